Context: an optimization exercise on an open-source flow, tuned for small area. The choices shown serve that exercise and are no tape-out recipe. RTL that was checked went through simulation tests only; none was proved equivalent to the original. Runs are listed by start time; runs that overlapped did not see each other's results, and the first one shown may already differ from the original design. Not every run is shown, and edits may drop behaviour that the tests do not exercise. Only the layout flow was run in runs 1 and 11; the RTL was not checked for function there. Power and IR drop assume default switching activity. The flow treats the clock pin as an ideal source, which a real chip does not have.

`config.mk`:
```
export PLATFORM = sky130hd
export DESIGN_NAME = qpu_exu
export DESIGN_NICKNAME = qpu_exu
export VERILOG_FILES = /design/flow/design.v
export SDC_FILE = /design/flow/constraint.sdc
export NUM_CORES = 4
export LEC_CHECK = 0
export CAP_MARGIN = 20
export CORE_MARGIN = 2
export CORE_UTILIZATION = 65
export CTS_CLUSTER_DIAMETER = 100
export CTS_CLUSTER_SIZE = 25
export GPL_TIMING_DRIVEN = 0
export SLEW_MARGIN = 20
export SYNTH_HIERARCHICAL = 1
export SYNTH_MINIMUM_KEEP_SIZE = 0
```
`constraint.sdc`:
```
create_clock -name core_clock -period 7.0 [get_ports {clk}]
set_input_delay 1.4000 -clock core_clock [delete_from_list [all_inputs] [get_ports {clk}]]
set_output_delay 1.4000 -clock core_clock [all_outputs]
set_load 0.01 [all_outputs]
```
`design.v`:
```
package qpu_pkg;
  localparam int XLEN         = 32;
  localparam int RF_NUM       = 16;
  localparam int RFIDX_W      = 4;
  localparam int TIME_W       = 32;
  localparam int EVENT_NUM    = 8;
  localparam int EVENT_DATA_W = 16;
  localparam int TIQ_DEPTH    = 4;
  localparam int IMM_W        = 16;
  localparam logic [3:0] OP_ADDI = 4'h1;  
  localparam logic [3:0] OP_ADD  = 4'h2;
  localparam logic [3:0] OP_SUB  = 4'h3;
  localparam logic [3:0] OP_LUI  = 4'h4;  
  localparam logic [3:0] OP_SETT = 4'h5;  
  localparam logic [3:0] OP_SETE = 4'h6;  
  localparam logic [3:0] OP_TPT  = 4'h7;  
endpackage
`timescale 1ns/1ps
module qpu_exu_rdmux (
  input  logic [15:1] i_sel,
  input  logic [15:1] i_d,
  output logic        o_q
);
  assign o_q = |(i_sel & i_d);
endmodule
`timescale 1ns/1ps
module qpu_exu (
  input  logic        clk,
  input  logic        i_reset,
  input  logic        i_valid,
  input  logic [31:0] i_instr,
  input  logic        i_trigger,
  input  logic [31:0] i_trigger_clk,
  output logic        o_ready,
  output logic        o_clk_ena,
  output logic [7:0]  o_event_valid,
  output logic [15:0] o_event_data
);
  logic        full;
  logic        accept;
  assign o_ready = ~full;
  assign accept  = i_valid & ~full;
  logic [3:0]  op;
  logic [15:0] imm;
  logic        is_addi, is_add, is_sub, is_lui, is_sett, is_sete, is_tpt;
  assign op  = {i_instr[31] | i_reset, i_instr[30:28]};
  assign imm = i_instr[15:0];
  assign is_addi = (op == qpu_pkg::OP_ADDI);
  assign is_add  = (op == qpu_pkg::OP_ADD);
  assign is_sub  = (op == qpu_pkg::OP_SUB);
  assign is_lui  = (op == qpu_pkg::OP_LUI);
  assign is_sett = (op == qpu_pkg::OP_SETT);
  assign is_sete = (op == qpu_pkg::OP_SETE);
  assign is_tpt  = (op == qpu_pkg::OP_TPT);
  logic [31:0] rf_q [1:15];
  logic [15:1] vld_q;
  logic        rf_wen;
  logic [3:0]  rd;
  logic [31:0] sum;
  logic [15:1] sel1, sel2;
  logic [31:0] rs1, rs2;
  assign rf_wen = accept & (is_addi | is_add | is_sub | is_lui);
  assign rd     = i_instr[27:24];
  always_ff @(posedge clk) begin
    for (int i = 1; i < 16; i++) begin
      if (rf_wen && rd == 4'(i)) rf_q[i] <= sum;
    end
  end
  always_ff @(posedge clk) begin
    for (int i = 1; i < 16; i++) begin
      if (i_reset) vld_q[i] <= 1'b0;
      else if (rf_wen && rd == 4'(i)) vld_q[i] <= 1'b1;
    end
  end
  always_comb begin
    for (int i = 1; i < 16; i++) begin
      sel1[i] = vld_q[i] && !is_lui && !i_reset && i_instr[23:20] == 4'(i);
      sel2[i] = vld_q[i] && i_instr[19:16] == 4'(i);
    end
  end
  for (genvar b = 0; b < 32; b++) begin : g_rd
    logic [15:1] col;
    for (genvar i = 1; i < 16; i++) begin : g_col
      assign col[i] = rf_q[i][b];
    end
    qpu_exu_rdmux u_rd1 (.i_sel(sel1), .i_d(col), .o_q(rs1[b]));
    qpu_exu_rdmux u_rd2 (.i_sel(sel2), .i_d(col), .o_q(rs2[b]));
  end
  logic        rr;
  logic [31:0] b;
  assign rr = is_add | is_sub;
  always_comb begin
    b[15:0]  = ({16{is_addi | is_sett}} & imm)
             | ({16{rr}} & (rs2[15:0] ^ {16{is_sub}}));
    b[31:16] = ({16{is_addi & imm[15]}})
             | ({16{is_lui}} & imm)
             | ({16{rr}} & (rs2[31:16] ^ {16{is_sub}}));
  end
  logic [31:0] p, g;
  logic [31:0] gg [6];
  logic [31:0] pp [6];
  logic [31:0] c;
  always_comb begin
    p = rs1 ^ b;
    g = rs1 & b;
    g[0] = g[0] | (p[0] & is_sub);
    gg[0] = g;
    pp[0] = p;
    for (int l = 1; l <= 5; l++) begin
      gg[l] = gg[l-1];
      pp[l] = pp[l-1];
      for (int i = 0; i < 32; i++) begin
        if ((i % (1 << l)) == (1 << l) - 1) begin
          gg[l][i] = gg[l-1][i] | (pp[l-1][i] & gg[l-1][i - (1 << (l-1))]);
          pp[l][i] = pp[l-1][i] & pp[l-1][i - (1 << (l-1))];
        end
      end
    end
    for (int l = 4; l >= 1; l--) begin
      for (int i = 0; i < 32; i++) begin
        if ((i % (1 << l)) == (1 << (l-1)) - 1 && i >= (1 << l)) begin
          gg[5][i] = gg[5][i] | (pp[5][i] & gg[5][i - (1 << (l-1))]);
          pp[5][i] = pp[5][i] & pp[5][i - (1 << (l-1))];
        end
      end
    end
    c = {gg[5][30:0], is_sub};
  end
  assign sum = p ^ c;
  logic        tset, eset, push;
  logic [31:0] tm_q [4];
  logic [7:0]  mk_q [4];
  logic [15:0] dt_q [4];
  logic [1:0]  tcur_q, ecur_q;    
  logic        tref_q, eref_q;    
  logic [1:0]  twr, ewr;
  logic [1:0]  tp_q [4];          
  logic [1:0]  ep_q [4];
  logic [1:0]  wptr_q, rptr_q, lptr;
  logic [2:0]  cnt_q;
  logic        clk_ena_q;
  logic        rel_q;
  logic        empty;
  logic        pop;
  assign tset = i_reset | (accept & is_sett);
  assign eset = i_reset | (accept & is_sete);
  assign push = accept & is_tpt;
  assign twr = tcur_q + {1'b0, tref_q};
  assign ewr = ecur_q + {1'b0, eref_q};
  always_ff @(posedge clk) begin
    if (tset) tm_q[twr] <= sum;
    if (eset) begin
      mk_q[ewr] <= imm[7:0] & {8{~i_reset}};
      dt_q[ewr] <= rs1[15:0];
    end
    if (push) begin
      tp_q[wptr_q] <= tcur_q;
      ep_q[wptr_q] <= ecur_q;
    end
    if (tset) tcur_q <= twr;
    if (eset) ecur_q <= ewr;
  end
  assign full  = cnt_q[2];
  assign empty = (cnt_q == 3'd0);
  assign pop   = clk_ena_q & ~empty & (i_trigger_clk >= tm_q[tp_q[rptr_q]]);
  always_ff @(posedge clk) begin
    if (i_reset) begin
      wptr_q    <= '0;
      rptr_q    <= '0;
      cnt_q     <= '0;
      clk_ena_q <= 1'b0;
      rel_q     <= 1'b0;
      tref_q    <= 1'b0;
      eref_q    <= 1'b0;
    end else begin
      if (push) wptr_q <= wptr_q + 2'd1;
      if (pop) rptr_q <= rptr_q + 2'd1;
      if (push & ~pop) cnt_q <= cnt_q + 3'd1;
      else if (pop & ~push) cnt_q <= cnt_q - 3'd1;
      clk_ena_q <= clk_ena_q | i_trigger;
      rel_q     <= pop;
      if (push) tref_q <= 1'b1;
      else if (tset) tref_q <= 1'b0;
      if (push) eref_q <= 1'b1;
      else if (eset) eref_q <= 1'b0;
    end
  end
  assign lptr          = rptr_q - 2'd1;
  assign o_clk_ena     = clk_ena_q;
  assign o_event_valid = {8{rel_q}} & mk_q[ep_q[lptr]];
  assign o_event_data  = dt_q[ep_q[lptr]];
endmodule
```
`run.sh`:
```
#!/bin/bash
# synth_recipe.tcl (not shown) runs the flow's synth.tcl, then flattens the netlist and writes it again
# the make line also repeats each setting of config.mk as NAME=value (left out here)
make -C /OpenROAD-flow-scripts/flow DESIGN_CONFIG=/design/flow/config.mk WORK_HOME=/design/flow/orfs CLKGATE_MAP_FILE= SYNTH_SCRIPT=/design/flow/synth_recipe.tcl finish
```
==> run_results.csv, run 1 <==
group,metric,value,unit
run_status,outcome,"failed layout checks",
run_status,so.violations,"negative setup slack",
grt,grt_pass1_wl,139000,um
synth,ys.warnings.count,10,
floorplan,core_area,49000,um2
hold_path,hold_path_depth,2,
timing,fin_worst_skew,0.0449,ns
synth,synth-seq-cells,752,
clock_tree,root_buffer,"clkbuf_16",
synth,yosysSeqAreaShare,69.3,%
clock_tree,cts_tree,"done",
timing,tightest_slew,1.05,ns
floorplan,rows,81,
cells_and_area,area_growth,15.8,%
timing,report.final.setup_viol,52,
synth,synth_cell_type_count,58,
clock_tree,clock_path_buffers,3,
power_and_ir_drop,vdd_drop_max,0.289,mV
timing,slew_headroom,29.5,%
worst_setup_path,worstSetupStartpointType,"input port",
clock_tree,cts.sinks,752,
power_and_ir_drop,p_leak,13.1,nW
worst_setup_path,arrival,7.41,ns
synth,synthTopCellsByArea,"edfxtp_1 68%, a22oi_1 6.0%, mux4_2 4.2%, ha_1 2.6%, a222oi_1 2.0%",
floorplan,start_util,65.8,%
cells_and_area,fin_area,37300,um2
placement,place_area,35800,um2
clock_tree,insertion_delay,0.62,ns
placement,pre_cts_slack,-2.14,ns
worst_setup_path,path_class,"in -> reg",
detailed_routing,avgViaCountPerCell,7.52,
clock_tree,clk_transition_reported_paths,0.10,ns
grt,met1_usage,47.4,%
synth,synthCells,1971,
detailed_routing,drc,0,
timing,fin_crit_sh,101,%
worst_setup_path,max_stage_delay,0.61,ns
grt,use_met3,10.0,%
grt,grt_max_degree,27,
detailed_routing,drt_iter0_drc,3690,
grt,grt_pass1_vias,21802,
flow_run,cap_violations,0,
placement,dp_hpwl,67400,um
hold_path,hold_end,"eref_q$_SDFFE_PP0P_",
grt,grt_usage,38.1,%
worst_setup_path,critPathMaxFanout,19,
placement,gp_congestion,0.891,
clock_tree,htree_levels,2,
detailed_routing,postRouteWirelength,96700,um
placement,numPortBuffers,93,
worst_setup_path,endpoint_kind,"flip-flop",
synth,synth_nets,2124,
grt,busiest_layer,"met2",
worst_setup_path,r2r_cells,22,
synth,synthArstFlopShare,0,%
worst_setup_path,cp_data_required_time,7.35,ns
worst_setup_path,cp-startpoint,"i_instr[31]",
worst_setup_path,reg2reg_to,"tm_q[3][31]$_DFFE_PP_",
cells_and_area,drive_gt1_share,14.8,%
worst_setup_path,cp_slowest_cell,"clkdlybuf4s50_1",
clock_tree,cts_hold_buf,0,
worst_setup_path,r2r-start,"vld_q[8]$_SDFFE_PP0P_",
grt,grt_use_met2,61.0,%
clock_tree,cts_buffers,36,
detailed_routing,drt-pass1-iter-count,9,
detailed_routing,vias,21825,
synth,synth_top_cell_by_area,"edfxtp_1",
timing,final_hold_viol_count,0,
timing,maxSlewViolCount,0,
grt,overflow,0,
timing,fmax,0.142,GHz
power_and_ir_drop,p_per_area,205,nW/um2
cells_and_area,layout_commonest_cell,"edfxtp_1",
cells_and_area,layout_common_cells,"724 x edfxtp_1, 257 x a22oi_1, 91 x clkdlybuf4s50_1, 74 x inv_1, 72 x nand4_1",
detailed_routing,routedWlPerCell,33.3,um
floorplan,ios,94,
floorplan,fp.dieW,227,um
hold_path,hp-start,"eref_q$_SDFFE_PP0P_",
synth,avgSynthCellArea,16.3,um2
hold_path,hold_path_class,"reg -> reg",
floorplan,fp.dieH,227,um
cells_and_area,num-nets-final,2384,
grt,antenna_found_initial,7,
synth,synth_top_area_share,67.5,%
timing,post-route-worst-setup-slack,-0.0618,ns
synth,synthFlopType,"edfxtp_1",
worst_setup_path,r2r_setup_slack,1.38,ns
floorplan,die-area,51300,um2
detailed_routing,antenna_left,0,
timing,fin_crit,7.06,ns
synth,synth_edf_count,724,
synth,syn-cell-area,32200,um2
synthesized netlist by cell type, types with 9 or more instances:
master and number:
a222oi_1 64, ha_1 67, dfxtp_1 28, nand4_1 72
nand2_1 30, a21oi_1 30, mux4_2 60, nor2b_1 19
a221oi_1 65, edfxtp_1 724, a22oi_1 257, and3_1 102
nor3_1 9, buf_2 10, xnor2_1 41, inv_1 75
and2_1 18, fa_1 18, clkbuf_1 13, a22o_1 66
o21ai_0 24, xor2_1 14, a21o_1 19, nor2_1 78
layer usage:
metal	up-vias	share of wire [%]	wire [um]
met5	-	0.069	67
met3	467	13	12800
met4	6	6.6	6360
li1	8874	-	-
met2	1765	47	45100
met1	10713	33	32400
per-module statistics from Yosys, one instance, submodules excluded:
module	cells inside	times used	cell area [um2]
qpu_exu	1395	1	27700
qpu_exu_rdmux	9	64	70.1
cell families after synthesis:
family,after synthesis,share of synthesized area [%]
AOI/OAI and AO/OA,558,13.8
xor gates and xnor gates,55,1.50
adders and majority gates,85,3.72
buffers and inverters,103,1.31
DFF,752,69.3
muxes,65,4.37
and+or+nand+nor,353,6.02
how the worst max path moves through the flow:
stage	to	slack, ns	cells past startpoint
6_report	tm_q[3][31]$_DFFE_PP_	-0.06	26
5_1_grt	tm_q[2][31]$_DFFE_PP_	-0.12	25
4_1_cts	tm_q[1][31]$_DFFE_PP_	0.008	26
3_5_place_dp	tm_q[3][31]$_DFFE_PP_	-2.14	23
3_3_place_gp	rf_q[8][25]$_DFFE_PP_	-4.16	5
2_1_floorplan	rf_q[10][31]$_DFFE_PP_	0.48	24
registers in the layout, summed over array words and instances (netlist names), 3 cells and up, named ones only:
| register | flops |
|---|---|
| cnt_q | 3 |
| dt_q | 64 |
| ep_q | 8 |
| mk_q | 32 |
| rf_q | 480 |
| tm_q | 128 |
| tp_q | 8 |
| vld_q | 15 |
area by class of cell:
| type | count | area (um2) |
|---|---|---|
| sequential | 752 | 22300 |
| fill | 2895 | 11700 |
| multi-input combinational | 1116 | 9920 |
| timing repair buffer | 223 | 2790 |
| clock buffer | 43 | 948 |
| tap | 664 | 831 |
| inverter | 76 | 289 |
| buffer | 26 | 135 |
| clock inverter | 1 | 30.0 |
| antenna | 2 | 5.00 |
where the power goes:
group          switching (mW)  leakage, nW  internal, mW  total, mW
logic                   0.204         4.75         0.133      0.337
clock network            1.36        0.474         0.973       2.33
registers              0.0161         7.83          4.96       4.98
total                    1.58         13.1          6.07       7.65
stage by stage:
| step | total power [mW] | cells | hold WS, ns | TNS [ns] | utilization (%) |
|---|---|---|---|---|---|
| finish | 7.65 | 2903 | 0.503 | -1.28 | 76.1 |
| global placement | 5.37 | 2728 | 0.459 | -1557.93 | 69.4 |
| floorplan | 5.24 | 1971 | 0.441 | 0 | - |
| detailed placement | 5.41 | 2833 | 0.471 | -466.68 | 73.2 |
| global route | 7.81 | 2901 | 0.515 | -6.41 | 76.1 |
| CTS | 7.63 | 2884 | 0.496 | 0 | 75.5 |
repair_timing:
action | CTS | global route
setup buffers | 8 | 17
resized for setup | 20 | 16
pin swaps | 5 | 12
setup endpoints to repair | 367 | 171
worst max-delay path: cells and delay by family:
kind                       cells  cell delay (ns)
adders and majority gates      2             0.93
AOI/OAI and AO/OA              7             1.31
xor gates and xnor gates       2             0.37
and+or+nand+nor               10             2.13
buffers and inverters          5             1.22
==> run 2, diff against run 1 <==
--- a/design.v
+++ b/design.v
@@ -75,5 +75,5 @@
   always_comb begin
     for (int i = 1; i < 16; i++) begin
-      sel1[i] = vld_q[i] && !is_lui && !i_reset && i_instr[23:20] == 4'(i);
+      sel1[i] = vld_q[i] && i_instr[23:20] == 4'(i);
       sel2[i] = vld_q[i] && i_instr[19:16] == 4'(i);
     end
@@ -88,5 +88,7 @@
   end
   logic        rr;
+  logic [31:0] a;
   logic [31:0] b;
+  assign a = rs1 & {32{~(is_lui | i_reset)}};
   assign rr = is_add | is_sub;
   always_comb begin
@@ -102,6 +104,6 @@
   logic [31:0] c;
   always_comb begin
-    p = rs1 ^ b;
-    g = rs1 & b;
+    p = a ^ b;
+    g = a & b;
     g[0] = g[0] | (p[0] & is_sub);
     gg[0] = g;
==> flow/run.sh (new file) <==
#!/bin/bash
# Standard layout with two changes after synthesis:
#  - ports are buffered with buf_2 instead of the default delay-cell buffer;
#  - the buffer repair may not use the largest buffers (buf_8/12/16), so it
#    drives high-fanout nets with several small buffers instead.
# Synthesis is the standard one, unchanged.
set -euo pipefail

bash standard.sh synth > synth.log 2>&1

PLAT_DU=$(make -s -C "$FLOW_HOME" DESIGN_CONFIG="$FLOW_CONFIG" WORK_HOME="$PWD/orfs" \
  print-DONT_USE_CELLS 2>/dev/null | sed -n 's/^DONT_USE_CELLS: //p')
[ -n "$PLAT_DU" ] || { echo "could not read DONT_USE_CELLS" >&2; exit 1; }
echo "platform dont-use: $PLAT_DU" > layout.log

bash standard.sh \
  "DONT_USE_CELLS=$PLAT_DU sky130_fd_sc_hd__buf_8 sky130_fd_sc_hd__buf_12 sky130_fd_sc_hd__buf_16" \
  "BUFFER_PORTS_ARGS=-buffer_cell sky130_fd_sc_hd__buf_2" \
  finish >> layout.log 2>&1
==> standard.sh (new file) <==
#!/bin/bash
# synth_recipe.tcl (not shown) runs the flow's synth.tcl, then flattens the netlist and writes it again
# the make line also repeats each setting of config.mk as NAME=value (left out here)
make -C /OpenROAD-flow-scripts/flow DESIGN_CONFIG=/design/flow/config.mk WORK_HOME=/design/flow/orfs CLKGATE_MAP_FILE= SYNTH_SCRIPT=/design/flow/synth_recipe.tcl "${@:-finish}"
--- a/config.mk
+++ b/config.mk
@@ -11,5 +11,4 @@
 export CTS_CLUSTER_DIAMETER = 100
 export CTS_CLUSTER_SIZE = 25
-export GPL_TIMING_DRIVEN = 0
 export SLEW_MARGIN = 20
 export SYNTH_HIERARCHICAL = 1
removed: run.sh
==> run 2 against run 1 <==
Net effect:
- now clean on timing, DRC and antenna
- register-to-register slack improved by 0.25 ns
- critical endpoint is now tm_q[1][31]$_DFFE_PP_
- flip-flop and latch count unchanged
- highest routed layer is now met4
- clock power about the same
- die area is 0.36% higher
- utilization decreased by 3.1 points
==> run_results.csv, run 2 <==
group,metric,value,unit
detailed_routing,postRouteWirelength,90900,um
placement,dp_hpwl,63200,um
floorplan,core_area,49000,um2
floorplan,rows,81,
grt,grt_pass1_vias,20912,
grt,antenna_found_initial,1,
cells_and_area,num-nets-final,2454,
clock_tree,root_buffer,"clkbuf_16",
synth,synth_nets,2148,
synth,synth_cell_type_count,58,
synth,synth_compound_area_share,13.8,%
synth,synth_edf_count,724,
grt,grt_max_degree,37,
synth,synth-xor-area-share,1.46,%
worst_setup_path,worstSetupStartpointType,"input port",
worst_setup_path,critPathMaxFanout,11,
clock_tree,cts_hold_buf,0,
timing,fin_worst_skew,0.0384,ns
power_and_ir_drop,p_leak,12.5,nW
synth,synth_comb_area_leader,"compound AO/OA/AOI/OAI gates",
synth,synth_top_area_share,67.3,%
detailed_routing,avgViaCountPerCell,7.22,
synth,synthTopCellsByArea,"edfxtp_1 67%, a22oi_1 5.9%, mux4_2 4.2%, ha_1 2.6%, a222oi_1 2.0%",
detailed_routing,drc,0,
clock_tree,clk_transition_reported_paths,0.10,ns
synth,synth_simple_gate_area_share,6.38,%
detailed_routing,met2WireLength,42900,um
cells_and_area,top_register,"rf_q",
synth,synthAdderAreaFrac,3.71,%
clock_tree,htree_levels,2,
detailed_routing,drt-pass1-iter-count,10,
worst_setup_path,endpoint_kind,"flip-flop",
clock_tree,cts_tree,"done",
synth,yosysSeqAreaShare,69.0,%
timing,slew_headroom,28.3,%
worst_setup_path,arrival,6.60,ns
worst_setup_path,cp-startpoint,"i_instr[18]",
cells_and_area,area_growth,10.6,%
detailed_routing,routed.top_layer,"met4",
floorplan,die-area,51500,um2
cells_and_area,largest_reg_flops,480,
clock_tree,cts.sinks,752,
synth,synthFlopType,"edfxtp_1",
clock_tree,insertion_delay,0.61,ns
cells_and_area,drive_gt1_share,19.1,%
grt,grt_usage,35.9,%
timing,fin_crit,6.17,ns
cells_and_area,layout_commonest_cell,"edfxtp_1",
floorplan,start_util,66.0,%
timing,rsz0062_at_grt,"no",
hold_path,hp-start,"eref_q$_SDFFE_PP0P_",
flow_run,cap_violations,0,
detailed_routing,routedWlPerCell,30.5,um
synth,synth-seq-cells,752,
timing,post-route-worst-setup-slack,0.830,ns
synth,avgSynthCellArea,16.2,um2
detailed_routing,wl_met1,33400,um
floorplan,fp.dieH,227,um
synth,synthMuxAreaShare,4.35,%
synth,syn-cell-area,32300,um2
power_and_ir_drop,vdd_drop_max,0.259,mV
timing,fin_crit_sh,88.1,%
cells_and_area,reg_top3,"rf_q: 480 flops, tm_q: 128 flops, dt_q: 64 flops",
floorplan,fp.dieW,227,um
synth,synthCells,1995,
power_and_ir_drop,p_per_area,214,nW/um2
floorplan,ios,94,
synth,synth_top_cell_by_area,"edfxtp_1",
clock_tree,cts_resized,0,
placement,numPortBuffers,93,
worst_setup_path,cp_data_required_time,7.43,ns
detailed_routing,antenna_left,0,
synth,synthArstFlopShare,0,%
grt,grt_pass1_wl,133000,um
detailed_routing,drt_iter0_drc,3196,
hold_path,hold_path_class,"reg -> reg",
detailed_routing,vias,21514,
run_status,outcome,"complete, no violations",
timing,final_hold_viol_count,0,
synth,ys.warnings.count,10,
timing,fin_tns_setup,0,ns
worst_setup_path,r2r-start,"vld_q[6]$_SDFFE_PP0P_",
cells_and_area,layout_common_cells,"724 x edfxtp_1, 293 x buf_2, 256 x a22oi_1, 96 x and3_1, 74 x nand4_1",
placement,gp_congestion,0.972,
worst_setup_path,path_class,"in -> reg",
grt,overflow,0,
clock_tree,clock_path_buffers,3,
timing,maxSlewViolCount,0,
clock_tree,postCtsSetupRepairBufs,0,
timing,fmax,0.162,GHz
detailed_routing,met3WireLength,9140,um
placement,pre_cts_slack,0.397,ns
timing,tightest_slew,1.07,ns
synth,yosysMostFrequentCell,"edfxtp_1",
synth,synth_common_cells,"724 x edfxtp_1, 256 x a22oi_1, 96 x and3_1",
clock_tree,cts_buffers,36,
timing,report.final.setup_viol,0,
==> run 2: modules after synthesis, one instance, submodules excluded <==
module | copies in the design | flip-flops and latches | cell area, um2
qpu_exu | 1 | 752 | 27800
qpu_exu_rdmux | 64 | 0 | 70.1
==> run 2: report_power, final <==
part	switching (mW)	internal (mW)	total, mW
logic	0.199	0.0968	0.296
registers	0.0184	4.97	4.99
clock network	1.36	0.988	2.35
==> run 2: path summary, 6_finish.rpt <==
path	cells after the start	slack, ns	to
worst min-delay path	2	0.49	eref_q$_SDFFE_PP0P_
worst max register to register	21	1.63	tm_q[1][31]$_DFFE_PP_
worst min register to register	2	0.49	eref_q$_SDFFE_PP0P_
worst max-delay path	23	0.83	tm_q[1][31]$_DFFE_PP_
==> run 2: cell families after synthesis <==
| logic type | after synthesis |
|---|---|
| DFF | 752 |
| AOI/OAI and AO/OA | 562 |
| adders and majority gates | 85 |
| and+or+nand+nor | 374 |
| xor gates and xnor gates | 54 |
| buffers and inverters | 103 |
| muxes | 65 |
==> run 2: through the flow <==
step / power, mW / util [%] / hold WS (ns) / cells / instance area, um2
floorplan: 5.25 / - / 0.441 / 1995 / 32300
global placement: 5.37 / 70.7 / 0.458 / 2922 / 34600
detailed placement: 5.38 / 70.8 / 0.466 / 2924 / 34600
CTS: 7.64 / 72.8 / 0.492 / 2976 / 35600
global route: 7.81 / 73.0 / 0.529 / 2979 / 35700
finish: 7.63 / 73.0 / 0.493 / 2980 / 35700
==> run 2: worst max-delay path, stage by stage <==
cell      delay (ns)
buf_2           0.11
nor2b_1         0.16
and3_1          0.23
a222oi_1        0.36
and3_1          0.23
nand4_1         0.12
xnor2_1         0.15
o21ai_0         0.12
fa_1            0.45
fa_1            0.45
a211oi_2        0.21
o21ai_1         0.16
o211ai_1        0.23
nand2_2         0.12
inv_2           0.08
o21ai_2         0.09
a311oi_4        0.33
o21ai_2         0.11
o41ai_2         0.27
fa_1            0.26
xor2_1          0.08
xnor2_1         0.54
buf_2           0.34
==> run 2: layer usage <==
layer | global-route usage, % | vias up
li1 | - | 9044
met1 | 48.0 | 10675
met2 | 57.1 | 1494
met3 | 6.69 | 301
met4 | 18.3 | 0
met5 | 0 | -
==> run 2: layout make-up <==
| type | instances | area [um2] |
|---|---|---|
| multi-input combinational | 1140 | 9750 |
| clock inverter | 5 | 45.0 |
| timing repair buffer | 297 | 1550 |
| fill | 3129 | 13200 |
| antenna | 1 | 2.50 |
| sequential | 752 | 22300 |
| clock buffer | 47 | 963 |
| tap | 664 | 831 |
| inverter | 74 | 278 |
==> run 3, diff against run 2 <==
--- a/design.v
+++ b/design.v
@@ -21,4 +21,12 @@
   input  logic [15:1] i_d,
   output logic        o_q
+);
+  assign o_q = |(i_sel & i_d);
+endmodule
+`timescale 1ns/1ps
+module qpu_exu_mux4 (
+  input  logic [3:0] i_sel,
+  input  logic [3:0] i_d,
+  output logic       o_q
 );
   assign o_q = |(i_sel & i_d);
@@ -59,6 +67,8 @@
   logic [31:0] sum;
   logic [15:1] sel1, sel2;
+  logic        rr;           
   logic [31:0] rs1, rs2;
   assign rf_wen = accept & (is_addi | is_add | is_sub | is_lui);
+  assign rr     = is_add | is_sub;
   assign rd     = i_instr[27:24];
   always_ff @(posedge clk) begin
@@ -76,5 +86,5 @@
     for (int i = 1; i < 16; i++) begin
       sel1[i] = vld_q[i] && i_instr[23:20] == 4'(i);
-      sel2[i] = vld_q[i] && i_instr[19:16] == 4'(i);
+      sel2[i] = vld_q[i] && rr && i_instr[19:16] == 4'(i);
     end
   end
@@ -87,15 +97,13 @@
     qpu_exu_rdmux u_rd2 (.i_sel(sel2), .i_d(col), .o_q(rs2[b]));
   end
-  logic        rr;
   logic [31:0] a;
   logic [31:0] b;
   assign a = rs1 & {32{~(is_lui | i_reset)}};
-  assign rr = is_add | is_sub;
   always_comb begin
     b[15:0]  = ({16{is_addi | is_sett}} & imm)
-             | ({16{rr}} & (rs2[15:0] ^ {16{is_sub}}));
+             | (rs2[15:0] ^ {16{is_sub}});
     b[31:16] = ({16{is_addi & imm[15]}})
              | ({16{is_lui}} & imm)
-             | ({16{rr}} & (rs2[31:16] ^ {16{is_sub}}));
+             | (rs2[31:16] ^ {16{is_sub}});
   end
   logic [31:0] p, g;
@@ -165,5 +173,23 @@
   assign full  = cnt_q[2];
   assign empty = (cnt_q == 3'd0);
-  assign pop   = clk_ena_q & ~empty & (i_trigger_clk >= tm_q[tp_q[rptr_q]]);
+  logic [3:0]  hsel, lsel;
+  logic [31:0] head;
+  logic [7:0]  lmask;
+  always_comb begin
+    for (int j = 0; j < 4; j++) begin
+      hsel[j] = (tp_q[rptr_q] == 2'(j));
+      lsel[j] = (ep_q[lptr] == 2'(j));
+    end
+  end
+  for (genvar k = 0; k < 32; k++) begin : g_head
+    qpu_exu_mux4 u_mux (.i_sel(hsel), .i_d({tm_q[3][k], tm_q[2][k], tm_q[1][k], tm_q[0][k]}), .o_q(head[k]));
+  end
+  for (genvar k = 0; k < 8; k++) begin : g_mask
+    qpu_exu_mux4 u_mux (.i_sel(lsel), .i_d({mk_q[3][k], mk_q[2][k], mk_q[1][k], mk_q[0][k]}), .o_q(lmask[k]));
+  end
+  for (genvar k = 0; k < 16; k++) begin : g_data
+    qpu_exu_mux4 u_mux (.i_sel(lsel), .i_d({dt_q[3][k], dt_q[2][k], dt_q[1][k], dt_q[0][k]}), .o_q(o_event_data[k]));
+  end
+  assign pop   = clk_ena_q & ~empty & (i_trigger_clk >= head);
   always_ff @(posedge clk) begin
     if (i_reset) begin
@@ -190,5 +216,4 @@
   assign lptr          = rptr_q - 2'd1;
   assign o_clk_ena     = clk_ena_q;
-  assign o_event_valid = {8{rel_q}} & mk_q[ep_q[lptr]];
-  assign o_event_data  = dt_q[ep_q[lptr]];
+  assign o_event_valid = {8{rel_q}} & lmask;
 endmodule
--- a/flow/run.sh
+++ b/flow/run.sh
@@ -1,7 +1,9 @@
 #!/bin/bash
-# Standard layout with two changes after synthesis:
+# Standard layout with three changes after synthesis:
 #  - ports are buffered with buf_2 instead of the default delay-cell buffer;
 #  - the buffer repair may not use the largest buffers (buf_8/12/16), so it
-#    drives high-fanout nets with several small buffers instead.
+#    drives high-fanout nets with several small buffers instead;
+#  - clock tree: clkbuf_8 buffers over clusters of at most 16 sinks within
+#    60 um, and no dummy loads.
 # Synthesis is the standard one, unchanged.
 set -euo pipefail
@@ -17,3 +19,4 @@
   "DONT_USE_CELLS=$PLAT_DU sky130_fd_sc_hd__buf_8 sky130_fd_sc_hd__buf_12 sky130_fd_sc_hd__buf_16" \
   "BUFFER_PORTS_ARGS=-buffer_cell sky130_fd_sc_hd__buf_2" \
+  "CTS_ARGS=-sink_clustering_enable -repair_clock_nets -sink_clustering_size 16 -sink_clustering_max_diameter 60 -dont_use_dummy_load -buf_list sky130_fd_sc_hd__clkbuf_8" \
   finish >> layout.log 2>&1
--- a/config.mk
+++ b/config.mk
@@ -8,7 +8,5 @@
 export CAP_MARGIN = 20
 export CORE_MARGIN = 2
-export CORE_UTILIZATION = 65
-export CTS_CLUSTER_DIAMETER = 100
-export CTS_CLUSTER_SIZE = 25
+export CORE_UTILIZATION = 70
 export SLEW_MARGIN = 20
 export SYNTH_HIERARCHICAL = 1
==> run 3 against run 2 <==
Net effect:
- worst setup slack lost 0.24 ns
- clock skew rose by 0.0040 ns
- cell count up 1.7%
- register-to-register slack got worse by 0.53 ns
- combinational power fell by 8.4%
- highest routed layer unchanged
- cell area down 2.1%
- critical endpoint is now tm_q[3][31]$_DFFE_PP_
- sequential share of layout area grew 1.3 points
==> run_results.csv, run 3 <==
group,metric,value,unit
run_status,outcome,"complete, no violations",
placement,dp_hpwl,63900,um
grt,grt_max_degree,34,
synth,synth-seq-cells,752,
synth,synth_cell_type_count,52,
worst_setup_path,r2r_cells,20,
timing,fin_crit,6.41,ns
grt,grt_pass1_wl,138000,um
worst_setup_path,critPathMostFrequentCell,"buf_2",
synth,yosysSeqAreaShare,69.8,%
timing,fmax,0.156,GHz
floorplan,fp.dieW,218,um
floorplan,fp.dieH,218,um
synth,synth_top_cell_by_area,"edfxtp_1",
detailed_routing,drt_iter0_drc,4139,
power_and_ir_drop,vdd_drop_max,0.235,mV
clock_tree,insertion_delay,0.72,ns
floorplan,ios,94,
worst_setup_path,cp_data_required_time,7.55,ns
worst_setup_path,path_depth,25,
power_and_ir_drop,p_per_area,207,nW/um2
power_and_ir_drop,p_switching,1.51,mW
synth,syn-cell-area,31900,um2
cells_and_area,layout_commonest_cell,"edfxtp_1",
cells_and_area,fillers,2661,
timing,maxSlewViolCount,0,
clock_tree,postCtsSetupRepairBufs,0,
worst_setup_path,critPathTopFamily,"compound AO/OA/AOI/OAI gates",
power_and_ir_drop,seqPwrFrac,68.8,%
cells_and_area,reg_top3,"rf_q: 480 flops, tm_q: 128 flops, dt_q: 64 flops",
hold_path,hold_path_class,"reg -> reg",
placement,numPortBuffers,93,
floorplan,core_area,45200,um2
worst_setup_path,setup.worst_path.end,"tm_q[3][31]$_DFFE_PP_",
synth,synthFlopType,"edfxtp_1",
worst_setup_path,worstSetupStartpointType,"input port",
cells_and_area,fin_area,35000,um2
synth,synthCells,2105,
worst_setup_path,r2r_setup_slack,1.10,ns
cells_and_area,top_register,"rf_q",
power_and_ir_drop,power_frac_comb,3.7,%
timing,fin_worst_skew,0.0424,ns
detailed_routing,vias,22952,
synth,synth_common_cells,"724 x edfxtp_1, 368 x a22oi_1, 138 x nand2_1",
cells_and_area,layout_common_cells,"724 x edfxtp_1, 368 x a22oi_1, 285 x buf_2, 137 x nand2_1, 97 x and3_1",
clock_tree,cts.sinks,752,
worst_setup_path,cp_slowest_cell,"buf_2",
clock_tree,clk_transition_reported_paths,0.09,ns
clock_tree,cts_hold_buf,0,
grt,antenna_found_initial,2,
worst_setup_path,critPathMaxFanout,12,
grt,grt_pass1_vias,22175,
flow_run,cap_violations,0,
placement,place_area,34200,um2
placement,pre_cts_slack,0.0665,ns
worst_setup_path,endpoint_kind,"flip-flop",
power_and_ir_drop,p_sw_share,20.9,%
cells_and_area,largest_reg_flops,480,
timing,fin_crit_sh,91.5,%
worst_setup_path,crit_buf_inv,6,
worst_setup_path,path_class,"in -> reg",
timing,final_hold_viol_count,0,
timing,tightest_slew,1.09,ns
detailed_routing,routedWlPerCell,31.1,um
detailed_routing,avgViaCountPerCell,7.57,
power_and_ir_drop,clock_power_share,27.4,%
clock_tree,htree_levels,2,
cells_and_area,num-nets-final,2585,
synth,ys.warnings.count,10,
power_and_ir_drop,internal-power,5.73,mW
timing,rsz0062_at_grt,"no",
clock_tree,cts_resized,0,
synth,avgSynthCellArea,15.2,um2
clock_tree,root_buffer,"clkbuf_8",
worst_setup_path,reg2reg_to,"cnt_q[2]$_SDFFE_PP0P_",
synth,synth_edf_count,724,
timing,post-route-worst-setup-slack,0.592,ns
detailed_routing,drc,0,
timing,slew_headroom,27.1,%
clock_tree,cts_buffers,54,
power_and_ir_drop,p_leak,12.4,nW
detailed_routing,drt-pass1-iter-count,9,
worst_setup_path,arrival,6.96,ns
synth,synthTopCellsByArea,"edfxtp_1 68%, a22oi_1 8.6%, ha_1 2.6%, a222oi_1 2.0%, and3_1 1.9%",
cells_and_area,drive_gt1_share,15.8,%
grt,grt_usage,40.2,%
synth,yosysMostFrequentCell,"edfxtp_1",
clock_tree,clock_path_buffers,3,
grt,overflow,0,
timing,fin_tns_setup,0,ns
worst_setup_path,max_stage_delay,0.37,ns
synth,synthArstFlopShare,0,%
timing,report.final.setup_viol,0,
synth,synth_top_area_share,68.1,%
placement,gp_congestion,1.01,
detailed_routing,antenna_left,0,
cells_and_area,area_growth,9.53,%
floorplan,start_util,70.7,%
synth,synth_nets,2258,
floorplan,die-area,47400,um2
detailed_routing,postRouteWirelength,94300,um
clock_tree,cts_tree,"done",
worst_setup_path,cp-startpoint,"i_instr[29]",
floorplan,rows,78,
run 3: per-layer routing:
layer  part of all wire, %  vias up  track usage (%)
li1                      -     9413                -
met1                    34    11031             55.2
met2                    45     2107             61.0
met3                    15      401             9.51
met4                   6.5        0             20.9
met5                     0        -                0
run 3: worst min path at each step:
stage,start,endpoint,slack [ns],depth (start not counted)
detailed placement,eref_q$_SDFFE_PP0P_,eref_q$_SDFFE_PP0P_,0.47,2
floorplan,eref_q$_SDFFE_PP0P_,eref_q$_SDFFE_PP0P_,0.44,2
CTS,eref_q$_SDFFE_PP0P_,eref_q$_SDFFE_PP0P_,0.49,2
global placement,eref_q$_SDFFE_PP0P_,eref_q$_SDFFE_PP0P_,0.47,2
finish,eref_q$_SDFFE_PP0P_,eref_q$_SDFFE_PP0P_,0.49,2
global route,vld_q[5]$_SDFFE_PP0P_,vld_q[5]$_SDFFE_PP0P_,0.52,2
run 3: through the flow:
stage | hold WS [ns] | instances | utilization (%) | power [mW]
after detailed placement | 0.475 | 2976 | 75.8 | 5.36
after CTS | 0.495 | 3030 | 77.4 | 7.24
after global routing | 0.517 | 3031 | 77.4 | 7.44
after global placement | 0.469 | 2976 | 75.8 | 5.34
final | 0.490 | 3032 | 77.4 | 7.25
after floorplan | 0.441 | 2105 | - | 5.22
run 3: Yosys stat by module, one instance, submodules excluded:
module | cell area [um2] | cells | flip-flops and latches
qpu_exu_mux4 | 18.8 | 3 | 0
qpu_exu_rdmux | 70.1 | 9 | 0
qpu_exu | 26400 | 1361 | 752
run 3: cell type report:
type                       instances  area (um2)  area share (%)
inverter                          75         282           0.805
clock buffer                      54         743            2.12
timing repair buffer             285        1430            4.08
multi-input combinational       1264        9480            27.1
sequential                       752       22300            63.7
antenna                            2        5.00          0.0143
tap                              600         751            2.15
run 3: power by group through the flow:
stage                     Clock [mW]  Combinational (mW)  Sequential, mW
after floorplan                    0               0.138            5.09
after global placement             0               0.255            5.09
after detailed placement           0               0.266            5.09
after CTS                       1.98               0.266            4.99
after global routing            2.15               0.293            4.99
final                           1.99               0.271            4.99
run 3: worst min-delay path, cell delays in order, from the launching register on:
cell and delay, ns:
dfxtp_1 0.35, a21oi_1 0.04, nor2_1 0.07
run 3: logic make-up after synthesis:
kind of cell	Yosys count	share of synthesized area (%)
flip-flops	752	69.8
AO/OA/AOI/OAI	644	15.9
AND/OR/NAND/NOR	474	7.67
buffers and inverters	89	1.05
adder cells (fa/ha/maj)	85	3.75
XOR/XNOR	55	1.51
multiplexers	6	0.345
==> run 4, diff against run 3 <==
--- a/design.v
+++ b/design.v
@@ -21,12 +21,4 @@
   input  logic [15:1] i_d,
   output logic        o_q
-);
-  assign o_q = |(i_sel & i_d);
-endmodule
-`timescale 1ns/1ps
-module qpu_exu_mux4 (
-  input  logic [3:0] i_sel,
-  input  logic [3:0] i_d,
-  output logic       o_q
 );
   assign o_q = |(i_sel & i_d);
@@ -173,23 +165,5 @@
   assign full  = cnt_q[2];
   assign empty = (cnt_q == 3'd0);
-  logic [3:0]  hsel, lsel;
-  logic [31:0] head;
-  logic [7:0]  lmask;
-  always_comb begin
-    for (int j = 0; j < 4; j++) begin
-      hsel[j] = (tp_q[rptr_q] == 2'(j));
-      lsel[j] = (ep_q[lptr] == 2'(j));
-    end
-  end
-  for (genvar k = 0; k < 32; k++) begin : g_head
-    qpu_exu_mux4 u_mux (.i_sel(hsel), .i_d({tm_q[3][k], tm_q[2][k], tm_q[1][k], tm_q[0][k]}), .o_q(head[k]));
-  end
-  for (genvar k = 0; k < 8; k++) begin : g_mask
-    qpu_exu_mux4 u_mux (.i_sel(lsel), .i_d({mk_q[3][k], mk_q[2][k], mk_q[1][k], mk_q[0][k]}), .o_q(lmask[k]));
-  end
-  for (genvar k = 0; k < 16; k++) begin : g_data
-    qpu_exu_mux4 u_mux (.i_sel(lsel), .i_d({dt_q[3][k], dt_q[2][k], dt_q[1][k], dt_q[0][k]}), .o_q(o_event_data[k]));
-  end
-  assign pop   = clk_ena_q & ~empty & (i_trigger_clk >= head);
+  assign pop   = clk_ena_q & ~empty & (i_trigger_clk >= tm_q[tp_q[rptr_q]]);
   always_ff @(posedge clk) begin
     if (i_reset) begin
@@ -216,4 +190,5 @@
   assign lptr          = rptr_q - 2'd1;
   assign o_clk_ena     = clk_ena_q;
-  assign o_event_valid = {8{rel_q}} & lmask;
+  assign o_event_valid = {8{rel_q}} & mk_q[ep_q[lptr]];
+  assign o_event_data  = dt_q[ep_q[lptr]];
 endmodule
--- a/config.mk
+++ b/config.mk
@@ -8,5 +8,5 @@
 export CAP_MARGIN = 20
 export CORE_MARGIN = 2
-export CORE_UTILIZATION = 70
+export CORE_UTILIZATION = 75
 export SLEW_MARGIN = 20
 export SYNTH_HIERARCHICAL = 1
==> run 4 against run 3 <==
Net effect:
- critical path depth fell by 2
- synthesized area increased by 0.97%
- highest routed layer unchanged
- total power about the same
- still clean
- die area is 5.7% lower
- wire length decreased by 7.8%
- cell area decreased by 0.16%
- register-to-register slack improved by 0.39 ns
- fmax grew 0.55%
==> run_results.csv, run 4 <==
group,metric,value,unit
clock_tree,clock_path_buffers,3,
synth,synth_cell_type_count,64,
detailed_routing,antenna_left,0,
power_and_ir_drop,p_per_area,208,nW/um2
clock_tree,clk_transition_reported_paths,0.11,ns
synth,ys.warnings.count,10,
power_and_ir_drop,internal-power,5.75,mW
clock_tree,cts_buffers,54,
synth,yosysMostFrequentCell,"edfxtp_1",
detailed_routing,drt_iter0_drc,3812,
clock_tree,cts_hold_buf,0,
power_and_ir_drop,finalPower,7.25,mW
clock_tree,htree_levels,2,
cells_and_area,reg_top3,"rf_q: 480 flops, tm_q: 128 flops, dt_q: 64 flops",
synth,synth_common_cells,"724 x edfxtp_1, 256 x a22oi_1, 92 x and3_1",
clock_tree,postCtsSetupRepairBufs,0,
worst_setup_path,path_class,"in -> reg",
cells_and_area,top_register,"rf_q",
power_and_ir_drop,seqPwrFrac,68.8,%
grt,antenna_found_initial,3,
grt,grt_usage,40.1,%
synth,synthFlopType,"edfxtp_1",
synth,synthTopCellsByArea,"edfxtp_1 67%, a22oi_1 6.0%, mux4_2 4.2%, ha_1 2.6%, a222oi_1 2.0%",
hold_path,hold_path_class,"reg -> reg",
cells_and_area,drive_gt1_share,17.9,%
placement,numPortBuffers,93,
clock_tree,root_buffer,"clkbuf_8",
synth,synth_top_cell_by_area,"edfxtp_1",
cells_and_area,largest_reg_flops,480,
synth,synth_edf_count,724,
synth,synthArstFlopShare,0,%
synth,synth_nets,2136,
timing,fin_crit_sh,91.0,%
worst_setup_path,worstSetupStartpointType,"input port",
detailed_routing,postRouteWirelength,87000,um
floorplan,die-area,44700,um2
run_status,outcome,"complete, no violations",
worst_setup_path,cp_data_required_time,7.43,ns
detailed_routing,drt-pass1-iter-count,9,
timing,report.final.setup_viol,0,
power_and_ir_drop,p_sw_share,20.7,%
timing,fmax,0.157,GHz
timing,maxSlewViolCount,0,
timing,rsz0062_at_grt,"no",
cells_and_area,num-nets-final,2409,
floorplan,fp.dieH,211,um
cells_and_area,layout_common_cells,"724 x edfxtp_1, 256 x a22oi_1, 244 x buf_2, 92 x and3_1, 74 x inv_1",
grt,grt_pass1_vias,21975,
detailed_routing,routedWlPerCell,31.1,um
worst_setup_path,critPathMaxFanout,19,
detailed_routing,drc,0,
cells_and_area,fillers,2178,
floorplan,rows,75,
power_and_ir_drop,p_leak,12.2,nW
timing,final_hold_viol_count,0,
floorplan,start_util,76.4,%
synth,synth-seq-cells,752,
placement,gp_congestion,0.999,
worst_setup_path,endpoint_kind,"flip-flop",
timing,tightest_slew,1.21,ns
clock_tree,insertion_delay,0.73,ns
synth,yosysSeqAreaShare,69.1,%
placement,place_area,34200,um2
cells_and_area,fin_area,34900,um2
synth,synth_top_area_share,67.4,%
synth,synthCells,1983,
clock_tree,cts.sinks,752,
flow_run,cap_violations,0,
grt,grt_pass1_wl,131000,um
cells_and_area,finalNonFillerCells,2798,
power_and_ir_drop,clock_power_share,27.3,%
clock_tree,cts_tree,"done",
worst_setup_path,arrival,6.80,ns
grt,overflow,0,
grt,grt_max_degree,34,
cells_and_area,area_growth,8.31,%
timing,fin_worst_skew,0.0723,ns
synth,avgSynthCellArea,16.3,um2
clock_tree,cts_resized,0,
floorplan,core_area,42200,um2
detailed_routing,vias,21627,
placement,post-place-cells,2739,
timing,fin_crit,6.37,ns
synth,syn-cell-area,32300,um2
power_and_ir_drop,vdd_drop_max,0.263,mV
power_and_ir_drop,power_frac_comb,3.9,%
detailed_routing,avgViaCountPerCell,7.73,
floorplan,ios,94,
placement,dp_hpwl,59900,um
cells_and_area,layout_commonest_cell,"edfxtp_1",
power_and_ir_drop,p_switching,1.50,mW
timing,slew_headroom,19.6,%
floorplan,fp.dieW,211,um
timing,fin_tns_setup,0,ns
[run 4: cell count changes after synthesis, moves of 7 or more]
cell,previous run,this run
a221o_1,0,14
a22oi_1,368,256
nand2_1,138,58
nand3_1,12,5
xor2_1,36,24
and3_1,99,92
mux4_2,4,60
a21oi_1,37,23
a21o_1,10,21
o21ai_0,11,24
[run 4: per-module statistics from Yosys (local to each module, per instance)]
module	times used	cell area, um2	flip-flops and latches	cells
qpu_exu	1	27800	752	1407
qpu_exu_rdmux	64	70.1	0	9
[run 4: power by group through the flow]
stage	clock [mW]	combinational [mW]	sequential [mW]
floorplan	0	0.151	5.08
global placement	0	0.260	5.08
detailed placement	0	0.274	5.09
CTS	1.98	0.275	4.99
global route	2.12	0.301	4.99
finish	1.98	0.280	4.99
[run 4: metal layers]
| layer | vias up | GRT usage (%) | routed length [um] | share of wire [%] |
|---|---|---|---|---|
| met5 | - | 0 | 0 | 0 |
| met4 | 0 | 25.8 | 6910 | 7.9 |
| met3 | 432 | 9.55 | 10700 | 12 |
| met2 | 1773 | 62.6 | 40600 | 47 |
| met1 | 10494 | 51.5 | 28700 | 33 |
| li1 | 8928 | - | - | - |
[run 4: worst paths after layout]
kind	start	end	slack [ns]	cells after the start
max	i_instr[29]	rf_q[11][30]$_DFFE_PP_	0.63	23
min	eref_q$_SDFFE_PP0P_	eref_q$_SDFFE_PP0P_	0.51	2
max reg2reg	vld_q[1]$_SDFFE_PP0P_	rf_q[11][30]$_DFFE_PP_	1.49	17
min reg2reg	eref_q$_SDFFE_PP0P_	eref_q$_SDFFE_PP0P_	0.51	2
[run 4: worst max-delay path, cell delays in order]
cell and delay [ns]:
buf_2 0.09, inv_1 0.08, nor4_4 0.41, nand2_1 0.10, nor2_1 0.21, and3_1 0.23
buf_2 0.34, buf_2 0.40, a222oi_1 0.20, and3_1 0.20, nand4_1 0.12, o21ai_0 0.10
a221o_1 0.31, ha_1 0.35, a21oi_1 0.15, o21ai_0 0.14, nand3_1 0.12, o21ai_2 0.10
a311oi_4 0.42, o21ai_2 0.13, o41ai_2 0.29, fa_1 0.48, inv_1 0.43
[run 4: cell families (layout without fill, tap and decap cells)]
group | after synthesis | after routing | share of synthesized area, %
buf+inv | 102 | 373 | 1.26
simple gates | 388 | 388 | 6.73
flops | 752 | 752 | 69.1
fa+ha+maj | 85 | 85 | 3.72
mux | 65 | 65 | 4.36
other cells | 0 | 5 | 0
xor+xnor | 38 | 38 | 1.03
compound gates | 553 | 553 | 13.7
[run 4: through the flow]
| stage | util (%) | hold slack, ns | worst slack (ns) |
|---|---|---|---|
| 5_1_grt | 82.7 | 0.529 | 0.291 |
| 3_5_place_dp | 80.9 | 0.479 | 0.0854 |
| 4_1_cts | 82.7 | 0.506 | 0.764 |
| 6_report | 82.7 | 0.511 | 0.627 |
| 2_1_floorplan | - | 0.441 | 0.0432 |
| 3_3_place_gp | 80.9 | 0.459 | 0.191 |
[run 4: final cells by class]
type / instances / area (um2) / share of cell area (%)
Timing Repair Buffer: 244 / 1220 / 3.50
Clock buffer: 54 / 743 / 2.13
Multi-Input combinational cell: 1129 / 9700 / 27.8
Antenna cell: 5 / 12.5 / 0.0358
Sequential cell: 752 / 22300 / 63.8
Inverter: 75 / 282 / 0.806
Tap cell: 539 / 674 / 1.93
==> run 5, diff against run 4 <==
--- a/design.v
+++ b/design.v
@@ -21,4 +21,12 @@
   input  logic [15:1] i_d,
   output logic        o_q
+);
+  assign o_q = |(i_sel & i_d);
+endmodule
+`timescale 1ns/1ps
+module qpu_exu_mux4 (
+  input  logic [3:0] i_sel,
+  input  logic [3:0] i_d,
+  output logic       o_q
 );
   assign o_q = |(i_sel & i_d);
@@ -165,5 +173,23 @@
   assign full  = cnt_q[2];
   assign empty = (cnt_q == 3'd0);
-  assign pop   = clk_ena_q & ~empty & (i_trigger_clk >= tm_q[tp_q[rptr_q]]);
+  logic [3:0]  hsel, lsel;
+  logic [31:0] head;
+  logic [7:0]  lmask;
+  always_comb begin
+    for (int j = 0; j < 4; j++) begin
+      hsel[j] = (tp_q[rptr_q] == 2'(j));
+      lsel[j] = (ep_q[lptr] == 2'(j));
+    end
+  end
+  for (genvar k = 0; k < 32; k++) begin : g_head
+    qpu_exu_mux4 u_mux (.i_sel(hsel), .i_d({tm_q[3][k], tm_q[2][k], tm_q[1][k], tm_q[0][k]}), .o_q(head[k]));
+  end
+  for (genvar k = 0; k < 8; k++) begin : g_mask
+    qpu_exu_mux4 u_mux (.i_sel(lsel), .i_d({mk_q[3][k], mk_q[2][k], mk_q[1][k], mk_q[0][k]}), .o_q(lmask[k]));
+  end
+  for (genvar k = 0; k < 16; k++) begin : g_data
+    qpu_exu_mux4 u_mux (.i_sel(lsel), .i_d({dt_q[3][k], dt_q[2][k], dt_q[1][k], dt_q[0][k]}), .o_q(o_event_data[k]));
+  end
+  assign pop   = clk_ena_q & ~empty & (i_trigger_clk >= head);
   always_ff @(posedge clk) begin
     if (i_reset) begin
@@ -190,5 +216,4 @@
   assign lptr          = rptr_q - 2'd1;
   assign o_clk_ena     = clk_ena_q;
-  assign o_event_valid = {8{rel_q}} & mk_q[ep_q[lptr]];
-  assign o_event_data  = dt_q[ep_q[lptr]];
+  assign o_event_valid = {8{rel_q}} & lmask;
 endmodule
--- a/flow/run.sh
+++ b/flow/run.sh
@@ -1,5 +1,5 @@
 #!/bin/bash
 # Standard layout with three changes after synthesis:
-#  - ports are buffered with buf_2 instead of the default delay-cell buffer;
+#  - ports are buffered with buf_1 instead of the default delay-cell buffer;
 #  - the buffer repair may not use the largest buffers (buf_8/12/16), so it
 #    drives high-fanout nets with several small buffers instead;
@@ -18,5 +18,5 @@
 bash standard.sh \
   "DONT_USE_CELLS=$PLAT_DU sky130_fd_sc_hd__buf_8 sky130_fd_sc_hd__buf_12 sky130_fd_sc_hd__buf_16" \
-  "BUFFER_PORTS_ARGS=-buffer_cell sky130_fd_sc_hd__buf_2" \
+  "BUFFER_PORTS_ARGS=-buffer_cell sky130_fd_sc_hd__buf_1" \
   "CTS_ARGS=-sink_clustering_enable -repair_clock_nets -sink_clustering_size 16 -sink_clustering_max_diameter 60 -dont_use_dummy_load -buf_list sky130_fd_sc_hd__clkbuf_8" \
   finish >> layout.log 2>&1
==> run 5 against run 4 <==
Net effect:
- synthesized cell count up 6.2%
- cell area down 0.73%
- worst hold slack worse by 0.00085 ns
- total power up 0.19%
- global-route usage up 4.1 points
- critical endpoint is now tm_q[2][26]$_DFFE_PP_
- count of clock-buffer cells in the layout unchanged
- combinational power down 5%
- cell count up 5.3%
==> run_results.csv, run 5 <==
group,metric,value,unit
detailed_routing,drc,0,
timing,fin_tns_setup,0,ns
synth,synth_common_cells,"724 x edfxtp_1, 368 x a22oi_1, 138 x nand2_1",
power_and_ir_drop,power_frac_comb,3.7,%
floorplan,die-area,44300,um2
floorplan,start_util,76.1,%
placement,numPortBuffers,93,
synth,synth_edf_count,724,
placement,gp_congestion,0.983,
grt,grt_pass1_vias,22967,
grt,grt_pass1_wl,141000,um
worst_setup_path,arrival,6.86,ns
detailed_routing,vias,23278,
detailed_routing,postRouteWirelength,96700,um
floorplan,ios,94,
synth,avgSynthCellArea,15.2,um2
power_and_ir_drop,p_per_area,209,nW/um2
detailed_routing,avgViaCountPerCell,7.90,
cells_and_area,reg_top3,"rf_q: 480 flops, tm_q: 128 flops, dt_q: 64 flops",
clock_tree,cts_tree,"done",
grt,grt_usage,44.2,%
timing,final_hold_viol_count,0,
worst_setup_path,critPathMaxFanout,19,
cells_and_area,largest_reg_flops,480,
timing,fin_crit_sh,91.6,%
timing,maxSlewViolCount,0,
timing,slew_headroom,18.6,%
synth,synthTopCellsByArea,"edfxtp_1 68%, a22oi_1 8.6%, ha_1 2.6%, a222oi_1 2.0%, and3_1 1.9%",
worst_setup_path,worstSetupStartpointType,"input port",
synth,synth_cell_type_count,52,
power_and_ir_drop,clock_power_share,27.6,%
cells_and_area,layout_commonest_cell,"edfxtp_1",
synth,synthFlopType,"edfxtp_1",
synth,syn-cell-area,31900,um2
cells_and_area,num-nets-final,2561,
synth,yosysSeqAreaShare,69.8,%
power_and_ir_drop,p_switching,1.54,mW
worst_setup_path,endpoint_kind,"flip-flop",
cells_and_area,drive_gt1_share,11.1,%
clock_tree,cts_buffers,54,
clock_tree,clock_path_buffers,3,
grt,antenna_found_initial,3,
clock_tree,insertion_delay,0.74,ns
detailed_routing,routedWlPerCell,32.8,um
cells_and_area,layout_common_cells,"724 x edfxtp_1, 368 x a22oi_1, 168 x buf_2, 137 x nand2_1, 97 x and3_1",
placement,pre_cts_slack,0.0646,ns
cells_and_area,area_growth,8.55,%
worst_setup_path,cp_data_required_time,7.45,ns
detailed_routing,drt-pass1-iter-count,7,
power_and_ir_drop,internal-power,5.73,mW
synth,synth_top_area_share,68.1,%
clock_tree,cts.sinks,752,
timing,post-route-worst-setup-slack,0.589,ns
timing,report.final.setup_viol,0,
detailed_routing,drt_iter0_drc,4675,
floorplan,fp.dieW,210,um
power_and_ir_drop,seqPwrFrac,68.7,%
synth,synth_nets,2258,
grt,overflow,0,
floorplan,rows,75,
clock_tree,root_buffer,"clkbuf_8",
power_and_ir_drop,p_sw_share,21.1,%
floorplan,core_area,41900,um2
cells_and_area,top_register,"rf_q",
synth,yosysMostFrequentCell,"edfxtp_1",
clock_tree,cts_hold_buf,0,
power_and_ir_drop,vdd_drop_max,0.253,mV
floorplan,fp.dieH,210,um
synth,ys.warnings.count,10,
clock_tree,htree_levels,2,
detailed_routing,antenna_left,0,
clock_tree,postCtsSetupRepairBufs,0,
synth,synthCells,2105,
clock_tree,cts_resized,0,
timing,tightest_slew,1.22,ns
timing,fin_crit,6.41,ns
timing,fmax,0.156,GHz
power_and_ir_drop,p_leak,12.0,nW
flow_run,cap_violations,0,
timing,rsz0062_at_grt,"no",
grt,grt_max_degree,42,
synth,synth_top_cell_by_area,"edfxtp_1",
placement,dp_hpwl,64300,um
run_status,outcome,"complete, no violations",
timing,fin_worst_skew,0.0875,ns
hold_path,hold_path_class,"reg -> reg",
worst_setup_path,path_class,"in -> reg",
clock_tree,clk_transition_reported_paths,0.10,ns
synth,synth-seq-cells,752,
synth,synthArstFlopShare,0,%
==> run 5: cell types whose count changed after synthesis, moves of 7 or more <==
cell / change
o21ai_0: -13
nand2_1: +80
a21oi_1: +14
a221o_1: -14
xor2_1: +12
mux4_2: -56
a21o_1: -11
nand3_1: +7
a22oi_1: +112
and3_1: +7
==> run 5: power groups by stage <==
stage / clock network [mW] / logic, mW / registers (mW)
6_report: 2.01 / 0.267 / 4.99
5_1_grt: 2.13 / 0.286 / 4.99
4_1_cts: 1.98 / 0.259 / 4.99
3_5_place_dp: 0 / 0.258 / 5.09
3_3_place_gp: 0 / 0.244 / 5.09
2_1_floorplan: 0 / 0.138 / 5.09
==> run 5: worst paths after layout <==
kind | startpoint | to | slack (ns) | depth (start not counted)
min reg2reg | vld_q[15]$_SDFFE_PP0P_ | vld_q[15]$_SDFFE_PP0P_ | 0.51 | 2
max | i_instr[30] | tm_q[2][26]$_DFFE_PP_ | 0.59 | 21
min | vld_q[15]$_SDFFE_PP0P_ | vld_q[15]$_SDFFE_PP0P_ | 0.51 | 2
max reg2reg | flip-flop | cnt_q[2]$_SDFFE_PP0P_ | 1.25 | 20
==> run 5: kinds of logic (layout without fill, tap and decap cells) <==
group	Yosys count	count (layout)	share of synthesized area (%)
and+or+nand+nor	474	474	7.67
muxes	6	6	0.345
AOI/OAI and AO/OA	644	644	15.9
other	0	1	0
buffers and inverters	89	390	1.05
xor gates and xnor gates	55	55	1.51
DFF	752	752	69.8
adders and majority gates	85	85	3.75
==> run 5: layout make-up <==
type / instances / area [um2]
inverter: 75 / 282
multi-input combinational: 1264 / 9480
antenna: 1 / 2.50
sequential: 752 / 22300
fill: 2121 / 7270
timing repair buffer: 261 / 1190
clock buffer: 54 / 743
tap: 539 / 674
==> run 5: per-layer routing <==
layer,GRT usage (%),vias up,share of wire (%)
met5,0,-,0.014
met3,11.5,542,15
met1,56.7,11008,32
li1,-,9373,-
met2,68.2,2353,45
met4,28.5,2,8.3
==> run 5: metrics by stage <==
stage                     utilization, %  instance area, um2  std cells  hold slack, ns  total power, mW
after global routing                82.7               34700       2945           0.517             7.41
final                               82.7               34700       2946           0.510             7.26
after CTS                           82.7               34700       2945           0.503             7.23
after detailed placement            80.9               33900       2891           0.478             5.35
after global placement              80.9               33900       2891           0.465             5.33
after floorplan                        -               31900       2105           0.441             5.22
==> run 5: critical path: stages <==
cell and delay, ns:
buf_1 0.10, nor4_1 0.30, buf_2 0.25, and3_1 0.24
and3_1 0.37, buf_2 0.35, a22oi_1 0.13, and3_1 0.19
nand4_1 0.10, xor2_1 0.18, nand2_1 0.08, ha_1 0.32
a21oi_1 0.33, nor3_1 0.12, nor4_2 0.37, nand3_1 0.16
a31o_1 0.26, o41a_1 0.35, a211oi_1 0.31, fa_1 0.48
inv_1 0.43
==> run 5: Yosys stat by module, one instance, submodules excluded <==
| module | copies in the design | area (um2) | flip-flops and latches | cells |
|---|---|---|---|---|
| qpu_exu_mux4 | 56 | 18.8 | 0 | 3 |
| qpu_exu | 1 | 26400 | 752 | 1361 |
| qpu_exu_rdmux | 64 | 70.1 | 0 | 9 |
==> run 6, diff against run 5 <==
--- a/config.mk
+++ b/config.mk
@@ -8,5 +8,5 @@
 export CAP_MARGIN = 20
 export CORE_MARGIN = 2
-export CORE_UTILIZATION = 75
+export CORE_UTILIZATION = 80
 export SLEW_MARGIN = 20
 export SYNTH_HIERARCHICAL = 1
==> run 6 against run 5 <==
Net effect:
- still clean on timing, DRC and antenna
- flip-flop and latch count unchanged
- synthesized area is the same
- non-clock buffer count decreased by 9
- clock skew fell by 0.030 ns
- fmax down 5.7%
- via count grew 5.7%
- cell area about the same
- worst setup slack worse by 0.39 ns
- die area shrank 6.1%
- critical path depth rose by 5
- global-route usage is 7.8 points higher
- critical path type unchanged
- highest routed layer unchanged
==> run_results.csv, run 6 <==
group,metric,value,unit
run_status,outcome,"complete, no violations",
hold_path,hp-start,"vld_q[14]$_SDFFE_PP0P_",
grt,grt_max_degree,42,
detailed_routing,postRouteWirelength,106000,um
detailed_routing,vias,24608,
power_and_ir_drop,p_switching,1.57,mW
synth,synth_edf_count,724,
synth,synthCells,2105,
cells_and_area,drive_gt1_share,11.0,%
synth,synth_top_cell_by_area,"edfxtp_1",
grt,grt_pass1_wl,154000,um
power_and_ir_drop,clock_power_share,27.8,%
detailed_routing,drt_iter0_drc,5785,
floorplan,ios,94,
synth,yosysSeqAreaShare,69.8,%
timing,holdWs,0.508,ns
worst_setup_path,critPathMaxFanout,19,
detailed_routing,drc,0,
clock_tree,cts_buffers,54,
timing,fin_tns_setup,0,ns
hold_path,hold_end,"vld_q[14]$_SDFFE_PP0P_",
worst_setup_path,arrival,7.33,ns
power_and_ir_drop,finalPower,7.30,mW
power_and_ir_drop,vdd_drop_max,0.290,mV
synth,synthFlopType,"edfxtp_1",
clock_tree,root_buffer,"clkbuf_8",
detailed_routing,antenna_left,0,
placement,numPortBuffers,93,
clock_tree,cts_tree,"done",
timing,tightest_slew,1.32,ns
timing,maxSlewViolCount,0,
timing,fin_worst_skew,0.0577,ns
power_and_ir_drop,p_leak,12.0,nW
cells_and_area,layout_common_cells,"724 x edfxtp_1, 368 x a22oi_1, 159 x buf_2, 137 x nand2_1, 95 x and3_1",
worst_setup_path,endpoint_kind,"flip-flop",
synth,avgSynthCellArea,15.2,um2
synth,synth_top_area_share,68.1,%
detailed_routing,avgViaCountPerCell,8.41,
cells_and_area,area_growth,8.48,%
worst_setup_path,r2r_setup_slack,1.13,ns
clock_tree,cts_hold_buf,0,
clock_tree,clock_path_buffers,3,
worst_setup_path,worstSetupStartpointType,"input port",
floorplan,fp.dieW,204,um
grt,overflow,0,
grt,grt_usage,52.0,%
hold_path,hold_path_class,"reg -> reg",
cells_and_area,layout_commonest_cell,"edfxtp_1",
placement,gp_congestion,1.01,
power_and_ir_drop,p_per_area,211,nW/um2
floorplan,core_area,39500,um2
grt,grt_pass1_vias,24579,
power_and_ir_drop,seqPwrFrac,68.4,%
worst_setup_path,reg2reg_to,"cnt_q[2]$_SDFFE_PP0P_",
floorplan,fp.dieH,204,um
clock_tree,htree_levels,2,
floorplan,rows,73,
placement,dp_hpwl,68000,um
cells_and_area,finalNonFillerCells,2926,
synth,yosysMostFrequentCell,"edfxtp_1",
synth,synth_nets,2258,
synth,synth_common_cells,"724 x edfxtp_1, 368 x a22oi_1, 138 x nand2_1",
timing,post-route-worst-setup-slack,0.203,ns
timing,rsz0062_at_grt,"no",
power_and_ir_drop,power_frac_comb,3.8,%
timing,report.final.setup_viol,0,
placement,pre_cts_slack,-0.426,ns
synth,synth_cell_type_count,52,
grt,antenna_found_initial,3,
cells_and_area,largest_reg_flops,480,
detailed_routing,drt-pass1-iter-count,10,
synth,syn-cell-area,31900,um2
worst_setup_path,path_class,"in -> reg",
timing,fmax,0.147,GHz
floorplan,start_util,80.8,%
timing,fin_crit,6.80,ns
timing,fin_crit_sh,97.1,%
power_and_ir_drop,p_sw_share,21.5,%
synth,synth-seq-cells,752,
clock_tree,insertion_delay,0.74,ns
cells_and_area,num-nets-final,2552,
cells_and_area,top_register,"rf_q",
hold_path,hold_path_depth,2,
detailed_routing,routedWlPerCell,36.1,um
floorplan,die-area,41500,um2
flow_run,cap_violations,0,
synth,ys.warnings.count,10,
clock_tree,clk_transition_reported_paths,0.09,ns
placement,post-place-cells,2868,
clock_tree,cts.sinks,752,
worst_setup_path,r2r_cells,20,
timing,final_hold_viol_count,0,
synth,synthTopCellsByArea,"edfxtp_1 68%, a22oi_1 8.6%, ha_1 2.6%, a222oi_1 2.0%, and3_1 1.9%",
timing,slew_headroom,12.2,%
synth,synthArstFlopShare,0,%
cells_and_area,reg_top3,"rf_q: 480 flops, tm_q: 128 flops, dt_q: 64 flops",
power_and_ir_drop,internal-power,5.73,mW
worst_setup_path,cp_data_required_time,7.53,ns
## run 6: routing by layer
metal	up-vias	share of wire [%]	global-route usage (%)	wire length [um]
li1	9369	-	-	-
met5	-	0.023	0.238	24
met2	3005	44	76.8	46500
met1	11353	29	62.7	30700
met3	877	17	20.9	18100
met4	4	9.9	37.5	10400
## run 6: worst max path at each step
stage          slack [ns]  depth (start not counted)                      to         from
2_1_floorplan        0.04                         22  rf_q[10][31]$_DFFE_PP_      i_reset
3_3_place_gp        -0.02                         23   tm_q[0][30]$_DFFE_PP_  i_instr[30]
3_5_place_dp        -0.43                         23   tm_q[0][30]$_DFFE_PP_  i_instr[29]
4_1_cts              0.23                         23   rf_q[9][30]$_DFFE_PP_  i_instr[29]
5_1_grt              0.18                         25   tm_q[3][31]$_DFFE_PP_  i_instr[29]
6_report             0.20                         26  rf_q[12][31]$_DFFE_PP_  i_instr[29]
## run 6: timing repair
item | in CTS | in global routing
endpoints found under the setup margin | 0 | 39
setup buffers | 0 | 0
resized for setup | 0 | 6
## run 6: per-stage QoR
step | area (um2) | utilization (%)
floorplan | 31900 | -
global placement | 33900 | 85.6
detailed placement | 33900 | 85.6
CTS | 34600 | 87.5
global route | 34600 | 87.6
finish | 34700 | 87.6
## run 6: power groups by stage
stage	sequential, mW	clock (mW)	combinational, mW
after global placement	5.09	0	0.241
after CTS	4.99	1.98	0.265
after detailed placement	5.09	0	0.261
after global routing	5.00	2.14	0.293
after floorplan	5.09	0	0.138
final	4.99	2.03	0.280
## run 6: cell families after synthesis
family	count (synthesis)	share of synthesized area, %
flops	752	69.8
fa+ha+maj	85	3.75
compound gates	644	15.9
simple gates	474	7.67
buf+inv	89	1.05
mux	6	0.345
xor+xnor	55	1.51
## run 6: area by class of cell
cell class | instances | area, um2
repair buffers | 252 | 1150
multi-input cells | 1264 | 9510
diodes | 4 | 10.0
fillers | 1626 | 4900
flip-flops and latches | 752 | 22300
well taps | 525 | 657
clock buffers | 54 | 743
inverters | 75 | 285
## run 6: per-module statistics from Yosys, one instance, submodules excluded
module,flops+latches,cells inside,times used
qpu_exu_mux4,0,3,56
qpu_exu,752,1361,1
qpu_exu_rdmux,0,9,64
## run 6: critical path, cell delays in order
cell and delay, ns:
buf_1 0.12, inv_1 0.10, nor4_2 0.26, buf_2 0.23
and3_1 0.25, and3_1 0.19, buf_2 0.42, buf_2 0.24
buf_2 0.41, a22o_1 0.23, a221oi_1 0.06, nand4_1 0.20
xor2_1 0.21, nand2_1 0.12, ha_1 0.30, o21a_1 0.20
o21ai_0 0.17, a21oi_1 0.13, a31o_1 0.26, o41a_1 0.37
o221ai_2 0.22, o21a_1 0.25, fa_1 0.25, xor2_1 0.25
xnor2_1 0.14, buf_2 0.30
==> run 7, diff against run 6 <==
--- a/design.v
+++ b/design.v
@@ -85,5 +85,5 @@
   always_comb begin
     for (int i = 1; i < 16; i++) begin
-      sel1[i] = vld_q[i] && i_instr[23:20] == 4'(i);
+      sel1[i] = vld_q[i] && !is_lui && !i_reset && i_instr[23:20] == 4'(i);
       sel2[i] = vld_q[i] && rr && i_instr[19:16] == 4'(i);
     end
@@ -99,5 +99,5 @@
   logic [31:0] a;
   logic [31:0] b;
-  assign a = rs1 & {32{~(is_lui | i_reset)}};
+  assign a = rs1;
   always_comb begin
     b[15:0]  = ({16{is_addi | is_sett}} & imm)
--- a/config.mk
+++ b/config.mk
@@ -8,5 +8,5 @@
 export CAP_MARGIN = 20
 export CORE_MARGIN = 2
-export CORE_UTILIZATION = 80
+export CORE_UTILIZATION = 75
 export SLEW_MARGIN = 20
 export SYNTH_HIERARCHICAL = 1
==> run 7 against run 6 <==
Net effect:
- first-iteration DRC count decreased by 29%
- count of clock-buffer cells in the layout increased by 1
- synthesized cell count decreased by 1.7%
- critical path depth decreased by 3
- global-route usage decreased by 11 points
- sequential power about the same
- utilization decreased by 5.3 points
- register-to-register slack improved by 0.43 ns
- total power decreased by 1.2%
- highest routed layer is now met4
==> run_results.csv, run 7 <==
group,metric,value,unit
run_status,outcome,"complete, no violations",
clock_tree,cts_resized,0,
grt,grt_pass1_vias,22286,
synth,avgSynthCellArea,15.4,um2
synth,synthArstFlopShare,0,%
floorplan,fp.dieH,210,um
synth,synth_cell_type_count,54,
clock_tree,cts_hold_buf,0,
worst_setup_path,critPathMaxFanout,19,
timing,slew_headroom,25.9,%
detailed_routing,routed.top_layer,"met4",
synth,yosysMostFrequentCell,"edfxtp_1",
power_and_ir_drop,p_switching,1.48,mW
grt,grt_pass1_wl,133000,um
timing,maxSlewViolCount,0,
timing,fin_crit,6.39,ns
floorplan,ios,94,
cells_and_area,num_antenna_cells,0,
worst_setup_path,path_depth,23,
cells_and_area,finalNonFillerCells,2902,
synth,synth_nets,2222,
detailed_routing,met2WireLength,40900,um
clock_tree,clock_path_buffers,3,
power_and_ir_drop,finalPower,7.22,mW
floorplan,start_util,75.8,%
cells_and_area,reg_top3,"rf_q: 480 flops, tm_q: 128 flops, dt_q: 64 flops",
placement,numPortBuffers,93,
clock_tree,clk_transition_reported_paths,0.10,ns
grt,grt_max_degree,34,
worst_setup_path,crit_buf_inv,2,
power_and_ir_drop,vdd_drop_max,0.238,mV
placement,gp_congestion,0.956,
grt,overflow,0,
power_and_ir_drop,power_frac_comb,3.5,%
grt,antenna_found_initial,0,
placement,post-place-cells,2846,
synth,synth_simple_gate_area_share,7.24,%
cells_and_area,fin_area,34500,um2
timing,tightest_slew,1.11,ns
placement,dp_hpwl,59700,um
worst_setup_path,path_class,"in -> reg",
detailed_routing,antenna_left,0,
cells_and_area,drive_gt1_share,11.2,%
clock_tree,htree_levels,2,
placement,place_area,33700,um2
floorplan,core_area,41900,um2
cells_and_area,top_register,"rf_q",
clock_tree,cts_buffers,55,
detailed_routing,vias,22474,
timing,fmax,0.157,GHz
synth,synth_edf_count,724,
power_and_ir_drop,p_sw_share,20.5,%
placement,pre_cts_slack,0.0571,ns
floorplan,die-area,44100,um2
grt,grt_usage,41.3,%
detailed_routing,routedWlPerCell,30.8,um
timing,holdWs,0.507,ns
cells_and_area,layout_commonest_cell,"edfxtp_1",
power_and_ir_drop,p_per_area,209,nW/um2
synth,synthTopCellsByArea,"edfxtp_1 68%, a22oi_1 8.7%, ha_1 2.6%, a222oi_1 2.0%, and3_1 2.0%",
detailed_routing,wl_met1,29500,um
detailed_routing,avgViaCountPerCell,7.74,
cells_and_area,fillers,2219,
synth,synthAdderAreaFrac,3.77,%
synth,synthCells,2069,
synth,synthFlopType,"edfxtp_1",
power_and_ir_drop,clock_power_share,27.5,%
synth,synth_top_cell_by_area,"edfxtp_1",
timing,rsz0062_at_grt,"no",
hold_path,hold_path_class,"reg -> reg",
timing,fin_worst_skew,0.100,ns
cells_and_area,fin_util,82.3,%
timing,fin_crit_sh,91.3,%
worst_setup_path,crit_chain,"clkbuf_2 -> nor2_1 -> and3_1 -> nor2_1 -> and3_1 -> and3_1 -> a22o_1 -> a221oi_1 -> nand4_1 -> fa_1 -> fa_1 -> a211oi_1 -> o211ai_1 -> nand4b_1 -> nand2_2 -> a32o_1 -> a41oi_2 -> a21oi_2 -> a211oi_2 -> fa_1 -> xnor2_1 -> xnor2_1 -> buf_2",
detailed_routing,drt_iter0_drc,4120,
cells_and_area,largest_reg_flops,480,
synth,synth_compound_area_share,15.9,%
timing,final_hold_viol_count,0,
cells_and_area,layout_common_cells,"724 x edfxtp_1, 368 x a22oi_1, 158 x buf_2, 126 x nand2_1, 101 x and3_1",
cells_and_area,area_growth,8.49,%
power_and_ir_drop,p_leak,12.7,nW
cells_and_area,num-nets-final,2518,
hold_path,hold_path_depth,2,
worst_setup_path,endpoint_kind,"flip-flop",
floorplan,rows,75,
worst_setup_path,cp_data_required_time,7.50,ns
synth,ys.warnings.count,10,
clock_tree,cts_tree,"done",
detailed_routing,met3WireLength,12300,um
synth,syn-cell-area,31800,um2
synth,synth_common_cells,"724 x edfxtp_1, 368 x a22oi_1, 127 x nand2_1",
worst_setup_path,worstSetupStartpointType,"input port",
synth,synth_comb_area_leader,"compound AO/OA/AOI/OAI gates",
timing,post-route-worst-setup-slack,0.610,ns
detailed_routing,postRouteWirelength,89400,um
floorplan,fp.dieW,210,um
timing,report.final.setup_viol,0,
power_and_ir_drop,internal-power,5.73,mW
timing,fin_tns_setup,0,ns
worst_setup_path,critPathTopFamily,"compound AO/OA/AOI/OAI gates",
worst_setup_path,cp_slowest_cell,"fa_1",
flow_run,cap_violations,0,
clock_tree,insertion_delay,0.72,ns
worst_setup_path,r2r_setup_slack,1.56,ns
worst_setup_path,max_stage_delay,0.48,ns
detailed_routing,drc,0,
synth,synth-seq-cells,752,
synth,yosysSeqAreaShare,70.1,%
detailed_routing,drt-pass1-iter-count,22,
power_and_ir_drop,seqPwrFrac,69.0,%
synth,synth-xor-area-share,1.49,%
clock_tree,root_buffer,"clkbuf_8",
clock_tree,postCtsSetupRepairBufs,0,
worst_setup_path,r2r_cells,20,
worst_setup_path,arrival,6.89,ns
synth,synth_top_area_share,68.3,%
clock_tree,cts.sinks,752,
synth,synthMuxAreaShare,0.452,%
==> run 7: cell types whose count changed in the layout (fill, tap and decap cells not counted), moves of 5 or more <==
cell      delta
o211ai_1     +5
and2_1      -24
nand2_1     -11
a21oi_1     -15
o21ai_0      -7
nand3_1      +6
a21o_1      +10
and3_1       +6
==> run 7: area by class of cell <==
type	instances	area [um2]	area share (%)
repair buffers	252	1170	3.38
well taps	539	674	1.95
clock buffers	55	757	2.19
flip-flops and latches	752	22300	64.6
multi-input cells	1234	9350	27.1
inverters	70	263	0.761
==> run 7: Yosys stat by module (local to each module, per instance) <==
module,flip-flops and latches,cell area [um2],cells
qpu_exu,752,26300,1325
qpu_exu_rdmux,0,70.1,9
qpu_exu_mux4,0,18.8,3
==> run 7: cell families (layout without fill, tap and decap cells) <==
family / Yosys count / in the layout
AO/OA/AOI/OAI: 637 / 637
XOR/XNOR: 54 / 54
adder cells (fa/ha/maj): 85 / 85
buffers and inverters: 83 / 377
flip-flops: 752 / 752
multiplexers: 9 / 9
AND/OR/NAND/NOR: 449 / 449
==> run 7: worst register-to-register path, stage by stage (launching register included) <==
cell and delay, ns:
dfxtp_1 0.40, mux4_2 0.62, nor2b_2 0.83, buf_2 0.32, a22oi_1 0.09, nand2_1 0.11, inv_1 0.05, ha_1 0.28
a21o_1 0.16, a21oi_1 0.14, nor2b_1 0.06, o21ai_1 0.19, o211ai_1 0.12, nor2_1 0.42, a21bo_2 0.29, ha_1 0.20
inv_1 0.06, fa_1 0.37, xor2_1 0.18, or3_1 0.31, a21oi_1 0.15
==> run 7: power groups by stage <==
stage                     registers, mW  logic, mW  clock network (mW)
final                              4.98      0.249                1.98
after global routing               4.99      0.272                2.14
after CTS                          4.98      0.246                1.98
after detailed placement           5.08      0.245                   0
after global placement             5.08      0.233                   0
after floorplan                    5.08      0.136                   0
==> run 7: routing by layer <==
metal / global-route usage (%) / up-vias
li1: - / 9235
met1: 54.6 / 10792
met2: 64.1 / 2010
met3: 9.54 / 437
met4: 24.5 / 0
met5: 0 / -
==> run 7: worst paths after layout <==
kind | to | start
setup reg to reg | cnt_q[2]$_SDFFE_PP0P_ | flip-flop
hold reg to reg | vld_q[14]$_SDFFE_PP0P_ | vld_q[14]$_SDFFE_PP0P_
setup / recovery | rf_q[15][31]$_DFFE_PP_ | i_reset
hold / removal | vld_q[14]$_SDFFE_PP0P_ | vld_q[14]$_SDFFE_PP0P_
==> run 8, diff against run 7 <==
--- a/flow/run.sh
+++ b/flow/run.sh
@@ -4,6 +4,6 @@
 #  - the buffer repair may not use the largest buffers (buf_8/12/16), so it
 #    drives high-fanout nets with several small buffers instead;
-#  - clock tree: clkbuf_8 buffers over clusters of at most 16 sinks within
-#    60 um, and no dummy loads.
+#  - clock tree: clkbuf_16 buffers over clusters of at most 30 sinks within
+#    90 um, and no dummy loads.
 # Synthesis is the standard one, unchanged.
 set -euo pipefail
@@ -19,4 +19,4 @@
   "DONT_USE_CELLS=$PLAT_DU sky130_fd_sc_hd__buf_8 sky130_fd_sc_hd__buf_12 sky130_fd_sc_hd__buf_16" \
   "BUFFER_PORTS_ARGS=-buffer_cell sky130_fd_sc_hd__buf_1" \
-  "CTS_ARGS=-sink_clustering_enable -repair_clock_nets -sink_clustering_size 16 -sink_clustering_max_diameter 60 -dont_use_dummy_load -buf_list sky130_fd_sc_hd__clkbuf_8" \
+  "CTS_ARGS=-sink_clustering_enable -repair_clock_nets -sink_clustering_size 30 -sink_clustering_max_diameter 90 -dont_use_dummy_load -buf_list sky130_fd_sc_hd__clkbuf_16" \
   finish >> layout.log 2>&1
==> run 8 against run 7 <==
Net effect:
- global-route usage fell by 0.70 points
- via count shrank 0.44%
- first-iteration DRC count down 0.87%
- count of clock-buffer cells in the layout shrank 26
- critical endpoint is now tm_q[3][31]$_DFFE_PP_
==> run_results.csv, run 8 <==
group,metric,value,unit
synth,ys.warnings.count,10,
grt,grt_pass1_vias,21898,
clock_tree,htree_levels,1,
synth,synthTopCellsByArea,"edfxtp_1 68%, a22oi_1 8.7%, ha_1 2.6%, a222oi_1 2.0%, and3_1 2.0%",
power_and_ir_drop,vdd_drop_max,0.219,mV
synth,synth_cell_type_count,54,
worst_setup_path,cp_data_required_time,7.41,ns
synth,synth_nets,2222,
detailed_routing,routedWlPerCell,30.8,um
floorplan,start_util,75.8,%
clock_tree,cts_tree,"done",
worst_setup_path,cp_slowest_cell,"buf_2",
synth,synth-seq-cells,752,
cells_and_area,reg_top3,"rf_q: 480 flops, tm_q: 128 flops, dt_q: 64 flops",
placement,place_area,33700,um2
flow_run,cap_violations,0,
detailed_routing,avgViaCountPerCell,7.78,
cells_and_area,largest_reg_flops,480,
timing,slew_headroom,26.6,%
worst_setup_path,critPathMaxFanout,19,
synth,yosysMostFrequentCell,"edfxtp_1",
cells_and_area,layout_commonest_cell,"edfxtp_1",
clock_tree,cts_buffers,29,
power_and_ir_drop,finalPower,7.20,mW
placement,gp_congestion,0.956,
timing,maxSlewViolCount,0,
timing,fin_worst_skew,0.0447,ns
cells_and_area,fillers,2190,
floorplan,rows,75,
grt,overflow,0,
placement,dp_hpwl,59700,um
timing,fin_tns_setup,0,ns
clock_tree,root_buffer,"clkbuf_16",
timing,tightest_slew,1.10,ns
clock_tree,clock_path_buffers,3,
grt,grt_max_degree,34,
cells_and_area,regArea,22300,um2
synth,synthFlopType,"edfxtp_1",
timing,report.final.setup_viol,0,
timing,fmax,0.152,GHz
synth,synth_edf_count,724,
cells_and_area,top_register,"rf_q",
detailed_routing,drt-pass1-iter-count,13,
synth,synth_top_area_share,68.3,%
timing,fin_crit,6.57,ns
detailed_routing,antenna_left,0,
cells_and_area,multi_input_area,9350,um2
timing,rsz0062_at_grt,"no",
worst_setup_path,worstSetupStartpointType,"input port",
detailed_routing,drc,0,
synth,synth_common_cells,"724 x edfxtp_1, 368 x a22oi_1, 127 x nand2_1",
hold_path,hold_path_class,"reg -> reg",
detailed_routing,drt_iter0_drc,4084,
placement,post-place-cells,2846,
power_and_ir_drop,p_per_area,209,nW/um2
worst_setup_path,critPathMostFrequentCell,"buf_2",
clock_tree,cts_hold_buf,0,
floorplan,core_area,41900,um2
synth,synthArstFlopShare,0,%
clock_tree,cts.sinks,752,
detailed_routing,postRouteWirelength,88500,um
synth,yosysSeqAreaShare,70.1,%
floorplan,ios,94,
worst_setup_path,arrival,6.98,ns
timing,final_hold_viol_count,0,
worst_setup_path,max_stage_delay,0.42,ns
timing,holdWs,0.518,ns
synth,synthCells,2069,
synth,avgSynthCellArea,15.4,um2
cells_and_area,num-nets-final,2492,
cells_and_area,finalNonFillerCells,2877,
cells_and_area,fin_area,34500,um2
clock_tree,postCtsSetupRepairBufs,0,
synth,synth_top_cell_by_area,"edfxtp_1",
power_and_ir_drop,p_leak,12.7,nW
grt,antenna_found_initial,0,
grt,grt_usage,40.6,%
cells_and_area,layout_common_cells,"724 x edfxtp_1, 368 x a22oi_1, 158 x buf_2, 126 x nand2_1, 101 x and3_1",
floorplan,die-area,44100,um2
floorplan,fp.dieW,210,um
worst_setup_path,endpoint_kind,"flip-flop",
synth,syn-cell-area,31800,um2
clock_tree,cts_resized,0,
clock_tree,clk_transition_reported_paths,0.10,ns
grt,grt_pass1_wl,132000,um
worst_setup_path,path_class,"in -> reg",
clock_tree,insertion_delay,0.64,ns
placement,numPortBuffers,93,
floorplan,fp.dieH,210,um
detailed_routing,vias,22375,
run_status,outcome,"complete, no violations",
timing,fin_crit_sh,93.8,%
cells_and_area,area_growth,8.40,%
cells_and_area,drive_gt1_share,10.2,%
[run 8: area by class of cell]
cell class | count | share of cell area, %
sequential | 752 | 64.7
multi-input combinational | 1234 | 27.1
timing repair buffer | 252 | 3.38
clock buffer | 29 | 2.10
tap | 539 | 1.96
inverter | 70 | 0.762
antenna | 1 | 0.00726
[run 8: final timing paths]
kind,slack (ns),from,end,cells after the start
worst min-delay path,0.52,cnt_q[2]$_SDFFE_PP0P_,cnt_q[2]$_SDFFE_PP0P_,2
worst max register to register,1.55,flip-flop,cnt_q[2]$_SDFFE_PP0P_,20
worst min register to register,0.52,cnt_q[2]$_SDFFE_PP0P_,cnt_q[2]$_SDFFE_PP0P_,2
worst max-delay path,0.43,i_instr[29],tm_q[3][31]$_DFFE_PP_,25
[run 8: kinds of logic (layout without fill, tap and decap cells)]
logic type / Yosys count / in the layout / share of synthesized area [%]
simple gates: 449 / 449 / 7.24
mux: 9 / 9 / 0.452
buf+inv: 83 / 351 / 0.999
flops: 752 / 752 / 70.1
xor+xnor: 54 / 54 / 1.49
fa+ha+maj: 85 / 85 / 3.77
compound gates: 637 / 637 / 15.9
other cells: 0 / 1 / 0
[run 8: metal layers]
layer / vias up / routed length, um / part of all wire [%] / global-route usage, %
met5: - / 0 / 0 / 0
met4: 0 / 6900 / 7.8 / 25.4
met3: 407 / 11800 / 13 / 8.12
met2: 2014 / 40200 / 45 / 63.1
met1: 10747 / 29600 / 33 / 53.9
li1: 9207 / - / - / -
[run 8: worst max-delay path: cells and delay by family]
| kind | cells | cell delay [ns] |
|---|---|---|
| adder cells (fa/ha/maj) | 2 | 0.72 |
| AND/OR/NAND/NOR | 8 | 1.70 |
| buffers and inverters | 5 | 1.27 |
| XOR/XNOR | 3 | 0.47 |
| AO/OA/AOI/OAI | 7 | 1.39 |
[run 8: modules after synthesis, one instance, submodules excluded]
module | cell area, um2 | copies in the design | cells inside | flip-flops and latches
qpu_exu | 26300 | 1 | 1325 | 752
qpu_exu_rdmux | 70.1 | 64 | 9 | 0
qpu_exu_mux4 | 18.8 | 56 | 3 | 0
[run 8: per-stage QoR]
stage | setup WS (ns) | utilization [%]
final | 0.434 | 82.2
after floorplan | 0.145 | -
after global routing | 0.261 | 82.2
after detailed placement | 0.0571 | 80.4
after global placement | 0.198 | 80.4
after CTS | 0.649 | 82.1
[run 8: power breakdown]
group	switching, mW	leakage (nW)	internal [mW]	total [mW]
Sequential	0.0183	7.83	4.96	4.98
Combinational	0.181	4.49	0.0692	0.250
Clock	1.23	0.357	0.743	1.97
==> run 9, diff against run 8 <==
--- a/design.v
+++ b/design.v
@@ -22,5 +22,20 @@
   output logic        o_q
 );
-  assign o_q = |(i_sel & i_d);
+  logic [4:0] n;
+  for (genvar k = 0; k < 5; k++) begin : g_grp
+    qpu_exu_aoi222 u_aoi (
+      .i_a (i_sel[3*k+3:3*k+1]),
+      .i_b (i_d[3*k+3:3*k+1]),
+      .o_y (n[k])
+    );
+  end
+  assign o_q = ~&n;
+endmodule
+module qpu_exu_aoi222 (
+  input  logic [2:0] i_a,
+  input  logic [2:0] i_b,
+  output logic       o_y
+);
+  assign o_y = ~|(i_a & i_b);
 endmodule
 `timescale 1ns/1ps
--- a/flow/run.sh
+++ b/flow/run.sh
@@ -4,6 +4,6 @@
 #  - the buffer repair may not use the largest buffers (buf_8/12/16), so it
 #    drives high-fanout nets with several small buffers instead;
-#  - clock tree: clkbuf_16 buffers over clusters of at most 30 sinks within
-#    90 um, and no dummy loads.
+#  - clock tree: clkbuf_8 buffers over clusters of at most 16 sinks within
+#    60 um, and no dummy loads.
 # Synthesis is the standard one, unchanged.
 set -euo pipefail
@@ -19,4 +19,4 @@
   "DONT_USE_CELLS=$PLAT_DU sky130_fd_sc_hd__buf_8 sky130_fd_sc_hd__buf_12 sky130_fd_sc_hd__buf_16" \
   "BUFFER_PORTS_ARGS=-buffer_cell sky130_fd_sc_hd__buf_1" \
-  "CTS_ARGS=-sink_clustering_enable -repair_clock_nets -sink_clustering_size 30 -sink_clustering_max_diameter 90 -dont_use_dummy_load -buf_list sky130_fd_sc_hd__clkbuf_16" \
+  "CTS_ARGS=-sink_clustering_enable -repair_clock_nets -sink_clustering_size 16 -sink_clustering_max_diameter 60 -dont_use_dummy_load -buf_list sky130_fd_sc_hd__clkbuf_8" \
   finish >> layout.log 2>&1
--- a/config.mk
+++ b/config.mk
@@ -8,5 +8,5 @@
 export CAP_MARGIN = 20
 export CORE_MARGIN = 2
-export CORE_UTILIZATION = 75
+export CORE_UTILIZATION = 70
 export SLEW_MARGIN = 20
 export SYNTH_HIERARCHICAL = 1
==> run 9 against run 8 <==
Net effect:
- utilization is 4.8 points lower
- synthesized area shrank 1.7%
- wire length up 5.1%
==> run_results.csv, run 9 <==
group,metric,value,unit
detailed_routing,drc,0,
worst_setup_path,r2r_cells,20,
timing,maxSlewViolCount,0,
detailed_routing,met2WireLength,41200,um
synth,synth_cell_type_count,53,
floorplan,fp.dieH,215,um
detailed_routing,routed.top_layer,"met5",
synth,ys.warnings.count,10,
worst_setup_path,critPathMaxFanout,19,
synth,synth_top_area_share,69.5,%
synth,synthCells,1944,
timing,tightest_slew,1.09,ns
clock_tree,cts_hold_buf,0,
clock_tree,cts_resized,0,
grt,grt_max_degree,34,
grt,overflow,0,
clock_tree,insertion_delay,0.72,ns
placement,dp_hpwl,61300,um
synth,syn-cell-area,31300,um2
synth,avgSynthCellArea,16.1,um2
timing,final_hold_viol_count,0,
worst_setup_path,crit_buf_inv,6,
worst_setup_path,path_class,"in -> reg",
synth,yosysSeqAreaShare,71.3,%
synth,yosysMostFrequentCell,"edfxtp_1",
grt,grt_pass1_wl,135000,um
detailed_routing,postRouteWirelength,93000,um
detailed_routing,wl_met1,30700,um
clock_tree,htree_levels,2,
floorplan,fp.dieW,215,um
hold_path,hold_path_depth,2,
power_and_ir_drop,finalPower,7.23,mW
timing,fin_tns_setup,0,ns
timing,fin_crit,6.70,ns
power_and_ir_drop,p_per_area,212,nW/um2
placement,gp_congestion,0.939,
detailed_routing,antenna_left,0,
cells_and_area,fin_util,77.4,%
worst_setup_path,worstSetupStartpointType,"input port",
worst_setup_path,cp_data_required_time,7.46,ns
synth,synthTopCellsByArea,"edfxtp_1 70%, a222oi_1 10%, a22oi_1 2.7%, ha_1 2.7%, and3_1 2.0%",
clock_tree,root_buffer,"clkbuf_8",
timing,fmax,0.149,GHz
power_and_ir_drop,p_leak,12.8,nW
synth,synthFlopType,"edfxtp_1",
cells_and_area,area_growth,9.27,%
worst_setup_path,cp_slowest_cell,"fa_1",
worst_setup_path,arrival,7.17,ns
detailed_routing,vias,22407,
synth,synth_top_cell_by_area,"edfxtp_1",
clock_tree,cts_buffers,55,
placement,numPortBuffers,93,
clock_tree,cts.sinks,752,
synth,synth_nets,2097,
placement,place_area,33400,um2
worst_setup_path,critPathTopFamily,"simple AND/OR/NAND/NOR gates",
synth,synth-seq-cells,752,
detailed_routing,drt_iter0_drc,5175,
detailed_routing,met3WireLength,15200,um
cells_and_area,layout_common_cells,"724 x edfxtp_1, 320 x a222oi_1, 186 x buf_2, 125 x nand2_1, 112 x a22oi_1",
timing,slew_headroom,26.7,%
synth,synth_edf_count,724,
grt,grt_pass1_vias,22089,
cells_and_area,fillers,2653,
clock_tree,postCtsSetupRepairBufs,0,
cells_and_area,largest_reg_flops,480,
hold_path,hold_path_class,"reg -> reg",
cells_and_area,num-nets-final,2421,
grt,grt_usage,40.2,%
flow_run,cap_violations,0,
cells_and_area,fin_area,34200,um2
cells_and_area,reg_top3,"rf_q: 480 flops, tm_q: 128 flops, dt_q: 64 flops",
worst_setup_path,crit_chain,"buf_1 -> inv_1 -> nor4_2 -> buf_2 -> nor3b_1 -> and3_1 -> buf_2 -> buf_2 -> a222oi_1 -> and3_1 -> nand3_1 -> xor2_1 -> nand2_1 -> ha_1 -> and4_1 -> a221oi_2 -> nand2_2 -> a32o_1 -> a41oi_2 -> a21oi_2 -> a211oi_2 -> fa_1 -> inv_1",
clock_tree,cts_tree,"done",
clock_tree,clock_path_buffers,3,
worst_setup_path,max_stage_delay,0.49,ns
synth,synthArstFlopShare,0,%
floorplan,rows,77,
timing,fin_worst_skew,0.0753,ns
synth,synth_common_cells,"724 x edfxtp_1, 320 x a222oi_1, 126 x nand2_1",
detailed_routing,avgViaCountPerCell,7.83,
timing,fin_crit_sh,95.8,%
worst_setup_path,critPathMostFrequentCell,"buf_2",
grt,antenna_found_initial,1,
worst_setup_path,endpoint_kind,"flip-flop",
cells_and_area,layout_commonest_cell,"edfxtp_1",
detailed_routing,drt-pass1-iter-count,14,
cells_and_area,top_register,"rf_q",
floorplan,ios,94,
run_status,outcome,"complete, no violations",
floorplan,die-area,46400,um2
power_and_ir_drop,vdd_drop_max,0.319,mV
clock_tree,clk_transition_reported_paths,0.10,ns
timing,report.final.setup_viol,0,
cells_and_area,drive_gt1_share,12.8,%
floorplan,start_util,70.9,%
worst_setup_path,path_depth,23,
floorplan,core_area,44100,um2
detailed_routing,routedWlPerCell,32.5,um
timing,rsz0062_at_grt,"no",
==> run 9: cell types whose count changed after synthesis, sizes merged, moves of 3 or more <==
cell    change
a22o       -64
o21ai       +5
nand3      +64
a222oi    +256
a21o        +3
a221oi     -64
a22oi     -256
nand4      -66
==> run 9: cells by family after synthesis <==
kind of cell	synth area share [%]
multiplexers	0.388
flip-flops	71.3
buffers and inverters	1.02
XOR/XNOR	1.51
adder cells (fa/ha/maj)	3.83
AO/OA/AOI/OAI	14.8
AND/OR/NAND/NOR	7.06
==> run 9: path summary, 6_finish.rpt <==
check	to	from	slack (ns)
setup / recovery	tm_q[2][30]$_DFFE_PP_	i_instr[29]	0.30
hold / removal	vld_q[11]$_SDFFE_PP0P_	vld_q[11]$_SDFFE_PP0P_	0.50
setup reg to reg	cnt_q[2]$_SDFFE_PP0P_	flip-flop	1.50
hold reg to reg	vld_q[11]$_SDFFE_PP0P_	vld_q[11]$_SDFFE_PP0P_	0.50
==> run 9: stage by stage <==
stage | hold WS (ns) | instances | setup slack, ns
3_3_place_gp | 0.459 | 2803 | 0.00222
6_report | 0.501 | 2860 | 0.296
2_1_floorplan | 0.441 | 1944 | 0.192
4_1_cts | 0.503 | 2858 | 0.598
5_1_grt | 0.523 | 2859 | 0.106
3_5_place_dp | 0.481 | 2803 | -0.114
==> run 9: area by class of cell <==
cell class | instances | area, um2 | share of cell area, %
Antenna cell | 2 | 5.00 | 0.0147
Clock buffer | 55 | 757 | 2.22
Inverter | 70 | 263 | 0.769
Multi-Input combinational cell | 1109 | 8810 | 25.8
Sequential cell | 752 | 22300 | 65.3
Tap cell | 592 | 741 | 2.17
Timing Repair Buffer | 280 | 1290 | 3.77
==> run 9: per-layer routing <==
layer  vias up  track usage (%)
met2      2146             59.4
li1       9070                -
met3       442             11.5
met4         2             22.9
met5         -             1.04
met1     10747             54.1
==> run 9: per-module statistics from Yosys, one instance, submodules excluded <==
module          flip-flops and latches  cells  copies in the design
qpu_exu                            752   1328                     1
qpu_exu_mux4                         0      3                    56
qpu_exu_rdmux                        0      2                    64
qpu_exu_aoi222                       0      1                   320
==> run 9: worst register-to-register path: stages (launching register included) <==
cell and delay, ns:
dfxtp_1 0.39, mux4_2 0.60, nor2b_2 0.87, buf_2 0.33
a22oi_1 0.10, nand2_1 0.10, inv_1 0.04, ha_1 0.29
a21o_1 0.16, a21o_1 0.17, a21oi_1 0.12, o21ai_0 0.13
a21oi_1 0.50, nor2b_1 0.14, nor2_1 0.21, ha_1 0.22
inv_1 0.06, fa_1 0.37, xor2_1 0.18, or3_1 0.30
a21oi_1 0.14
==> run 9: where the power goes <==
group          switching, mW  internal (mW)  leakage, nW
registers             0.0178           4.96         7.83
clock network           1.30          0.701        0.395
logic                  0.181         0.0702         4.53
==> run 10, diff against run 9 <==
--- a/config.mk
+++ b/config.mk
@@ -8,5 +8,5 @@
 export CAP_MARGIN = 20
 export CORE_MARGIN = 2
-export CORE_UTILIZATION = 70
+export CORE_UTILIZATION = 75
 export SLEW_MARGIN = 20
 export SYNTH_HIERARCHICAL = 1
==> run 10 against run 9 <==
Net effect:
- worst setup slack gained 0.055 ns
- cell count shrank 2.5%
- synthesized cell count is the same
- total power shrank 0.16%
- sequential share of layout area grew 0.26 points
- wire length grew 2.1%
- critical path depth grew 3
- count of clock-buffer cells in the layout shrank 1
- worst hold slack gained 0.011 ns
- cell area shrank 0.40%
- fmax grew 0.82%
- first-iteration DRC count grew 11%
- critical path type unchanged
- highest routed layer unchanged
==> run_results.csv, run 10 <==
group,metric,value,unit
synth,synth_common_cells,"724 x edfxtp_1, 320 x a222oi_1, 126 x nand2_1",
detailed_routing,vias,22915,
timing,holdWs,0.511,ns
synth,synth_top_cell_by_area,"edfxtp_1",
worst_setup_path,worstSetupStartpointType,"input port",
detailed_routing,drt_iter0_drc,5719,
worst_setup_path,critPathMaxFanout,12,
worst_setup_path,arrival,7.21,ns
cells_and_area,regArea,22300,um2
worst_setup_path,path_class,"in -> reg",
clock_tree,cts_hold_buf,0,
clock_tree,clk_transition_reported_paths,0.10,ns
timing,fin_tns_setup,0,ns
clock_tree,cts_buffers,54,
placement,dp_hpwl,61900,um
synth,avgSynthCellArea,16.1,um2
timing,report.final.setup_viol,0,
floorplan,die-area,43300,um2
worst_setup_path,r2r_cells,20,
detailed_routing,drt-pass1-iter-count,17,
worst_setup_path,max_stage_delay,0.45,ns
synth,synth_cell_type_count,53,
cells_and_area,top_register,"rf_q",
synth,syn-cell-area,31300,um2
synth,synthTopCellsByArea,"edfxtp_1 70%, a222oi_1 10%, a22oi_1 2.7%, ha_1 2.7%, and3_1 2.0%",
cells_and_area,area_growth,8.84,%
clock_tree,htree_levels,2,
cells_and_area,layout_commonest_cell,"edfxtp_1",
grt,overflow,0,
detailed_routing,drc,0,
synth,ys.warnings.count,10,
synth,synth_edf_count,724,
floorplan,core_area,41000,um2
grt,antenna_found_initial,3,
hold_path,hold_path_class,"reg -> reg",
clock_tree,clock_path_buffers,3,
timing,slew_headroom,16.6,%
synth,synthFlopType,"edfxtp_1",
timing,fmax,0.150,GHz
cells_and_area,finalNonFillerCells,2789,
detailed_routing,routedWlPerCell,34.0,um
floorplan,ios,94,
placement,post-place-cells,2732,
synth,synth_nets,2097,
power_and_ir_drop,finalPower,7.22,mW
flow_run,cap_violations,0,
worst_setup_path,critPathTopFamily,"simple AND/OR/NAND/NOR gates",
clock_tree,root_buffer,"clkbuf_8",
detailed_routing,avgViaCountPerCell,8.22,
placement,numPortBuffers,93,
timing,fin_crit,6.65,ns
clock_tree,cts_tree,"done",
cells_and_area,num-nets-final,2409,
cells_and_area,drive_gt1_share,12.4,%
placement,gp_congestion,0.995,
floorplan,start_util,76.2,%
placement,place_area,33300,um2
timing,maxSlewViolCount,0,
worst_setup_path,endpoint_kind,"flip-flop",
synth,synth_top_area_share,69.5,%
clock_tree,insertion_delay,0.74,ns
timing,final_hold_viol_count,0,
cells_and_area,largest_reg_flops,480,
clock_tree,cts.sinks,752,
timing,tightest_slew,1.25,ns
timing,fin_worst_skew,0.0923,ns
hold_path,hold_path_depth,2,
power_and_ir_drop,seqPwrFrac,69.0,%
synth,synth-seq-cells,752,
power_and_ir_drop,power_frac_comb,3.5,%
power_and_ir_drop,vdd_drop_max,0.293,mV
floorplan,fp.dieH,208,um
power_and_ir_drop,p_switching,1.50,mW
cells_and_area,layout_common_cells,"724 x edfxtp_1, 320 x a222oi_1, 176 x buf_2, 125 x nand2_1, 112 x a22oi_1",
timing,rsz0062_at_grt,"no",
cells_and_area,fin_area,34000,um2
cells_and_area,multi_input_area,8810,um2
worst_setup_path,crit_buf_inv,5,
floorplan,fp.dieW,208,um
grt,grt_pass1_wl,140000,um
timing,fin_crit_sh,95.0,%
worst_setup_path,critPathMostFrequentCell,"buf_2",
power_and_ir_drop,clock_power_share,27.5,%
worst_setup_path,cp_slowest_cell,"fa_1",
worst_setup_path,cp_data_required_time,7.56,ns
power_and_ir_drop,internal-power,5.72,mW
clock_tree,cts_resized,0,
power_and_ir_drop,p_sw_share,20.7,%
detailed_routing,antenna_left,0,
synth,yosysMostFrequentCell,"edfxtp_1",
synth,synthCells,1944,
clock_tree,postCtsSetupRepairBufs,0,
power_and_ir_drop,p_per_area,212,nW/um2
grt,grt_usage,44.1,%
grt,grt_max_degree,34,
cells_and_area,fillers,2095,
grt,grt_pass1_vias,23077,
detailed_routing,postRouteWirelength,94900,um
synth,yosysSeqAreaShare,71.3,%
synth,synthArstFlopShare,0,%
cells_and_area,reg_top3,"rf_q: 480 flops, tm_q: 128 flops, dt_q: 64 flops",
worst_setup_path,path_depth,26,
floorplan,rows,74,
power_and_ir_drop,p_leak,12.7,nW
run_status,outcome,"complete, no violations",
run 10: cell counts after synthesis:
No cell type changed its count.
run 10: power by group through the flow:
| stage | Combinational, mW | Clock, mW | Sequential [mW] |
|---|---|---|---|
| 2_1_floorplan | 0.136 | 0 | 5.08 |
| 3_3_place_gp | 0.235 | 0 | 5.08 |
| 3_5_place_dp | 0.248 | 0 | 5.09 |
| 4_1_cts | 0.249 | 1.97 | 4.98 |
| 5_1_grt | 0.276 | 2.12 | 4.99 |
| 6_report | 0.255 | 1.98 | 4.98 |
run 10: area by class of cell:
| type | instances | area share [%] |
|---|---|---|
| Inverter | 70 | 0.772 |
| Clock buffer | 54 | 2.18 |
| Tap cell | 532 | 1.96 |
| Multi-Input combinational cell | 1109 | 25.9 |
| Timing Repair Buffer | 269 | 3.62 |
| Antenna cell | 3 | 0.0221 |
| Sequential cell | 752 | 65.5 |
run 10: cells by family after synthesis:
group                    Yosys count  synth area share (%)
adder cells (fa/ha/maj)           85                  3.83
AO/OA/AOI/OAI                    518                  14.8
multiplexers                       7                 0.388
XOR/XNOR                          54                  1.51
buffers and inverters             83                  1.02
AND/OR/NAND/NOR                  445                  7.06
flip-flops                       752                  71.3
run 10: per-layer routing:
metal | share of wire [%] | up-vias | global-route usage, % | routed length, um
met3 | 18 | 638 | 15.1 | 16800
li1 | - | 9049 | - | -
met5 | 0.088 | - | 0 | 84
met1 | 30 | 10700 | 56.4 | 28600
met2 | 44 | 2522 | 66.1 | 42000
met4 | 7.8 | 6 | 26.8 | 7410
run 10: path summary, 6_finish.rpt:
path,from,slack (ns),endpoint
setup / recovery,i_instr[29],0.35,tm_q[2][31]$_DFFE_PP_
hold / removal,eref_q$_SDFFE_PP0P_,0.51,eref_q$_SDFFE_PP0P_
setup reg to reg,flip-flop,1.39,cnt_q[2]$_SDFFE_PP0P_
hold reg to reg,eref_q$_SDFFE_PP0P_,0.51,eref_q$_SDFFE_PP0P_
run 10: metrics by stage:
step	utilization, %	setup slack [ns]
6_report	83.0	0.351
5_1_grt	82.9	0.230
4_1_cts	82.9	0.648
3_5_place_dp	81.1	-0.0381
3_3_place_gp	81.1	0.0397
2_1_floorplan	-	0.192
run 10: Yosys stat by module, one instance, submodules excluded:
module | area (um2) | cells inside | copies in the design
qpu_exu | 26300 | 1328 | 1
qpu_exu_mux4 | 18.8 | 3 | 56
qpu_exu_rdmux | 11.3 | 2 | 64
qpu_exu_aoi222 | 10.0 | 1 | 320
run 10: worst reg2reg max path, cell delays in order, from the launching register on:
cell and delay [ns]:
dfxtp_1 0.40, mux4_2 0.62, nor2_2 0.80, buf_2 0.47, a22oi_1 0.14, nand2_1 0.09
inv_1 0.05, ha_1 0.29, a21o_1 0.17, a21o_1 0.17, a21oi_1 0.16, o21ai_0 0.17
and3_1 0.24, a41o_1 0.22, nor2_1 0.24, ha_1 0.24, inv_1 0.06, fa_1 0.37
xor2_1 0.18, or3_1 0.30, a21oi_1 0.14
==> run 11, diff against run 10 <==
--- a/design.v
+++ b/design.v
@@ -40,4 +40,416 @@
 endmodule
 `timescale 1ns/1ps
+module qpu_exu_add (
+  input  logic [31:0] i_a,
+  input  logic [31:0] i_b,
+  input  logic        i_ci,
+  output logic [31:0] o_s
+);
+  logic w1;
+  logic w2;
+  qpu_exu_c_nand2 u_3 (.a(i_a[0]), .b(i_b[0]), .y(w1));
+  qpu_exu_c_xnor2 u_4 (.a(i_a[0]), .b(i_b[0]), .y(w2));
+  logic w5;
+  logic w6;
+  qpu_exu_c_nand2 u_7 (.a(i_a[1]), .b(i_b[1]), .y(w5));
+  qpu_exu_c_xnor2 u_8 (.a(i_a[1]), .b(i_b[1]), .y(w6));
+  logic w9;
+  logic w10;
+  qpu_exu_c_nand2 u_11 (.a(i_a[2]), .b(i_b[2]), .y(w9));
+  qpu_exu_c_xnor2 u_12 (.a(i_a[2]), .b(i_b[2]), .y(w10));
+  logic w13;
+  logic w14;
+  qpu_exu_c_nand2 u_15 (.a(i_a[3]), .b(i_b[3]), .y(w13));
+  qpu_exu_c_xnor2 u_16 (.a(i_a[3]), .b(i_b[3]), .y(w14));
+  logic w17;
+  logic w18;
+  qpu_exu_c_nand2 u_19 (.a(i_a[4]), .b(i_b[4]), .y(w17));
+  qpu_exu_c_xnor2 u_20 (.a(i_a[4]), .b(i_b[4]), .y(w18));
+  logic w21;
+  logic w22;
+  qpu_exu_c_nand2 u_23 (.a(i_a[5]), .b(i_b[5]), .y(w21));
+  qpu_exu_c_xnor2 u_24 (.a(i_a[5]), .b(i_b[5]), .y(w22));
+  logic w25;
+  logic w26;
+  qpu_exu_c_nand2 u_27 (.a(i_a[6]), .b(i_b[6]), .y(w25));
+  qpu_exu_c_xnor2 u_28 (.a(i_a[6]), .b(i_b[6]), .y(w26));
+  logic w29;
+  logic w30;
+  qpu_exu_c_nand2 u_31 (.a(i_a[7]), .b(i_b[7]), .y(w29));
+  qpu_exu_c_xnor2 u_32 (.a(i_a[7]), .b(i_b[7]), .y(w30));
+  logic w33;
+  logic w34;
+  qpu_exu_c_nand2 u_35 (.a(i_a[8]), .b(i_b[8]), .y(w33));
+  qpu_exu_c_xnor2 u_36 (.a(i_a[8]), .b(i_b[8]), .y(w34));
+  logic w37;
+  logic w38;
+  qpu_exu_c_nand2 u_39 (.a(i_a[9]), .b(i_b[9]), .y(w37));
+  qpu_exu_c_xnor2 u_40 (.a(i_a[9]), .b(i_b[9]), .y(w38));
+  logic w41;
+  logic w42;
+  qpu_exu_c_nand2 u_43 (.a(i_a[10]), .b(i_b[10]), .y(w41));
+  qpu_exu_c_xnor2 u_44 (.a(i_a[10]), .b(i_b[10]), .y(w42));
+  logic w45;
+  logic w46;
+  qpu_exu_c_nand2 u_47 (.a(i_a[11]), .b(i_b[11]), .y(w45));
+  qpu_exu_c_xnor2 u_48 (.a(i_a[11]), .b(i_b[11]), .y(w46));
+  logic w49;
+  logic w50;
+  qpu_exu_c_nand2 u_51 (.a(i_a[12]), .b(i_b[12]), .y(w49));
+  qpu_exu_c_xnor2 u_52 (.a(i_a[12]), .b(i_b[12]), .y(w50));
+  logic w53;
+  logic w54;
+  qpu_exu_c_nand2 u_55 (.a(i_a[13]), .b(i_b[13]), .y(w53));
+  qpu_exu_c_xnor2 u_56 (.a(i_a[13]), .b(i_b[13]), .y(w54));
+  logic w57;
+  logic w58;
+  qpu_exu_c_nand2 u_59 (.a(i_a[14]), .b(i_b[14]), .y(w57));
+  qpu_exu_c_xnor2 u_60 (.a(i_a[14]), .b(i_b[14]), .y(w58));
+  logic w61;
+  logic w62;
+  qpu_exu_c_nand2 u_63 (.a(i_a[15]), .b(i_b[15]), .y(w61));
+  qpu_exu_c_xnor2 u_64 (.a(i_a[15]), .b(i_b[15]), .y(w62));
+  logic w65;
+  logic w66;
+  qpu_exu_c_nand2 u_67 (.a(i_a[16]), .b(i_b[16]), .y(w65));
+  qpu_exu_c_xnor2 u_68 (.a(i_a[16]), .b(i_b[16]), .y(w66));
+  logic w69;
+  logic w70;
+  qpu_exu_c_nand2 u_71 (.a(i_a[17]), .b(i_b[17]), .y(w69));
+  qpu_exu_c_xnor2 u_72 (.a(i_a[17]), .b(i_b[17]), .y(w70));
+  logic w73;
+  logic w74;
+  qpu_exu_c_nand2 u_75 (.a(i_a[18]), .b(i_b[18]), .y(w73));
+  qpu_exu_c_xnor2 u_76 (.a(i_a[18]), .b(i_b[18]), .y(w74));
+  logic w77;
+  logic w78;
+  qpu_exu_c_nand2 u_79 (.a(i_a[19]), .b(i_b[19]), .y(w77));
+  qpu_exu_c_xnor2 u_80 (.a(i_a[19]), .b(i_b[19]), .y(w78));
+  logic w81;
+  logic w82;
+  qpu_exu_c_nand2 u_83 (.a(i_a[20]), .b(i_b[20]), .y(w81));
+  qpu_exu_c_xnor2 u_84 (.a(i_a[20]), .b(i_b[20]), .y(w82));
+  logic w85;
+  logic w86;
+  qpu_exu_c_nand2 u_87 (.a(i_a[21]), .b(i_b[21]), .y(w85));
+  qpu_exu_c_xnor2 u_88 (.a(i_a[21]), .b(i_b[21]), .y(w86));
+  logic w89;
+  logic w90;
+  qpu_exu_c_nand2 u_91 (.a(i_a[22]), .b(i_b[22]), .y(w89));
+  qpu_exu_c_xnor2 u_92 (.a(i_a[22]), .b(i_b[22]), .y(w90));
+  logic w93;
+  logic w94;
+  qpu_exu_c_nand2 u_95 (.a(i_a[23]), .b(i_b[23]), .y(w93));
+  qpu_exu_c_xnor2 u_96 (.a(i_a[23]), .b(i_b[23]), .y(w94));
+  logic w97;
+  logic w98;
+  qpu_exu_c_nand2 u_99 (.a(i_a[24]), .b(i_b[24]), .y(w97));
+  qpu_exu_c_xnor2 u_100 (.a(i_a[24]), .b(i_b[24]), .y(w98));
+  logic w101;
+  logic w102;
+  qpu_exu_c_nand2 u_103 (.a(i_a[25]), .b(i_b[25]), .y(w101));
+  qpu_exu_c_xnor2 u_104 (.a(i_a[25]), .b(i_b[25]), .y(w102));
+  logic w105;
+  logic w106;
+  qpu_exu_c_nand2 u_107 (.a(i_a[26]), .b(i_b[26]), .y(w105));
+  qpu_exu_c_xnor2 u_108 (.a(i_a[26]), .b(i_b[26]), .y(w106));
+  logic w109;
+  logic w110;
+  qpu_exu_c_nand2 u_111 (.a(i_a[27]), .b(i_b[27]), .y(w109));
+  qpu_exu_c_xnor2 u_112 (.a(i_a[27]), .b(i_b[27]), .y(w110));
+  logic w113;
+  logic w114;
+  qpu_exu_c_nand2 u_115 (.a(i_a[28]), .b(i_b[28]), .y(w113));
+  qpu_exu_c_xnor2 u_116 (.a(i_a[28]), .b(i_b[28]), .y(w114));
+  logic w117;
+  logic w118;
+  qpu_exu_c_nand2 u_119 (.a(i_a[29]), .b(i_b[29]), .y(w117));
+  qpu_exu_c_xnor2 u_120 (.a(i_a[29]), .b(i_b[29]), .y(w118));
+  logic w121;
+  logic w122;
+  qpu_exu_c_nand2 u_123 (.a(i_a[30]), .b(i_b[30]), .y(w121));
+  qpu_exu_c_xnor2 u_124 (.a(i_a[30]), .b(i_b[30]), .y(w122));
+  logic w125;
+  logic w126;
+  qpu_exu_c_nand2 u_127 (.a(i_a[31]), .b(i_b[31]), .y(w125));
+  qpu_exu_c_xnor2 u_128 (.a(i_a[31]), .b(i_b[31]), .y(w126));
+  logic w129;
+  qpu_exu_c_maj3 u_130 (.a(i_a[0]), .b(i_b[0]), .c(i_ci), .y(w129));
+  logic w131;
+  qpu_exu_c_inv u_132 (.a(w129), .y(w131));
+  logic w133;
+  qpu_exu_c_o21ai u_134 (.a1(w6), .a2(w131), .b1(w5), .y(w133));
+  logic w135;
+  qpu_exu_c_o21ai u_136 (.a1(w14), .a2(w9), .b1(w13), .y(w135));
+  logic w137;
+  qpu_exu_c_nor2 u_138 (.a(w14), .b(w10), .y(w137));
+  logic w139;
+  qpu_exu_c_o21ai u_140 (.a1(w22), .a2(w17), .b1(w21), .y(w139));
+  logic w141;
+  qpu_exu_c_nor2 u_142 (.a(w22), .b(w18), .y(w141));
+  logic w143;
+  qpu_exu_c_o21ai u_144 (.a1(w30), .a2(w25), .b1(w29), .y(w143));
+  logic w145;
+  qpu_exu_c_nor2 u_146 (.a(w30), .b(w26), .y(w145));
+  logic w147;
+  qpu_exu_c_o21ai u_148 (.a1(w38), .a2(w33), .b1(w37), .y(w147));
+  logic w149;
+  qpu_exu_c_nor2 u_150 (.a(w38), .b(w34), .y(w149));
+  logic w151;
+  qpu_exu_c_o21ai u_152 (.a1(w46), .a2(w41), .b1(w45), .y(w151));
+  logic w153;
+  qpu_exu_c_nor2 u_154 (.a(w46), .b(w42), .y(w153));
+  logic w155;
+  qpu_exu_c_o21ai u_156 (.a1(w54), .a2(w49), .b1(w53), .y(w155));
+  logic w157;
+  qpu_exu_c_nor2 u_158 (.a(w54), .b(w50), .y(w157));
+  logic w159;
+  qpu_exu_c_o21ai u_160 (.a1(w62), .a2(w57), .b1(w61), .y(w159));
+  logic w161;
+  qpu_exu_c_nor2 u_162 (.a(w62), .b(w58), .y(w161));
+  logic w163;
+  qpu_exu_c_o21ai u_164 (.a1(w70), .a2(w65), .b1(w69), .y(w163));
+  logic w165;
+  qpu_exu_c_nor2 u_166 (.a(w70), .b(w66), .y(w165));
+  logic w167;
+  qpu_exu_c_o21ai u_168 (.a1(w78), .a2(w73), .b1(w77), .y(w167));
+  logic w169;
+  qpu_exu_c_nor2 u_170 (.a(w78), .b(w74), .y(w169));
+  logic w171;
+  qpu_exu_c_o21ai u_172 (.a1(w86), .a2(w81), .b1(w85), .y(w171));
+  logic w173;
+  qpu_exu_c_nor2 u_174 (.a(w86), .b(w82), .y(w173));
+  logic w175;
+  qpu_exu_c_o21ai u_176 (.a1(w94), .a2(w89), .b1(w93), .y(w175));
+  logic w177;
+  qpu_exu_c_nor2 u_178 (.a(w94), .b(w90), .y(w177));
+  logic w179;
+  qpu_exu_c_o21ai u_180 (.a1(w102), .a2(w97), .b1(w101), .y(w179));
+  logic w181;
+  qpu_exu_c_nor2 u_182 (.a(w102), .b(w98), .y(w181));
+  logic w183;
+  qpu_exu_c_o21ai u_184 (.a1(w110), .a2(w105), .b1(w109), .y(w183));
+  logic w185;
+  qpu_exu_c_nor2 u_186 (.a(w110), .b(w106), .y(w185));
+  logic w187;
+  qpu_exu_c_o21ai u_188 (.a1(w118), .a2(w113), .b1(w117), .y(w187));
+  logic w189;
+  qpu_exu_c_nor2 u_190 (.a(w118), .b(w114), .y(w189));
+  logic w191;
+  qpu_exu_c_o21ai u_192 (.a1(w126), .a2(w121), .b1(w125), .y(w191));
+  logic w193;
+  qpu_exu_c_nor2 u_194 (.a(w126), .b(w122), .y(w193));
+  logic w195;
+  qpu_exu_c_a21oi u_196 (.a1(w137), .a2(w133), .b1(w135), .y(w195));
+  logic w197;
+  qpu_exu_c_a21oi u_198 (.a1(w145), .a2(w139), .b1(w143), .y(w197));
+  logic w199;
+  qpu_exu_c_nand2 u_200 (.a(w145), .b(w141), .y(w199));
+  logic w201;
+  qpu_exu_c_a21oi u_202 (.a1(w153), .a2(w147), .b1(w151), .y(w201));
+  logic w203;
+  qpu_exu_c_nand2 u_204 (.a(w153), .b(w149), .y(w203));
+  logic w205;
+  qpu_exu_c_a21oi u_206 (.a1(w161), .a2(w155), .b1(w159), .y(w205));
+  logic w207;
+  qpu_exu_c_nand2 u_208 (.a(w161), .b(w157), .y(w207));
+  logic w209;
+  qpu_exu_c_a21oi u_210 (.a1(w169), .a2(w163), .b1(w167), .y(w209));
+  logic w211;
+  qpu_exu_c_nand2 u_212 (.a(w169), .b(w165), .y(w211));
+  logic w213;
+  qpu_exu_c_a21oi u_214 (.a1(w177), .a2(w171), .b1(w175), .y(w213));
+  logic w215;
+  qpu_exu_c_nand2 u_216 (.a(w177), .b(w173), .y(w215));
+  logic w217;
+  qpu_exu_c_a21oi u_218 (.a1(w185), .a2(w179), .b1(w183), .y(w217));
+  logic w219;
+  qpu_exu_c_nand2 u_220 (.a(w185), .b(w181), .y(w219));
+  logic w221;
+  qpu_exu_c_a21oi u_222 (.a1(w193), .a2(w187), .b1(w191), .y(w221));
+  logic w223;
+  qpu_exu_c_nand2 u_224 (.a(w193), .b(w189), .y(w223));
+  logic w225;
+  qpu_exu_c_o21ai u_226 (.a1(w199), .a2(w195), .b1(w197), .y(w225));
+  logic w227;
+  qpu_exu_c_o21ai u_228 (.a1(w207), .a2(w201), .b1(w205), .y(w227));
+  logic w229;
+  qpu_exu_c_nor2 u_230 (.a(w207), .b(w203), .y(w229));
+  logic w231;
+  qpu_exu_c_o21ai u_232 (.a1(w215), .a2(w209), .b1(w213), .y(w231));
+  logic w233;
+  qpu_exu_c_nor2 u_234 (.a(w215), .b(w211), .y(w233));
+  logic w235;
+  qpu_exu_c_o21ai u_236 (.a1(w223), .a2(w217), .b1(w221), .y(w235));
+  logic w237;
+  qpu_exu_c_nor2 u_238 (.a(w223), .b(w219), .y(w237));
+  logic w239;
+  qpu_exu_c_a21oi u_240 (.a1(w229), .a2(w225), .b1(w227), .y(w239));
+  logic w241;
+  qpu_exu_c_a21oi u_242 (.a1(w237), .a2(w231), .b1(w235), .y(w241));
+  logic w243;
+  qpu_exu_c_nand2 u_244 (.a(w237), .b(w233), .y(w243));
+  logic w245;
+  qpu_exu_c_o21ai u_246 (.a1(w243), .a2(w239), .b1(w241), .y(w245));
+  logic w247;
+  qpu_exu_c_inv u_248 (.a(w239), .y(w247));
+  logic w249;
+  qpu_exu_c_a21oi u_250 (.a1(w233), .a2(w247), .b1(w231), .y(w249));
+  logic w251;
+  qpu_exu_c_inv u_252 (.a(w225), .y(w251));
+  logic w253;
+  qpu_exu_c_o21ai u_254 (.a1(w203), .a2(w251), .b1(w201), .y(w253));
+  logic w255;
+  qpu_exu_c_o21ai u_256 (.a1(w211), .a2(w239), .b1(w209), .y(w255));
+  logic w257;
+  qpu_exu_c_o21ai u_258 (.a1(w219), .a2(w249), .b1(w217), .y(w257));
+  logic w259;
+  qpu_exu_c_inv u_260 (.a(w195), .y(w259));
+  logic w261;
+  qpu_exu_c_a21oi u_262 (.a1(w141), .a2(w259), .b1(w139), .y(w261));
+  logic w263;
+  qpu_exu_c_a21oi u_264 (.a1(w149), .a2(w225), .b1(w147), .y(w263));
+  logic w265;
+  qpu_exu_c_a21oi u_266 (.a1(w157), .a2(w253), .b1(w155), .y(w265));
+  logic w267;
+  qpu_exu_c_a21oi u_268 (.a1(w165), .a2(w247), .b1(w163), .y(w267));
+  logic w269;
+  qpu_exu_c_a21oi u_270 (.a1(w173), .a2(w255), .b1(w171), .y(w269));
+  logic w271;
+  qpu_exu_c_inv u_272 (.a(w249), .y(w271));
+  logic w273;
+  qpu_exu_c_a21oi u_274 (.a1(w181), .a2(w271), .b1(w179), .y(w273));
+  logic w275;
+  qpu_exu_c_a21oi u_276 (.a1(w189), .a2(w257), .b1(w187), .y(w275));
+  logic w277;
+  qpu_exu_c_inv u_278 (.a(w133), .y(w277));
+  logic w279;
+  qpu_exu_c_o21ai u_280 (.a1(w10), .a2(w277), .b1(w9), .y(w279));
+  logic w281;
+  qpu_exu_c_o21ai u_282 (.a1(w18), .a2(w195), .b1(w17), .y(w281));
+  logic w283;
+  qpu_exu_c_o21ai u_284 (.a1(w26), .a2(w261), .b1(w25), .y(w283));
+  logic w285;
+  qpu_exu_c_o21ai u_286 (.a1(w34), .a2(w251), .b1(w33), .y(w285));
+  logic w287;
+  qpu_exu_c_o21ai u_288 (.a1(w42), .a2(w263), .b1(w41), .y(w287));
+  logic w289;
+  qpu_exu_c_inv u_290 (.a(w253), .y(w289));
+  logic w291;
+  qpu_exu_c_o21ai u_292 (.a1(w50), .a2(w289), .b1(w49), .y(w291));
+  logic w293;
+  qpu_exu_c_o21ai u_294 (.a1(w58), .a2(w265), .b1(w57), .y(w293));
+  logic w295;
+  qpu_exu_c_o21ai u_296 (.a1(w66), .a2(w239), .b1(w65), .y(w295));
+  logic w297;
+  qpu_exu_c_o21ai u_298 (.a1(w74), .a2(w267), .b1(w73), .y(w297));
+  logic w299;
+  qpu_exu_c_inv u_300 (.a(w255), .y(w299));
+  logic w301;
+  qpu_exu_c_o21ai u_302 (.a1(w82), .a2(w299), .b1(w81), .y(w301));
+  logic w303;
+  qpu_exu_c_o21ai u_304 (.a1(w90), .a2(w269), .b1(w89), .y(w303));
+  logic w305;
+  qpu_exu_c_o21ai u_306 (.a1(w98), .a2(w249), .b1(w97), .y(w305));
+  logic w307;
+  qpu_exu_c_o21ai u_308 (.a1(w106), .a2(w273), .b1(w105), .y(w307));
+  logic w309;
+  qpu_exu_c_inv u_310 (.a(w257), .y(w309));
+  logic w311;
+  qpu_exu_c_o21ai u_312 (.a1(w114), .a2(w309), .b1(w113), .y(w311));
+  logic w313;
+  qpu_exu_c_o21ai u_314 (.a1(w122), .a2(w275), .b1(w121), .y(w313));
+  qpu_exu_c_xnor2 u_315 (.a(w2), .b(i_ci), .y(o_s[0]));
+  qpu_exu_c_xnor2 u_316 (.a(w6), .b(w129), .y(o_s[1]));
+  qpu_exu_c_xnor2 u_317 (.a(w10), .b(w133), .y(o_s[2]));
+  qpu_exu_c_xnor2 u_318 (.a(w14), .b(w279), .y(o_s[3]));
+  qpu_exu_c_xor2 u_319 (.a(w18), .b(w195), .y(o_s[4]));
+  qpu_exu_c_xnor2 u_320 (.a(w22), .b(w281), .y(o_s[5]));
+  qpu_exu_c_xor2 u_321 (.a(w26), .b(w261), .y(o_s[6]));
+  qpu_exu_c_xnor2 u_322 (.a(w30), .b(w283), .y(o_s[7]));
+  qpu_exu_c_xnor2 u_323 (.a(w34), .b(w225), .y(o_s[8]));
+  qpu_exu_c_xnor2 u_324 (.a(w38), .b(w285), .y(o_s[9]));
+  qpu_exu_c_xor2 u_325 (.a(w42), .b(w263), .y(o_s[10]));
+  qpu_exu_c_xnor2 u_326 (.a(w46), .b(w287), .y(o_s[11]));
+  qpu_exu_c_xnor2 u_327 (.a(w50), .b(w253), .y(o_s[12]));
+  qpu_exu_c_xnor2 u_328 (.a(w54), .b(w291), .y(o_s[13]));
+  qpu_exu_c_xor2 u_329 (.a(w58), .b(w265), .y(o_s[14]));
+  qpu_exu_c_xnor2 u_330 (.a(w62), .b(w293), .y(o_s[15]));
+  qpu_exu_c_xor2 u_331 (.a(w66), .b(w239), .y(o_s[16]));
+  qpu_exu_c_xnor2 u_332 (.a(w70), .b(w295), .y(o_s[17]));
+  qpu_exu_c_xor2 u_333 (.a(w74), .b(w267), .y(o_s[18]));
+  qpu_exu_c_xnor2 u_334 (.a(w78), .b(w297), .y(o_s[19]));
+  qpu_exu_c_xnor2 u_335 (.a(w82), .b(w255), .y(o_s[20]));
+  qpu_exu_c_xnor2 u_336 (.a(w86), .b(w301), .y(o_s[21]));
+  qpu_exu_c_xor2 u_337 (.a(w90), .b(w269), .y(o_s[22]));
+  qpu_exu_c_xnor2 u_338 (.a(w94), .b(w303), .y(o_s[23]));
+  qpu_exu_c_xor2 u_339 (.a(w98), .b(w249), .y(o_s[24]));
+  qpu_exu_c_xnor2 u_340 (.a(w102), .b(w305), .y(o_s[25]));
+  qpu_exu_c_xor2 u_341 (.a(w106), .b(w273), .y(o_s[26]));
+  qpu_exu_c_xnor2 u_342 (.a(w110), .b(w307), .y(o_s[27]));
+  qpu_exu_c_xnor2 u_343 (.a(w114), .b(w257), .y(o_s[28]));
+  qpu_exu_c_xnor2 u_344 (.a(w118), .b(w311), .y(o_s[29]));
+  qpu_exu_c_xor2 u_345 (.a(w122), .b(w275), .y(o_s[30]));
+  qpu_exu_c_xnor2 u_346 (.a(w126), .b(w313), .y(o_s[31]));
+endmodule
+module qpu_exu_c_inv (
+  input  logic a,
+  output logic y
+);
+  assign y = ~a;
+endmodule
+module qpu_exu_c_nand2 (
+  input  logic a,
+  input  logic b,
+  output logic y
+);
+  assign y = ~(a & b);
+endmodule
+module qpu_exu_c_nor2 (
+  input  logic a,
+  input  logic b,
+  output logic y
+);
+  assign y = ~(a | b);
+endmodule
+module qpu_exu_c_xor2 (
+  input  logic a,
+  input  logic b,
+  output logic y
+);
+  assign y = a ^ b;
+endmodule
+module qpu_exu_c_xnor2 (
+  input  logic a,
+  input  logic b,
+  output logic y
+);
+  assign y = ~(a ^ b);
+endmodule
+module qpu_exu_c_a21oi (
+  input  logic a1,
+  input  logic a2,
+  input  logic b1,
+  output logic y
+);
+  assign y = ~((a1 & a2) | b1);
+endmodule
+module qpu_exu_c_o21ai (
+  input  logic a1,
+  input  logic a2,
+  input  logic b1,
+  output logic y
+);
+  assign y = ~((a1 | a2) & b1);
+endmodule
+module qpu_exu_c_maj3 (
+  input  logic a,
+  input  logic b,
+  input  logic c,
+  output logic y
+);
+  assign y = (a & b) | (c & (a | b));
+endmodule
+`timescale 1ns/1ps
 module qpu_exu_mux4 (
   input  logic [3:0] i_sel,
@@ -122,35 +534,10 @@
              | (rs2[31:16] ^ {16{is_sub}});
   end
-  logic [31:0] p, g;
-  logic [31:0] gg [6];
-  logic [31:0] pp [6];
-  logic [31:0] c;
-  always_comb begin
-    p = a ^ b;
-    g = a & b;
-    g[0] = g[0] | (p[0] & is_sub);
-    gg[0] = g;
-    pp[0] = p;
-    for (int l = 1; l <= 5; l++) begin
-      gg[l] = gg[l-1];
-      pp[l] = pp[l-1];
-      for (int i = 0; i < 32; i++) begin
-        if ((i % (1 << l)) == (1 << l) - 1) begin
-          gg[l][i] = gg[l-1][i] | (pp[l-1][i] & gg[l-1][i - (1 << (l-1))]);
-          pp[l][i] = pp[l-1][i] & pp[l-1][i - (1 << (l-1))];
-        end
-      end
-    end
-    for (int l = 4; l >= 1; l--) begin
-      for (int i = 0; i < 32; i++) begin
-        if ((i % (1 << l)) == (1 << (l-1)) - 1 && i >= (1 << l)) begin
-          gg[5][i] = gg[5][i] | (pp[5][i] & gg[5][i - (1 << (l-1))]);
-          pp[5][i] = pp[5][i] & pp[5][i - (1 << (l-1))];
-        end
-      end
-    end
-    c = {gg[5][30:0], is_sub};
-  end
-  assign sum = p ^ c;
+  qpu_exu_add u_add (
+    .i_a  (a),
+    .i_b  (b),
+    .i_ci (is_sub),
+    .o_s  (sum)
+  );
   logic        tset, eset, push;
   logic [31:0] tm_q [4];
--- a/flow/run.sh
+++ b/flow/run.sh
@@ -4,6 +4,6 @@
 #  - the buffer repair may not use the largest buffers (buf_8/12/16), so it
 #    drives high-fanout nets with several small buffers instead;
-#  - clock tree: clkbuf_8 buffers over clusters of at most 16 sinks within
-#    60 um, and no dummy loads.
+#  - clock tree: clkbuf_8 buffers over clusters of at most 14 sinks within
+#    50 um, and no dummy loads.
 # Synthesis is the standard one, unchanged.
 set -euo pipefail
@@ -19,4 +19,4 @@
   "DONT_USE_CELLS=$PLAT_DU sky130_fd_sc_hd__buf_8 sky130_fd_sc_hd__buf_12 sky130_fd_sc_hd__buf_16" \
   "BUFFER_PORTS_ARGS=-buffer_cell sky130_fd_sc_hd__buf_1" \
-  "CTS_ARGS=-sink_clustering_enable -repair_clock_nets -sink_clustering_size 16 -sink_clustering_max_diameter 60 -dont_use_dummy_load -buf_list sky130_fd_sc_hd__clkbuf_8" \
+  "CTS_ARGS=-sink_clustering_enable -repair_clock_nets -sink_clustering_size 14 -sink_clustering_max_diameter 50 -dont_use_dummy_load -buf_list sky130_fd_sc_hd__clkbuf_8" \
   finish >> layout.log 2>&1
==> run 11 against run 10 <==
Net effect:
- fmax down 0.79%
- cell count increased by 1.6%
- worst setup slack worse by 0.053 ns
- utilization increased by 0.18 points
- total power increased by 2.7%
- non-clock buffer count fell by 8
- clock skew fell by 0.039 ns
- critical path type unchanged
- largest cell class unchanged
==> run_results.csv, run 11 <==
group,metric,value,unit
detailed_routing,postRouteWirelength,91500,um
synth,synth_cell_type_count,50,
floorplan,die-area,43200,um2
synth,ys.warnings.count,8,
synth,synth_top_cell_by_area,"edfxtp_1",
detailed_routing,drc,0,
power_and_ir_drop,p_per_area,218,nW/um2
timing,fin_crit_sh,95.7,%
detailed_routing,vias,22692,
cells_and_area,fin_area,34000,um2
synth,synth_top_area_share,69.8,%
floorplan,core_area,40900,um2
cells_and_area,area_growth,9.20,%
floorplan,rows,74,
timing,final_hold_viol_count,0,
synth,yosysMostFrequentCell,"edfxtp_1",
floorplan,fp.dieW,208,um
grt,grt_max_degree,34,
clock_tree,insertion_delay,0.66,ns
detailed_routing,avgViaCountPerCell,8.01,
synth,synthCells,1989,
power_and_ir_drop,vdd_drop_max,0.311,mV
detailed_routing,drt_iter0_drc,5589,
clock_tree,cts_buffers,66,
placement,gp_congestion,1.01,
grt,grt_pass1_wl,136000,um
floorplan,fp.dieH,208,um
cells_and_area,top_register,"rf_q",
clock_tree,root_buffer,"clkbuf_8",
placement,numPortBuffers,93,
timing,slew_headroom,17.7,%
clock_tree,clk_transition_reported_paths,0.09,ns
synth,synth_nets,2097,
clock_tree,cts_tree,"done",
synth,synth_common_cells,"724 x edfxtp_1, 320 x a222oi_1, 159 x nand2_1",
grt,grt_usage,42.1,%
synth,synth-seq-cells,752,
cells_and_area,reg_top3,"rf_q: 480 flops, tm_q: 128 flops, dt_q: 64 flops",
cells_and_area,largest_reg_flops,480,
cells_and_area,fin_util,83.1,%
synth,synthFlopType,"edfxtp_1",
power_and_ir_drop,p_leak,11.5,nW
detailed_routing,drt-pass1-iter-count,22,
clock_tree,clock_path_buffers,3,
clock_tree,cts.sinks,752,
worst_setup_path,reg2reg_to,"cnt_q[2]$_SDFFE_PP0P_",
cells_and_area,layout_common_cells,"724 x edfxtp_1, 320 x a222oi_1, 168 x buf_2, 158 x nand2_1, 112 x a22oi_1",
detailed_routing,routedWlPerCell,32.3,um
cells_and_area,num-nets-final,2410,
worst_setup_path,r2r_cells,18,
clock_tree,postCtsSetupRepairBufs,0,
grt,overflow,0,
synth,synthTopCellsByArea,"edfxtp_1 70%, a222oi_1 10%, a22oi_1 2.7%, and3_1 2.0%, nand2_1 1.9%",
worst_setup_path,arrival,7.15,ns
synth,yosysSeqAreaShare,71.6,%
worst_setup_path,r2r_setup_slack,1.67,ns
worst_setup_path,path_class,"in -> reg",
floorplan,start_util,76.1,%
timing,tightest_slew,1.23,ns
clock_tree,cts_hold_buf,0,
hold_path,hold_path_depth,2,
cells_and_area,layout_commonest_cell,"edfxtp_1",
hold_path,hold_path_class,"reg -> reg",
worst_setup_path,worstSetupStartpointType,"input port",
timing,maxSlewViolCount,0,
timing,fin_worst_skew,0.0531,ns
placement,dp_hpwl,60500,um
power_and_ir_drop,finalPower,7.42,mW
flow_run,cap_violations,0,
run_status,outcome,"complete, no violations",
timing,report.final.setup_viol,0,
floorplan,ios,94,
cells_and_area,drive_gt1_share,13.1,%
synth,synth_edf_count,724,
timing,post-route-worst-setup-slack,0.298,ns
worst_setup_path,critPathMaxFanout,15,
grt,grt_pass1_vias,22677,
hold_path,hp-start,"vld_q[8]$_SDFFE_PP0P_",
worst_setup_path,cp_data_required_time,7.45,ns
clock_tree,cts_resized,0,
detailed_routing,antenna_left,0,
grt,antenna_found_initial,0,
timing,fin_crit,6.70,ns
hold_path,hold_end,"vld_q[8]$_SDFFE_PP0P_",
worst_setup_path,endpoint_kind,"flip-flop",
timing,rsz0062_at_grt,"no",
timing,fmax,0.149,GHz
synth,avgSynthCellArea,15.7,um2
synth,syn-cell-area,31200,um2
placement,place_area,33100,um2
placement,pre_cts_slack,-0.0692,ns
synth,synthArstFlopShare,0,%
clock_tree,htree_levels,3,
[run 11: cell count changes after synthesis, moves of 23 or more]
cell / change
ha_1: -28
a21o_1: -23
o21ai_1: +35
xnor2_1: +42
inv_1: -23
nand2_1: +33
[run 11: final cells by class]
cell class | instances | area (um2)
Clock buffer | 66 | 908
Multi-Input combinational cell | 1170 | 8760
Timing Repair Buffer | 261 | 1190
Fill cell | 2086 | 6900
Tap cell | 532 | 666
Inverter | 51 | 191
Antenna cell | 1 | 2.50
Sequential cell | 752 | 22300
[run 11: per-layer routing]
layer / vias to the layer above / track usage [%] / part of all wire (%)
met1: 10712 / 54.8 / 32
met2: 2317 / 65.2 / 46
met3: 475 / 12.4 / 16
met4: 0 / 22.1 / 6.2
met5: - / 0 / 0
li1: 9188 / - / -
[run 11: worst max-delay path by stage]
stage	start	end	cells past startpoint
floorplan	i_instr[29]	rf_q[10][31]$_DFFE_PP_	21
global placement	i_instr[29]	tm_q[2][27]$_DFFE_PP_	23
detailed placement	i_instr[29]	tm_q[2][27]$_DFFE_PP_	24
CTS	i_instr[29]	rf_q[1][27]$_DFFE_PP_	24
global route	i_instr[29]	rf_q[13][29]$_DFFE_PP_	25
finish	i_instr[29]	rf_q[9][29]$_DFFE_PP_	25
[run 11: metrics by stage]
stage	cells	setup TNS, ns	hold WS, ns
3_5_place_dp	2766	-1.30	0.488
5_1_grt	2832	0	0.533
3_3_place_gp	2766	0	0.459
2_1_floorplan	1989	0	0.441
6_report	2833	0	0.513
4_1_cts	2832	0	0.509
[run 11: kinds of logic after synthesis]
logic type	share of synthesized area, %
muxes	0.462
DFF	71.6
xor gates and xnor gates	2.87
buffers and inverters	0.863
AOI/OAI and AO/OA	15.1
and+or+nand+nor	7.41
adders and majority gates	1.67
[run 11: modules after synthesis, one instance, submodules excluded, excerpt]
| module | cell area, um2 | copies in the design | cells inside |
|---|---|---|---|
| qpu_exu_c_maj3 | 11.3 | 1 | 1 |
| qpu_exu_c_xnor2 | 8.76 | 54 | 1 |
| qpu_exu_rdmux | 11.3 | 64 | 2 |
| qpu_exu | 25100 | 1 | 1195 |
| qpu_exu_c_nor2 | 3.75 | 16 | 1 |
| qpu_exu_mux4 | 18.8 | 56 | 3 |
| qpu_exu_c_nand2 | 3.75 | 36 | 1 |
| qpu_exu_c_xor2 | 8.76 | 10 | 1 |
| qpu_exu_c_o21ai | 5.00 | 36 | 1 |
| qpu_exu_c_inv | 3.75 | 9 | 1 |
| qpu_exu_c_a21oi | 8.76 | 16 | 1 |
| qpu_exu_aoi222 | 10.0 | 320 | 1 |
[run 11: critical path, cell delays in order]
cell,delay [ns]
buf_1,0.20
inv_2,0.09
nor4_2,0.24
buf_2,0.20
nand2_1,0.07
nor2_1,0.26
and3_1,0.49
buf_2,0.40
a222oi_1,0.16
and3_1,0.23
nand3_1,0.10
xor2_1,0.13
nand2_1,0.10
xnor2_1,0.35
o21ai_1,0.18
a21oi_2,0.14
o21ai_1,0.10
a21oi_2,0.42
inv_1,0.15
a21oi_2,0.25
o21ai_1,0.22
inv_1,0.10
o21ai_1,0.08
xnor2_1,0.68
buf_2,0.38
[run 11: power breakdown]
group	switching (mW)	total (mW)	internal [mW]
clock network	1.32	2.16	0.846
registers	0.0212	4.99	4.97
logic	0.197	0.268	0.0709
total	1.53	7.42	5.88

==> re-timing with driven ports <==
Ports are ideal in the flow. The routed layouts listed here were re-timed in OpenROAD.
Step 1, drivers: a clkbuf_16 drives clk and a buf_2 each remaining input, both assumed.
Step 2 moves the port delays by t, midway between the first and last clock arrival at a register: inputs arrive t later, outputs are due t later. That takes back most of the time a late clock gives input paths.
Slacks: ideal ports / drivers / drivers and shift; pairs: ideal ports / drivers.
run	t (ns)	setup WS [ns]	slew at the worst register clock pin (ns)
run 1	0.655	-0.062 / -0.025 / -0.680	0.11 / 0.11
run 2	0.654	0.830 / 0.838 / 0.184	0.10 / 0.10
run 3	0.754	0.592 / 0.629 / -0.125	0.11 / 0.11
run 4	0.748	0.627 / 0.656 / -0.092	0.11 / 0.11
run 5	0.760	0.589 / 0.628 / -0.132	0.12 / 0.12
run 6	0.768	0.203 / 0.237 / -0.531	0.12 / 0.12
run 7	0.730	0.610 / 0.640 / -0.090	0.10 / 0.10
run 8	0.677	0.434 / 0.447 / -0.230	0.12 / 0.12
run 9	0.738	0.296 / 0.331 / -0.407	0.11 / 0.11
run 10	0.753	0.351 / 0.379 / -0.374	0.11 / 0.11
run 11	0.692	0.298 / 0.328 / -0.364	0.09 / 0.09
Met with ideal ports but missed after step 2: setup timing in 9 of these runs. For run 6, which loses most, drivers alone change the setup slack by +0.034 ns; drivers and shift together by -0.734 ns.
